Context: an optimization exercise on an open-source flow, tuned for small area and a short achievable clock period. The choices shown serve that exercise and are no tape-out recipe.
At most, simulation tests tie the RTL to the original design; equivalence was not proved.
The runs stand in the order in which they began. Some may have run side by side, so a run need not build on the results above it, and the first need not be the original design.
The series may have gaps, and a smaller design here may also do less where the tests do not look.
No functional check of the RTL was part of runs 2, 3, 5 and 6.

[run.sh]
#!/bin/bash
# synth_recipe.tcl (not shown) runs the flow's synth.tcl, then flattens the netlist and writes it again
# the make line also repeats each setting of config.mk as NAME=value (left out here)
make -C /OpenROAD-flow-scripts/flow DESIGN_CONFIG=/design/flow/config.mk WORK_HOME=/design/flow/orfs CLKGATE_MAP_FILE= SYNTH_SCRIPT=/design/flow/synth_recipe.tcl finish
[config.mk]
export PLATFORM = sky130hd
export DESIGN_NAME = fifo_flagged
export DESIGN_NICKNAME = fifo_flagged
export VERILOG_FILES = /design/flow/design.v
export SDC_FILE = /design/flow/constraint.sdc
export NUM_CORES = 4
export LEC_CHECK = 0
export CAP_MARGIN = 20
export CORE_MARGIN = 2
export CORE_UTILIZATION = 40
export SETUP_SLACK_MARGIN = 0.3
export SLEW_MARGIN = 20
[constraint.sdc]
create_clock -name core_clock -period 6.0 [get_ports {clk}]
set_input_delay 1.2000 -clock core_clock [delete_from_list [all_inputs] [get_ports {clk}]]
set_output_delay 1.2000 -clock core_clock [all_outputs]
set_load 0.01 [all_outputs]
[design.v]
module fifo_flagged_ram #(
  parameter int WIDTH  = 8,
  parameter int DEPTH  = 256,
  parameter int ADDR_W = 8
) (
  input  logic              clk,
  input  logic              we,
  input  logic [ADDR_W-1:0] waddr,
  input  logic [WIDTH-1:0]  wdata,
  input  logic [ADDR_W-1:0] raddr,
  output logic [WIDTH-1:0]  rdata
);
  logic [WIDTH-1:0] mem [0:DEPTH-1];
  always_ff @(posedge clk) begin
    if (we) begin
      mem[waddr] <= wdata;
    end
  end
  assign rdata = mem[raddr];
endmodule
module fifo_flagged #(
  parameter int WIDTH    = 8,
  parameter int DEPTH    = 256,
  parameter int AF_LEVEL = DEPTH - 2,
  parameter int AE_LEVEL = 2
) (
  input  logic                           clk,
  input  logic                           reset_n,
  input  logic                           push,
  input  logic                           pop,
  input  logic                           flush,
  input  logic                           clear_err,
  input  logic [WIDTH-1:0]               din,
  output logic [WIDTH-1:0]               dout,
  output logic [$clog2(DEPTH+1)-1:0]     count,
  output logic                           empty,
  output logic                           full,
  output logic                           almost_full,
  output logic                           almost_empty,
  output logic                           overflow,
  output logic                           underflow,
  output logic [$clog2(DEPTH+1)-1:0]     max_level
);
  localparam int CNT_W  = $clog2(DEPTH+1);
  localparam int ADDR_W = ((DEPTH < 2) ? 1 : $clog2(DEPTH));
  localparam logic [CNT_W-1:0] ZERO_C  = {CNT_W{1'b0}};
  localparam logic [CNT_W-1:0] ONE_C   = CNT_W'(1);
  localparam logic [CNT_W-1:0] DEPTH_C = CNT_W'(DEPTH);
  localparam logic [CNT_W-1:0] AF_C    = CNT_W'(AF_LEVEL);
  localparam logic [CNT_W-1:0] AE_C    = CNT_W'(AE_LEVEL);
  localparam logic [ADDR_W-1:0] LAST_A = ADDR_W'(DEPTH - 1);
  localparam logic [ADDR_W-1:0] ONE_A  = ADDR_W'(1);
  logic [ADDR_W-1:0] waddr_r, raddr_r;
  logic [CNT_W-1:0]  count_r, count_nxt_s;
  logic              empty_r, full_r, af_r, ae_r, ovf_r, unf_r;
  logic              pop_ok_s, wr_s, rd_s, ovf_ev_s, unf_ev_s;
  logic [WIDTH-1:0]  dout_s;
  always_comb begin
    pop_ok_s    = pop & ~empty_r;
    wr_s        = push & (~full_r | pop_ok_s) & ~flush;
    rd_s        = pop_ok_s & ~flush;
    ovf_ev_s    = push & full_r & ~pop_ok_s & ~flush;
    unf_ev_s    = pop & empty_r & ~flush;
    count_nxt_s = count_r;
    if (flush) begin
      count_nxt_s = ZERO_C;
    end else if (wr_s & ~rd_s) begin
      count_nxt_s = count_r + ONE_C;
    end else if (rd_s & ~wr_s) begin
      count_nxt_s = count_r - ONE_C;
    end else begin
      count_nxt_s = count_r;
    end
  end
  always_ff @(posedge clk or negedge reset_n) begin
    if (!reset_n) begin
      waddr_r <= {ADDR_W{1'b0}};
      raddr_r <= {ADDR_W{1'b0}};
      count_r <= ZERO_C;
      empty_r <= 1'b1;
      full_r  <= 1'b0;
      af_r    <= (AF_C == ZERO_C);
      ae_r    <= 1'b1;
    end else begin
      if (flush) begin
        waddr_r <= {ADDR_W{1'b0}};
        raddr_r <= {ADDR_W{1'b0}};
      end else begin
        if (wr_s) waddr_r <= (waddr_r == LAST_A) ? {ADDR_W{1'b0}} : waddr_r + ONE_A;
        if (rd_s) raddr_r <= (raddr_r == LAST_A) ? {ADDR_W{1'b0}} : raddr_r + ONE_A;
      end
      count_r <= count_nxt_s;
      empty_r <= (count_nxt_s == ZERO_C);
      full_r  <= (count_nxt_s == DEPTH_C);
      af_r    <= (count_nxt_s >= AF_C);
      ae_r    <= (count_nxt_s <= AE_C);
    end
  end
  always_ff @(posedge clk or negedge reset_n) begin
    if (!reset_n) begin
      ovf_r <= 1'b0;
      unf_r <= 1'b0;
    end else begin
      if (ovf_ev_s) ovf_r <= 1'b1;
      else if (clear_err) ovf_r <= 1'b0;
      if (unf_ev_s) unf_r <= 1'b1;
      else if (clear_err) unf_r <= 1'b0;
    end
  end
  logic [CNT_W-1:0] max_r;
  always_ff @(posedge clk or negedge reset_n) begin
    if (!reset_n) begin
      max_r <= ZERO_C;
    end else if (clear_err) begin
      max_r <= count_nxt_s;
    end else if (count_nxt_s > max_r) begin
      max_r <= count_nxt_s;
    end
  end
  assign max_level = max_r;
  fifo_flagged_ram #(
    .WIDTH (WIDTH),
    .DEPTH (DEPTH),
    .ADDR_W(ADDR_W)
  ) u_ram (
    .clk  (clk),
    .we   (wr_s),
    .waddr(waddr_r),
    .wdata(din),
    .raddr(raddr_r),
    .rdata(dout_s)
  );
  assign dout         = dout_s;
  assign count        = count_r;
  assign empty        = empty_r;
  assign full         = full_r;
  assign almost_full  = af_r;
  assign almost_empty = ae_r;
  assign overflow     = ovf_r;
  assign underflow    = unf_r;
endmodule
==> results of run 1 <==
[registers in the layout, indices dropped and copies added, names as in the netlist]
name	count
u_ram.mem	2048
count_r	9
ae_r	1
waddr_r	8
af_r	1
ovf_r	1
max_r	9
unf_r	1
raddr_r	8
empty_r	1
full_r	1
[worst max-delay path, stage by stage, from the launching register on]
cell             delay (ns)
dfrtp_4                0.53
buf_12                 0.19
buf_12                 0.19
buf_4                  0.22
mux4_2                 0.52
o21ai_0                0.50
a22oi_1                0.31
a22oi_2                0.37
o211ai_1               0.14
buf_4                  0.21
clkdlybuf4s50_1        0.49
[cell usage after synthesis, types with 10 or more instances]
library cell and n:
a2111oi_0 10, a211oi_1 27, a21oi_1 77, a221oi_1 32, a22o_1 10, a22oi_1 33, a31oi_1 13, and3_1 13
buf_1 47, buf_2 49, buf_4 16, clkbuf_1 133, dfrtp_1 38, edfxtp_1 2048, ha_1 16, inv_1 22
mux2_2 12, mux2i_1 235, mux4_2 436, nand2_1 123, nand2b_1 10, nand3_1 38, nand4_1 20, nor2_1 299
nor2b_1 16, nor3_1 13, o211ai_1 12, o21ai_0 67, o221ai_1 40, o22ai_1 33
[layout make-up]
type / instances / area, µm² / area share (%)
multi-input combinational: 1682 / 18300 / 19.4
sequential: 2088 / 62500 / 66.3
timing repair buffer: 319 / 3430 / 3.64
tap: 2672 / 3340 / 3.54
antenna: 2 / 5.00 / 0.00531
clock buffer: 267 / 5470 / 5.80
clock inverter: 118 / 1140 / 1.21
inverter: 24 / 103 / 0.109
[metal layers]
metal	track usage (%)	part of all wire (%)	vias to the layer above
met1	30.0	41	22700
met3	4.17	8.3	359
met5	0	0.016	-
met2	33.6	47	2037
met4	7.39	3.4	4
li1	-	-	17300
[kinds of logic after synthesis]
| group | count (synthesis) |
|---|---|
| AO/OA/AOI/OAI | 400 |
| XOR/XNOR | 9 |
| adder cells (fa/ha/maj) | 16 |
| buffers and inverters | 271 |
| flip-flops | 2088 |
| multiplexers | 684 |
| AND/OR/NAND/NOR | 571 |
[per-stage QoR]
step           setup WS (ns)  std cells  hold slack, ns  utilization (%)  cell area [µm²]
2_1_floorplan           1.35       4039           0.523                -            81500
3_3_place_gp           0.117       6726           0.478             42.8            86500
3_5_place_dp           0.180       6727           0.491             42.8            86500
4_1_cts                0.218       7150           0.507             46.5            94000
5_1_grt                0.284       7171           0.366             46.6            94300
6_report               0.267       7172           0.362             46.6            94300
[worst min path at each step]
stage                from         end  slack, ns
4_1_cts             ovf_r       ovf_r       0.51
3_5_place_dp        ovf_r       ovf_r       0.49
5_1_grt           reset_n    max_r[1]       0.37
6_report          reset_n  count_r[5]       0.36
2_1_floorplan  waddr_r[5]  waddr_r[5]       0.52
3_3_place_gp        unf_r       unf_r       0.48
[repair_timing]
item | 4_1_cts | 5_1_grt
endpoints found under the setup margin | 8 | 7
setup buffers | 29 | 20
gates resized for setup | 84 | 34
cloned | 9 | 0
pin swaps | 11 | 10
[layout by cell type, fill, tap and decap left out, types with 32 or more instances in the layout]
cell type and instances:
clkbuf_16 210, mux4_2 436, edfxtp_1 2048, dfrtp_1 32, o21ai_0 54, a21oi_1 74, clkinv_1 49, o22ai_1 32
nand2_1 122, clkinv_2 34, o221ai_1 39, clkbuf_1 57, buf_4 206, nor2_1 294, buf_12 37, mux2i_1 234
==> flow_metrics.tcl, run 1 <==
set metrics [dict create \
    yosys_warnings 2 \
    grt_pass1_vias 41900 \
    ctsRootBufferMaster "clkbuf_16" \
    syn_inst 4039 \
    dr.pass1.iters 5 \
    clkSlewWorstSetupHoldPaths_ns 0.06 \
    layout_min_cycle_time_ns 5.73 \
    fin_nets 4353 \
    grt_overflow 0 \
    r2r_end "max_r[6]" \
    drt_wl_total_mm 225 \
    reg2reg_slack_ns 1.82 \
    worstPathMaxFanout 12 \
    antenna_found_initial 4 \
    detail-route-antenna-nets 0 \
    required_ns 4.80 \
    min-delay-path-class "primary input to asynchronous set/reset pin" \
    numCtsBuffers 208 \
    rsz0062_at_grt "yes" \
    initial_utilization_pct 40.3 \
    layout-drive-gt1-share_pct 24.5 \
    synth_compound_area_share_pct 3.39 \
    fp.dieW_um 456 \
    h-tree-depth 4 \
    cts_tree "done" \
    finalSetupViolCount 0 \
    drc_errors 0 \
    synth_area_leader_cell "edfxtp_1" \
    area_growth_pct 15.7 \
    cts_hold_buffers 0 \
    syn_avg_cell_area_um2 20.2 \
    final_max_slew_viol_count 0 \
    clock_path_buffers 3 \
    fin_skew_ns 0.0559 \
    hpwl_mm 134 \
    ys_seq_area_share_pct 76.7 \
    nFillCells 16800 \
    yosys.area_share.simple_pct 3.09 \
    drt_iter0_markers 5423 \
    wire_per_inst_um 31.4 \
    via_per_inst 5.91 \
    io_pins 46 \
    core_area_um2 202000 \
    crit_path_end "dout[5]" \
    worstSetupStartpoint "raddr_r[0]" \
    synthAdderAreaFrac_pct 0.246 \
    end_kind "output port" \
    fin_crit_sh_pct 95.5 \
    die-area_um2 207000 \
    cp.arrival_ns 4.53 \
    synth_xor_area_share_pct 0.0967 \
    relSlewSlack_pct 26.2 \
    ys_seq_elements 2088 \
    syn-num-nets 4069 \
    io_buffer_count 45 \
    row_count 165 \
    r2r_start "empty_r" \
    synth_top_area_share_pct 75.4 \
    synthMuxAreaShare_pct 15.1 \
    grt_pass1_wl_mm 318 \
    gp_congestion 0.847 \
    synth_area_um2 81500 \
    cts_sinks 2088 \
    async_reset_ff_share_pct 1.92 \
    clock.fmax_ghz 0.174 \
    critPathKind "register to output port" \
    synth_ff_type "edfxtp_1" \
    ys_types 69 \
    ff2ff_path_depth 12 \
    synth_edf_count 2048 \
    insertion_delay_ns 0.84 \
    die_h_um 456 \
    tns_ns 0 \
    worstMarginPinSlew_ns 1.10 \
    hold_viol 0 \
    synth_comb_area_leader "multiplexers" \
    critPathLaunchType "register" \
    grt_max_degree 173 \
    num_vias 42400 \
    grt.total_usage_pct 21.4 \
    timing.max_cap.violations 0 \
    outcome "finished clean" \
    yosys-top-cells-area "edfxtp_1, mux4_2, mux2i_1, nor2_1, dfrtp_1" \
]
Power of run 1 is not shown: the default activity estimate is doubtful for this run.
==> run 2: changes to the inputs <==
==> design.v (replaced) <==
module fifo_flagged_ram #(
  parameter int WIDTH  = 8,
  parameter int DEPTH  = 256,
  parameter int ADDR_W = 8
) (
  input  logic              clk,
  input  logic              shift,
  input  logic [WIDTH-1:0]  wdata,
  input  logic [ADDR_W-1:0] raddr,
  output logic [WIDTH-1:0]  rdata
);
  logic [WIDTH-1:0] mem [0:DEPTH-1];
  logic [15:0]      rhi, rlo;
  always_ff @(posedge clk) begin
    if (shift) begin
      mem[0] <= wdata;
      for (int w = 1; w < DEPTH; w++) mem[w] <= mem[w-1];
    end
  end
  logic [WIDTH-1:0] row [0:15];
  always_comb begin
    for (int i = 0; i < 16; i++) begin
      rhi[i] = (raddr[7:4] == 4'(i));
      rlo[i] = (raddr[3:0] == 4'(i));
    end
    rdata = '0;
    for (int i = 0; i < 16; i++) begin
      row[i] = '0;
      for (int j = 0; j < 16; j++)
        row[i] = row[i] | ({WIDTH{rlo[j]}} & mem[16*i + j]);
      rdata = rdata | ({WIDTH{rhi[i]}} & row[i]);
    end
  end
endmodule
module fifo_flagged #(
  parameter int WIDTH    = 8,
  parameter int DEPTH    = 256,
  parameter int AF_LEVEL = DEPTH - 2,
  parameter int AE_LEVEL = 2
) (
  input  logic                           clk,
  input  logic                           reset_n,
  input  logic                           push,
  input  logic                           pop,
  input  logic                           flush,
  input  logic                           clear_err,
  input  logic [WIDTH-1:0]               din,
  output logic [WIDTH-1:0]               dout,
  output logic [$clog2(DEPTH+1)-1:0]     count,
  output logic                           empty,
  output logic                           full,
  output logic                           almost_full,
  output logic                           almost_empty,
  output logic                           overflow,
  output logic                           underflow,
  output logic [$clog2(DEPTH+1)-1:0]     max_level
);
  localparam int CNT_W  = $clog2(DEPTH+1);
  localparam int ADDR_W = $clog2(DEPTH);
  logic [ADDR_W-1:0] rnext_r;
  logic [CNT_W-1:0]  count_r, max_r;
  logic              empty_r, full_r, af_r, ae_r, one_r, two_r, ovf_r, unf_r;
  logic              pend_v_r;
  logic [WIDTH-1:0]  pend_d_r, dout_r, rd_data;
  logic pop_ok, wr, rd, inc, dec, ovf_ev, unf_ev;
  logic [CNT_W-1:0] cnt_inc, cnt_dec, cnt_nxt, max_nxt;
  logic empty_n, full_n, af_n, ae_n, one_n, two_n;
  always_comb begin
    pop_ok = pop & ~empty_r;
    wr     = push & (~full_r | pop_ok) & ~flush;
    rd     = pop_ok & ~flush;
    inc    = wr & ~rd;
    dec    = rd & ~wr;
    ovf_ev = push & full_r & ~pop_ok & ~flush;
    unf_ev = pop & empty_r & ~flush;
    cnt_inc = count_r + 1'b1;
    cnt_dec = count_r - 1'b1;
    if (flush) begin
      cnt_nxt = '0;
      empty_n = 1'b1; full_n = 1'b0; af_n = 1'b0; ae_n = 1'b1; one_n = 1'b0; two_n = 1'b0;
    end else if (inc) begin
      cnt_nxt = cnt_inc;
      empty_n = 1'b0;
      full_n  = (count_r == CNT_W'(DEPTH - 1));
      af_n    = (count_r >= CNT_W'(AF_LEVEL - 1));
      ae_n    = (count_r <= CNT_W'(AE_LEVEL - 1));
      one_n   = empty_r;
      two_n   = one_r;
    end else if (dec) begin
      cnt_nxt = cnt_dec;
      empty_n = one_r;
      full_n  = 1'b0;
      af_n    = (count_r >= CNT_W'(AF_LEVEL + 1));
      ae_n    = (count_r <= CNT_W'(AE_LEVEL + 1));
      one_n   = two_r;
      two_n   = (count_r == CNT_W'(3));
    end else begin
      cnt_nxt = count_r;
      empty_n = empty_r; full_n = full_r; af_n = af_r; ae_n = ae_r; one_n = one_r; two_n = two_r;
    end
    if (clear_err | (inc & (count_r == max_r))) max_nxt = cnt_nxt;
    else                                        max_nxt = max_r;
  end
  always_ff @(posedge clk or negedge reset_n) begin
    if (!reset_n) begin
      count_r  <= '0;
      max_r    <= '0;
      empty_r  <= 1'b1;
      full_r   <= 1'b0;
      af_r     <= 1'b0;
      ae_r     <= 1'b1;
      one_r    <= 1'b0;
      two_r    <= 1'b0;
      ovf_r    <= 1'b0;
      unf_r    <= 1'b0;
      pend_v_r <= 1'b0;
      rnext_r  <= ADDR_W'(DEPTH - 2);
    end else begin
      count_r  <= cnt_nxt;
      max_r    <= max_nxt;
      empty_r  <= empty_n;
      full_r   <= full_n;
      af_r     <= af_n;
      ae_r     <= ae_n;
      one_r    <= one_n;
      two_r    <= two_n;
      if (ovf_ev) ovf_r <= 1'b1;
      else if (clear_err) ovf_r <= 1'b0;
      if (unf_ev) unf_r <= 1'b1;
      else if (clear_err) unf_r <= 1'b0;
      pend_v_r <= wr;
      if (flush)
        rnext_r <= ADDR_W'(DEPTH - 2);
      else if (pend_v_r & ~rd)
        rnext_r <= rnext_r + 1'b1;
      else if (rd & ~pend_v_r)
        rnext_r <= rnext_r - 1'b1;
    end
  end
  always_ff @(posedge clk) begin
    pend_d_r <= din;
    if (empty_r | (rd & one_r))
      dout_r <= din;
    else if (rd)
      dout_r <= (two_r & pend_v_r) ? pend_d_r : rd_data;
  end
  fifo_flagged_ram #(
    .WIDTH (WIDTH),
    .DEPTH (DEPTH),
    .ADDR_W(ADDR_W)
  ) u_ram (
    .clk  (clk),
    .shift(pend_v_r),
    .wdata(pend_d_r),
    .raddr(rnext_r),
    .rdata(rd_data)
  );
  assign dout         = dout_r;
  assign count        = count_r;
  assign empty        = empty_r;
  assign full         = full_r;
  assign almost_full  = af_r;
  assign almost_empty = ae_r;
  assign overflow     = ovf_r;
  assign underflow    = unf_r;
  assign max_level    = max_r;
endmodule
--- a/config.mk
+++ b/config.mk
@@ -10,3 +10,3 @@
 export CORE_UTILIZATION = 40
-export SETUP_SLACK_MARGIN = 0.3
+export SETUP_SLACK_MARGIN = 3.5
 export SLEW_MARGIN = 20
==> flow_metrics.tcl, run 2 <==
set metrics [dict create \
    crit_path_cell_trace "buf_8, clkbuf_16, nand2_2, buf_4, o22ai_1, a211o_1, o21ai_1, o2111ai_1, nor4_2, a21oi_1" \
    grt_max_degree 173 \
    synthMuxAreaShare_pct 2.55 \
    min-delay-path-class "register to register" \
    grt_pass1_vias 47400 \
    die-area_um2 200000 \
    end_kind "register" \
    relSlewSlack_pct 10.7 \
    rsz0062_at_grt "yes" \
    num_vias 51100 \
    ctsRootBufferMaster "clkbuf_16" \
    dpl_worst_slack_ns 1.08 \
    clkSlewWorstSetupHoldPaths_ns 0.07 \
    ys_seq_elements 2099 \
    ys_seq_area_share_pct 79.8 \
    synth_compound_area_share_pct 12.5 \
    largest_reg_flops 2048 \
    worstMarginPinSlew_ns 1.34 \
    cts_hold_buffers 0 \
    syn-num-nets 4383 \
    crit_buf_inv 3 \
    layout-drive-gt1-share_pct 22.0 \
    synth_top_area_share_pct 78.5 \
    detail-route-antenna-nets 0 \
    required_ns 6.59 \
    finalSetupViolCount 0 \
    syn_inst 4358 \
    setup_slack_ns 2.61 \
    cpPeakStageDelay_ns 0.50 \
    synth_comb_area_leader "compound AO/OA/AOI/OAI gates" \
    dr.pass1.iters 8 \
    tns_ns 0 \
    async_reset_ff_share_pct 1.67 \
    numCtsBuffers 206 \
    crit_slowest_cell "dfstp_4" \
    critPathKind "register to register" \
    timing.max_cap.violations 0 \
    synth_xor_area_share_pct 0.256 \
    yosys_warnings 4 \
    die_h_um 447 \
    fin_crit_sh_pct 56.5 \
    crit_family "compound AO/OA/AOI/OAI gates" \
    cts_tree "done" \
    via_per_inst 6.72 \
    ys_types 84 \
    fp.dieW_um 447 \
    critPathLaunchType "register" \
    mostFrequentLayoutCell "edfxtp_1" \
    cp.arrival_ns 3.98 \
    initial_utilization_pct 40.3 \
    mostFrequentLayoutCells "edfxtp_1, a22oi_1, buf_4" \
    cts_sinks 2099 \
    synth_area_um2 78600 \
    insertion_delay_ns 0.89 \
    synth_ff_type "edfxtp_1" \
    io_pins 46 \
    synth_edf_count 2056 \
    gp_congestion 0.896 \
    core_area_um2 195000 \
    largest_registers "u_ram.mem: 2048 flops, count_r: 9 flops, max_r: 9 flops" \
    drc_errors 0 \
    yosys.area_share.simple_pct 2.86 \
    synth_area_leader_cell "edfxtp_1" \
    synth_common_cells "edfxtp_1, a22oi_1, a22o_1" \
    layout_min_cycle_time_ns 3.39 \
    outcome "finished clean" \
    h-tree-depth 4 \
    io_buffer_count 45 \
    grt_overflow 0 \
    nFillCells 16000 \
    largest-register "u_ram.mem" \
    hold_ws_ns 0.418 \
    worstPathMaxFanout 8 \
    area_growth_pct 20.5 \
    hpwl_mm 163 \
    yosys-top-cells-area "edfxtp_1, a22oi_1, a22o_1, a221oi_1, mux2i_1" \
    yosysMostFrequentCell "edfxtp_1" \
    syn_avg_cell_area_um2 18.0 \
    fin_skew_ns 0.0517 \
    clock.fmax_ghz 0.295 \
    drt_iter0_markers 11400 \
    final_max_slew_viol_count 0 \
    fin_nets 4818 \
    clock_path_buffers 3 \
    hold_viol 0 \
    wire_per_inst_um 38.5 \
    antenna_found_initial 24 \
    synthAdderAreaFrac_pct 0.185 \
    row_count 162 \
    drt_wl_total_mm 293 \
    grt_pass1_wl_mm 393 \
    grt.total_usage_pct 28.5 \
]
## run 2: cell types whose count changed in the layout (fill, tap and decap cells not counted), sizes merged, moves of 75 or more
cell	delta
mux2i	-131
o21ai	+75
mux4	-432
nor2	-166
buf	+193
a22o	+167
a221oi	+124
a22oi	+383
## run 2: layout make-up
class	instances	area, µm²	area share, %
clock inverters	119	1120	1.19
clock buffers	256	5430	5.72
inverters	12	55.1	0.0581
well taps	2624	3280	3.46
repair buffers	499	6270	6.61
multi-input cells	1975	15800	16.6
flip-flops and latches	2099	62800	66.3
diodes	21	52.6	0.0554
## run 2: cells by family (layout without fill, tap and decap cells)
group / Yosys count / in the layout
fa+ha+maj: 11 / 11
simple gates: 459 / 462
flops: 2099 / 2099
buf+inv: 288 / 886
other cells: 0 / 21
mux: 186 / 186
xor+xnor: 23 / 23
compound gates: 1292 / 1293
## run 2: what timing repair did
| action | CTS | global route |
|---|---|---|
| setup buffers | 187 | 37 |
| pin swaps | 77 | 52 |
| endpoints found under the setup margin | 1925 | 1035 |
| resized for setup | 541 | 78 |
| gates cloned | 33 | 3 |
## run 2: through the flow
step                cell area [µm²]  std cells  utilization [%]
finish                        94800       7605             48.6
global route                  94700       7586             48.5
CTS                           93900       7543             48.1
detailed placement            83100       6948             42.6
global placement              83100       6948             42.6
floorplan                     78700       4358                -
## run 2: per-layer routing
| layer | wire length (µm) | GRT usage, % | vias up |
|---|---|---|---|
| met5 | 312 | 0.220 | - |
| met4 | 18800 | 15.8 | 32 |
| met3 | 44600 | 8.87 | 881 |
| met2 | 124000 | 40.7 | 4716 |
| met1 | 105000 | 38.6 | 26200 |
| li1 | - | - | 19300 |
## run 2: worst paths after layout
kind / depth (start not counted) / start / end / slack (ns)
max in group asynchronous: 2 / reset_n / rnext_r[0] / 4.88
hold reg to reg: 0 / u_ram.mem[230][3] / u_ram.mem[231][3] / 0.42
setup reg to reg: 10 / rnext_r[1] / dout_r[7] / 2.61
min in group asynchronous: 2 / reset_n / max_r[8] / 0.75
hold / removal: 0 / u_ram.mem[230][3] / u_ram.mem[231][3] / 0.42
setup / recovery: 10 / rnext_r[1] / dout_r[7] / 2.61
Power of run 2 is not shown: the default activity estimate is doubtful for this run.
==> run 3: changes to the inputs <==
--- a/design.v
+++ b/design.v
@@ -3,3 +3,3 @@
   parameter int DEPTH  = 256,
-  parameter int ADDR_W = 8
+  parameter int ADDR_W = 8    
 ) (
@@ -8,27 +8,82 @@
   input  logic [WIDTH-1:0]  wdata,
-  input  logic [ADDR_W-1:0] raddr,
+  input  logic [15:0]       nrhi,     
+  input  logic [15:0]       nrlo,     
   output logic [WIDTH-1:0]  rdata
 );
-  logic [WIDTH-1:0] mem [0:DEPTH-1];
-  logic [15:0]      rhi, rlo;
-  always_ff @(posedge clk) begin
-    if (shift) begin
-      mem[0] <= wdata;
-      for (int w = 1; w < DEPTH; w++) mem[w] <= mem[w-1];
-    end
-  end
-  logic [WIDTH-1:0] row [0:15];
+  localparam int NG1 = (DEPTH + 2) / 3;    
+  localparam int NG2 = (NG1 + 3) / 4;      
+  localparam int NG3 = (NG2 + 3) / 4;      
+  logic [DEPTH-1:0][WIDTH-1:0] mem, mem_nxt;
+  logic [DEPTH-1:0][WIDTH-1:0] mem_prev;
+  logic                        keep;
+  logic [DEPTH-1:0]            rsel;
+  assign keep = ~shift;
   always_comb begin
-    for (int i = 0; i < 16; i++) begin
-      rhi[i] = (raddr[7:4] == 4'(i));
-      rlo[i] = (raddr[3:0] == 4'(i));
-    end
-    rdata = '0;
-    for (int i = 0; i < 16; i++) begin
-      row[i] = '0;
-      for (int j = 0; j < 16; j++)
-        row[i] = row[i] | ({WIDTH{rlo[j]}} & mem[16*i + j]);
-      rdata = rdata | ({WIDTH{rhi[i]}} & row[i]);
-    end
-  end
+    mem_prev[0] = wdata;
+    for (int w = 1; w < DEPTH; w++) mem_prev[w] = mem[w-1];
+  end
+  for (genvar w = 0; w < DEPTH; w++) begin : g_word
+    for (genvar b = 0; b < WIDTH; b++) begin : g_bit
+      fifo_flagged_ao22 u_hold (
+        .a1(shift), .a2(mem_prev[w][b]), .b1(keep), .b2(mem[w][b]), .y(mem_nxt[w][b])
+      );
+    end
+  end
+  always_ff @(posedge clk) mem <= mem_nxt;
+  for (genvar w = 0; w < DEPTH; w++) begin : g_sel
+    fifo_flagged_nor2 u_sel (.a(nrhi[w / 16]), .b(nrlo[w % 16]), .y(rsel[w]));
+  end
+  for (genvar b = 0; b < WIDTH; b++) begin : g_rd
+    logic [NG1-1:0] t1;    
+    logic [NG2-1:0] t2;    
+    logic [NG3-1:0] t3;    
+    for (genvar g = 0; g < NG1; g++) begin : g_l1
+      if (3*g + 2 < DEPTH) begin : g_3
+        fifo_flagged_aoi222 u (
+          .a1(rsel[3*g]),   .a2(mem[3*g][b]),
+          .b1(rsel[3*g+1]), .b2(mem[3*g+1][b]),
+          .c1(rsel[3*g+2]), .c2(mem[3*g+2][b]),
+          .y(t1[g])
+        );
+      end else begin : g_1
+        fifo_flagged_nand2 u (.a(rsel[3*g]), .b(mem[3*g][b]), .y(t1[g]));
+      end
+    end
+    for (genvar g = 0; g < NG2; g++) begin : g_l2
+      if (4*g + 3 < NG1) begin : g_4
+        fifo_flagged_nand4 u (.a(t1[4*g]), .b(t1[4*g+1]), .c(t1[4*g+2]), .d(t1[4*g+3]), .y(t2[g]));
+      end else begin : g_2
+        fifo_flagged_nand2 u (.a(t1[4*g]), .b(t1[4*g+1]), .y(t2[g]));
+      end
+    end
+    for (genvar g = 0; g < NG3; g++) begin : g_l3
+      if (4*g + 3 < NG2) begin : g_4
+        fifo_flagged_nor4 u (.a(t2[4*g]), .b(t2[4*g+1]), .c(t2[4*g+2]), .d(t2[4*g+3]), .y(t3[g]));
+      end else begin : g_2
+        fifo_flagged_nor2 u (.a(t2[4*g]), .b(t2[4*g+1]), .y(t3[g]));
+      end
+    end
+    assign rdata[b] = ~&t3;
+  end
+endmodule
+module fifo_flagged_mux2 (input logic s, a1, a0, output logic y);
+  assign y = s ? a1 : a0;
+endmodule
+module fifo_flagged_ao22 (input logic a1, a2, b1, b2, output logic y);
+  assign y = (a1 & a2) | (b1 & b2);
+endmodule
+module fifo_flagged_aoi222 (input logic a1, a2, b1, b2, c1, c2, output logic y);
+  assign y = ~((a1 & a2) | (b1 & b2) | (c1 & c2));
+endmodule
+module fifo_flagged_nand2 (input logic a, b, output logic y);
+  assign y = ~(a & b);
+endmodule
+module fifo_flagged_nand4 (input logic a, b, c, d, output logic y);
+  assign y = ~(a & b & c & d);
+endmodule
+module fifo_flagged_nor2 (input logic a, b, output logic y);
+  assign y = ~(a | b);
+endmodule
+module fifo_flagged_nor4 (input logic a, b, c, d, output logic y);
+  assign y = ~(a | b | c | d);
 endmodule
@@ -59,3 +114,3 @@
   localparam int ADDR_W = $clog2(DEPTH);
-  logic [ADDR_W-1:0] rnext_r;
+  logic [15:0]       nrhi_r, nrlo_r;    
   logic [CNT_W-1:0]  count_r, max_r;
@@ -116,3 +171,4 @@
       pend_v_r <= 1'b0;
-      rnext_r  <= ADDR_W'(DEPTH - 2);
+      nrhi_r   <= ~16'h8000;    
+      nrlo_r   <= ~16'h4000;
     end else begin
@@ -131,9 +187,24 @@
       pend_v_r <= wr;
-      if (flush)
-        rnext_r <= ADDR_W'(DEPTH - 2);
-      else if (pend_v_r & ~rd)
-        rnext_r <= rnext_r + 1'b1;
-      else if (rd & ~pend_v_r)
-        rnext_r <= rnext_r - 1'b1;
-    end
+      if (flush) begin
+        nrhi_r <= ~16'h8000;
+        nrlo_r <= ~16'h4000;
+      end else if (pend_v_r & ~rd) begin
+        nrlo_r <= {nrlo_r[14:0], nrlo_r[15]};
+        if (~nrlo_r[15]) nrhi_r <= {nrhi_r[14:0], nrhi_r[15]};
+      end else if (rd & ~pend_v_r) begin
+        nrlo_r <= {nrlo_r[0], nrlo_r[15:1]};
+        if (~nrlo_r[0]) nrhi_r <= {nrhi_r[0], nrhi_r[15:1]};
+      end
+    end
+  end
+  logic             sel_mem;
+  logic [WIDTH-1:0] dout_alt, dout_nxt;
+  always_comb begin
+    sel_mem = rd & ~one_r & ~(two_r & pend_v_r);
+    if (empty_r | (rd & one_r)) dout_alt = din;
+    else if (rd)                dout_alt = pend_d_r;
+    else                        dout_alt = dout_r;
+  end
+  for (genvar b = 0; b < WIDTH; b++) begin : g_dout
+    fifo_flagged_mux2 u_mux (.s(sel_mem), .a1(rd_data[b]), .a0(dout_alt[b]), .y(dout_nxt[b]));
   end
@@ -141,6 +212,3 @@
     pend_d_r <= din;
-    if (empty_r | (rd & one_r))
-      dout_r <= din;
-    else if (rd)
-      dout_r <= (two_r & pend_v_r) ? pend_d_r : rd_data;
+    dout_r   <= dout_nxt;
   end
@@ -154,3 +222,4 @@
     .wdata(pend_d_r),
-    .raddr(rnext_r),
+    .nrhi (nrhi_r),
+    .nrlo (nrlo_r),
     .rdata(rd_data)
==> flow/run.sh (new file) <==
#!/bin/bash
# Own layout flow: the standard ORFS flow (standard.sh), with a few
# layout-only settings changed on the make command line:
#  * ports buffered with plain buffers instead of the delay buffer that
#    buffer_ports picks by default;
#  * timing repair and resizing not limited to cells of the same footprint;
#  * clock tree built from larger sink clusters, without dummy loads.
# Synthesis is standard.sh's own, unchanged. Each tool's full output goes to
# ORFS's own log folder (orfs/logs/...); make's output goes to flow_make.log.
set -euo pipefail
cd "$(dirname "$0")/.."
bash standard.sh \
  MATCH_CELL_FOOTPRINT=0 \
  "BUFFER_PORTS_ARGS=-buffer_cell sky130_fd_sc_hd__buf_4" \
  "CTS_ARGS=-sink_clustering_enable -repair_clock_nets -dont_use_dummy_load -sink_clustering_size 30 -sink_clustering_max_diameter 80" \
  finish > flow_make.log 2>&1
==> standard.sh (new file) <==
#!/bin/bash
# synth_recipe.tcl (not shown) runs the flow's synth.tcl, then flattens the netlist and writes it again
# the make line also repeats each setting of config.mk as NAME=value (left out here)
make -C /OpenROAD-flow-scripts/flow DESIGN_CONFIG=/design/flow/config.mk WORK_HOME=/design/flow/orfs CLKGATE_MAP_FILE= SYNTH_SCRIPT=/design/flow/synth_recipe.tcl "${@:-finish}"
--- a/config.mk
+++ b/config.mk
@@ -10,3 +10,4 @@
 export CORE_UTILIZATION = 40
-export SETUP_SLACK_MARGIN = 3.5
+export SETUP_SLACK_MARGIN = 3.6
 export SLEW_MARGIN = 20
+export SYNTH_HIERARCHICAL = 1
removed: run.sh
==> flow_metrics.tcl, run 3 <==
set metrics [dict create \
    synth_common_cells "dfxtp_1, a22o_1, a222oi_1" \
    required_ns 6.64 \
    grt.total_usage_pct 21.3 \
    crit_slowest_cell "nor4_4" \
    outcome "finished clean" \
    io_buffer_count 45 \
    die_h_um 429 \
    die-area_um2 184000 \
    setup_slack_ns 2.57 \
    core_area_um2 180000 \
    yosysMostFrequentCell "dfxtp_1" \
    ff2ff_path_depth 9 \
    nFillCells 16400 \
    grt_pass1_wl_mm 318 \
    critPathKind "register to register" \
    mostFrequentLayoutCell "dfxtp_1" \
    area_growth_pct 11.6 \
    cp.arrival_ns 4.07 \
    crit_family "simple AND/OR/NAND/NOR gates" \
    end_kind "register" \
    via_per_inst 6.78 \
    synth_top_area_share_pct 57.1 \
    maxUsedRoutingLayer "met4" \
    multi_input_area_um2 29800 \
    timing.max_cap.violations 0 \
    worstMarginPinSlew_ns 1.07 \
    num_vias 56400 \
    syn_inst 5666 \
    cts_tree "done" \
    clock.fmax_ghz 0.292 \
    ys_seq_area_share_pct 59.2 \
    largest_registers "u_ram.mem: 2048 flops, nrhi_r: 16 flops, nrlo_r: 16 flops" \
    design_area_um2 80700 \
    synth_area_leader_cell "dfxtp_1" \
    synth_area_um2 72300 \
    grt_pass1_vias 51300 \
    fin_cells 8318 \
    grt_overflow 0 \
    layout_min_cycle_time_ns 3.43 \
    crit_path_cell_trace "buf_12, buf_6, nor2_2, a222oi_1, nand4_1, nor4_4, and4_4, nand3_2, mux2_4" \
    clkSlewWorstSetupHoldPaths_ns 0.12 \
    fp.dieW_um 429 \
    hold_viol 0 \
    grt_max_degree 235 \
    r2r_end "dout_r[2]" \
    ctsRootBufferMaster "clkbuf_16" \
    crit_path_end "dout_r[2]" \
    layout-drive-gt1-share_pct 8.53 \
    yosys-top-cells-area "dfxtp_1, a22o_1, a222oi_1, nor2_1, nand4_1" \
    rsz0062_at_grt "yes" \
    ys_types 54 \
    initial_utilization_pct 40.1 \
    placed_area_um2 76100 \
    cts_sinks 2123 \
    min-delay-path-class "register to register" \
    syn_avg_cell_area_um2 12.8 \
    yosys_warnings 8 \
    wire_per_inst_um 25.5 \
    fin_nets 5966 \
    wl_met3_mm 13.0 \
    final_max_slew_viol_count 0 \
    dr.pass1.iters 11 \
    worstPathMaxFanout 8 \
    hpwl_mm 129 \
    drc_errors 0 \
    largest_reg_flops 2048 \
    r2r_start "nrhi_r[11]" \
    wl_met2_mm 94.2 \
    h-tree-depth 3 \
    finalSetupViolCount 0 \
    mostFrequentLayoutCells "dfxtp_1, a22o_1, a222oi_1" \
    dpl_worst_slack_ns 1.62 \
    worst-path-stages 9 \
    antenna_found_initial 5 \
    async_reset_ff_share_pct 2.78 \
    row_count 156 \
    worstSetupStartpoint "nrhi_r[11]" \
    gp_congestion 0.848 \
    synth_ff_type "dfxtp_1" \
    largest-register "u_ram.mem" \
    syn-num-nets 5684 \
    io_pins 46 \
    detail-route-antenna-nets 0 \
    seqCellArea_um2 43000 \
    relSlewSlack_pct 28.4 \
    wl_met1_mm 97.7 \
    cpPeakStageDelay_ns 0.77 \
    ys_seq_elements 2123 \
    tns_ns 0 \
    drt_wl_total_mm 212 \
    fin_skew_ns 0.106 \
    numCtsBuffers 98 \
    crit_buf_inv 2 \
    critPathLaunchType "register" \
    insertion_delay_ns 0.77 \
    drt_iter0_markers 9602 \
    dp.cells 8104 \
    clock_path_buffers 3 \
    synth_edf_count 0 \
    cts_hold_buffers 0 \
    reg2reg_slack_ns 2.57 \
    fin_crit_sh_pct 57.1 \
]
==> run 3: cell count changes in the layout (fill, tap and decap cells not counted), moves of 73 or more <==
cell,delta
edfxtp_1,-2056
dfxtp_1,+2049
a22o_1,+1871
a222oi_1,+613
a22oi_1,-408
buf_4,-160
nand4_1,+147
nor2_1,+121
a221oi_1,-112
clkbuf_16,-105
mux2i_1,-73
==> run 3: timing repair <==
| action | in CTS | in global routing |
|---|---|---|
| resized for setup | 210 | 70 |
| pin swaps | 64 | 60 |
| gates cloned | 3 | 4 |
| setup buffers | 86 | 21 |
| endpoints found under the setup margin | 1647 | 935 |
==> run 3: metal layers <==
layer | GRT usage [%] | up-vias
met5 | 0 | -
met4 | 6.86 | 0
met3 | 2.46 | 309
met2 | 32.3 | 2169
met1 | 31.5 | 28600
li1 | - | 25300
==> run 3: per-stage QoR <==
stage | util, % | hold slack (ns)
CTS | 44.5 | 0.438
finish | 44.8 | 0.423
floorplan | - | 0.439
global placement | 42.3 | 0.452
detailed placement | 42.3 | 0.455
global route | 44.8 | 0.457
==> run 3: modules after synthesis, one instance, submodules excluded, a selection <==
module               cell area (µm²)  times used  flops+latches
fifo_flagged                    3740           1             75
fifo_flagged_ao22               8.76        2048              0
fifo_flagged_nand2              3.75          16              0
fifo_flagged_nand4              6.26         168              0
fifo_flagged_aoi222             10.0         680              0
fifo_flagged_nor2               3.75         264              0
fifo_flagged_nor4               12.5          40              0
fifo_flagged_mux2               15.0           8              0
==> run 3: cell families (layout without fill, tap and decap cells) <==
logic type / Yosys count / after routing / share of synthesized area [%]
buffers and inverters: 33 / 313 / 0.182
flip-flops: 2123 / 2123 / 59.2
multiplexers: 51 / 51 / 0.787
AO/OA/AOI/OAI: 2813 / 2813 / 35.0
other: 0 / 2 / 0
adder cells (fa/ha/maj): 4 / 4 / 0.0692
AND/OR/NAND/NOR: 631 / 631 / 4.59
XOR/XNOR: 11 / 11 / 0.133
==> run 3: final cells by class <==
type | instances | area share (%)
clock buffer | 98 | 3.04
inverter | 8 | 0.0573
timing repair buffer | 207 | 3.06
antenna | 2 | 0.00620
multi-input combinational | 3510 | 36.9
tap | 2370 | 3.67
sequential | 2123 | 53.2
==> run 3: how the worst min path moves through the flow <==
stage	slack, ns	endpoint	start	cells past startpoint
6_report	0.42	u_ram.mem[1845]	u_ram.mem[1837]	1
5_1_grt	0.46	u_ram.mem[1856]	u_ram.mem[1848]	1
4_1_cts	0.44	u_ram.mem[1845]	u_ram.mem[1837]	1
3_5_place_dp	0.46	u_ram.mem[2043]	u_ram.mem[2043]	1
3_3_place_gp	0.45	u_ram.mem[2046]	u_ram.mem[2046]	1
2_1_floorplan	0.44	u_ram.mem[2040]	u_ram.mem[2040]	1
Power of run 3 is not shown: the default activity estimate is doubtful for this run.
==> run 4: changes to the inputs <==
--- a/design.v
+++ b/design.v
@@ -3,3 +3,3 @@
   parameter int DEPTH  = 256,
-  parameter int ADDR_W = 8    
+  parameter int ADDR_W = 8
 ) (
@@ -8,4 +8,3 @@
   input  logic [WIDTH-1:0]  wdata,
-  input  logic [15:0]       nrhi,     
-  input  logic [15:0]       nrlo,     
+  input  logic [ADDR_W-1:0] raddr,
   output logic [WIDTH-1:0]  rdata
@@ -18,2 +17,3 @@
   logic                        keep;
+  logic [15:0]                 rhi, rlo;
   logic [DEPTH-1:0]            rsel;
@@ -32,4 +32,8 @@
   always_ff @(posedge clk) mem <= mem_nxt;
-  for (genvar w = 0; w < DEPTH; w++) begin : g_sel
-    fifo_flagged_nor2 u_sel (.a(nrhi[w / 16]), .b(nrlo[w % 16]), .y(rsel[w]));
+  always_comb begin
+    for (int i = 0; i < 16; i++) begin
+      rhi[i] = (raddr[7:4] == 4'(i));
+      rlo[i] = (raddr[3:0] == 4'(i));
+    end
+    for (int w = 0; w < DEPTH; w++) rsel[w] = rhi[w / 16] & rlo[w % 16];
   end
@@ -67,5 +71,2 @@
   end
-endmodule
-module fifo_flagged_mux2 (input logic s, a1, a0, output logic y);
-  assign y = s ? a1 : a0;
 endmodule
@@ -114,3 +115,3 @@
   localparam int ADDR_W = $clog2(DEPTH);
-  logic [15:0]       nrhi_r, nrlo_r;    
+  logic [ADDR_W-1:0] rnext_r;
   logic [CNT_W-1:0]  count_r, max_r;
@@ -171,4 +172,3 @@
       pend_v_r <= 1'b0;
-      nrhi_r   <= ~16'h8000;    
-      nrlo_r   <= ~16'h4000;
+      rnext_r  <= ADDR_W'(DEPTH - 2);
     end else begin
@@ -187,24 +187,9 @@
       pend_v_r <= wr;
-      if (flush) begin
-        nrhi_r <= ~16'h8000;
-        nrlo_r <= ~16'h4000;
-      end else if (pend_v_r & ~rd) begin
-        nrlo_r <= {nrlo_r[14:0], nrlo_r[15]};
-        if (~nrlo_r[15]) nrhi_r <= {nrhi_r[14:0], nrhi_r[15]};
-      end else if (rd & ~pend_v_r) begin
-        nrlo_r <= {nrlo_r[0], nrlo_r[15:1]};
-        if (~nrlo_r[0]) nrhi_r <= {nrhi_r[0], nrhi_r[15:1]};
-      end
-    end
-  end
-  logic             sel_mem;
-  logic [WIDTH-1:0] dout_alt, dout_nxt;
-  always_comb begin
-    sel_mem = rd & ~one_r & ~(two_r & pend_v_r);
-    if (empty_r | (rd & one_r)) dout_alt = din;
-    else if (rd)                dout_alt = pend_d_r;
-    else                        dout_alt = dout_r;
-  end
-  for (genvar b = 0; b < WIDTH; b++) begin : g_dout
-    fifo_flagged_mux2 u_mux (.s(sel_mem), .a1(rd_data[b]), .a0(dout_alt[b]), .y(dout_nxt[b]));
+      if (flush)
+        rnext_r <= ADDR_W'(DEPTH - 2);
+      else if (pend_v_r & ~rd)
+        rnext_r <= rnext_r + 1'b1;
+      else if (rd & ~pend_v_r)
+        rnext_r <= rnext_r - 1'b1;
+    end
   end
@@ -212,3 +197,6 @@
     pend_d_r <= din;
-    dout_r   <= dout_nxt;
+    if (empty_r | (rd & one_r))
+      dout_r <= din;
+    else if (rd)
+      dout_r <= (two_r & pend_v_r) ? pend_d_r : rd_data;
   end
@@ -222,4 +210,3 @@
     .wdata(pend_d_r),
-    .nrhi (nrhi_r),
-    .nrlo (nrlo_r),
+    .raddr(rnext_r),
     .rdata(rd_data)
==> run.sh (new file) <==
#!/bin/bash
# synth_recipe.tcl (not shown) runs the flow's synth.tcl, then flattens the netlist and writes it again
# the make line also repeats each setting of config.mk as NAME=value (left out here)
make -C /OpenROAD-flow-scripts/flow DESIGN_CONFIG=/design/flow/config.mk WORK_HOME=/design/flow/orfs CLKGATE_MAP_FILE= SYNTH_SCRIPT=/design/flow/synth_recipe.tcl finish
--- a/config.mk
+++ b/config.mk
@@ -10,3 +10,3 @@
 export CORE_UTILIZATION = 40
-export SETUP_SLACK_MARGIN = 3.6
+export SETUP_SLACK_MARGIN = 3.5
 export SLEW_MARGIN = 20
removed: flow/run.sh
removed: standard.sh
==> flow_metrics.tcl, run 4 <==
set metrics [dict create \
    insertion_delay_ns 0.86 \
    crit_slowest_cell "nor4_4" \
    synth_area_um2 72000 \
    final_max_slew_viol_count 0 \
    area_growth_pct 18.8 \
    fp.dieW_um 428 \
    via_per_inst 6.67 \
    yosysMostFrequentCell "dfxtp_1" \
    crit_path_frequent_cell "buf_4" \
    synth_area_leader_cell "dfxtp_1" \
    synth_ff_type "dfxtp_1" \
    syn-num-nets 5676 \
    drt_iter0_markers 9776 \
    reg2reg_slack_ns 2.26 \
    die_h_um 428 \
    critPathLaunchType "register" \
    busiest_layer "met2" \
    timing.max_cap.violations 0 \
    largest_registers "u_ram.mem: 2048 flops, count_r: 9 flops, max_r: 9 flops" \
    finalSetupViolCount 0 \
    hpwl_mm 134 \
    rsz0062_at_grt "yes" \
    antenna_found_initial 11 \
    detail-route-antenna-nets 0 \
    cts_sinks 2099 \
    relSlewSlack_pct 25.6 \
    layout-drive-gt1-share_pct 13.2 \
    num_vias 57300 \
    critPathKind "register to register" \
    grt_max_degree 276 \
    io_buffer_count 45 \
    clock_path_buffers 3 \
    fin_crit_sh_pct 62.3 \
    fin_skew_ns 0.0412 \
    grt_pass1_vias 52600 \
    cts_tree "done" \
    grt_overflow 0 \
    clkSlewWorstSetupHoldPaths_ns 0.07 \
    outcome "finished clean" \
    nFillCells 15700 \
    synth_top_area_share_pct 57.2 \
    yosys_warnings 8 \
    min-delay-path-class "primary input to asynchronous set/reset pin" \
    yosys-top-cells-area "dfxtp_1, a22o_1, a222oi_1, nand4_1, nor2_1" \
    cpPeakStageDelay_ns 0.60 \
    multi_input_area_um2 30200 \
    ctsRootBufferMaster "clkbuf_16" \
    cp.arrival_ns 4.31 \
    worstPathMaxFanout 8 \
    grtUsageMet2_pct 33.7 \
    h-tree-depth 4 \
    worstMarginPinSlew_ns 1.12 \
    ys_seq_elements 2099 \
    grt_use_met1_pct 31.7 \
    synth_edf_count 8 \
    drc_errors 0 \
    mostFrequentLayoutCell "dfxtp_1" \
    largest-register "u_ram.mem" \
    tns_ns 0 \
    syn_avg_cell_area_um2 12.7 \
    hold_viol 0 \
    layout_min_cycle_time_ns 3.74 \
    async_reset_ff_share_pct 1.67 \
    use_met3_pct 3.42 \
    largest_reg_flops 2048 \
    clock.fmax_ghz 0.268 \
    crit_path_cell_trace "buf_4, buf_4, or4b_4, nor2_4, a222oi_1, nand4_1, nor4_4, and4_4, nand3_1, mux2i_1, a21oi_1" \
    gp_congestion 0.865 \
    drt_wl_total_mm 220 \
    ys_seq_area_share_pct 58.7 \
    required_ns 6.58 \
    wire_per_inst_um 25.6 \
    ys_types 66 \
    syn_inst 5650 \
    row_count 155 \
    dr.pass1.iters 10 \
    io_pins 46 \
    initial_utilization_pct 40.3 \
    seqCellArea_um2 42400 \
    core_area_um2 179000 \
    grt.total_usage_pct 22.4 \
    synth_common_cells "dfxtp_1, a22o_1, a222oi_1" \
    mostFrequentLayoutCells "dfxtp_1, a22o_1, a222oi_1" \
    fin_nets 6082 \
    grt_pass1_wl_mm 329 \
    die-area_um2 183000 \
    end_kind "register" \
    numCtsBuffers 209 \
]
run 4: cell types whose count changed after synthesis, moves of 13 or more:
cell,delta
a21o_1,-13
buf_2,+20
clkbuf_1,+25
dfstp_2,-23
mux2i_1,-21
nand2_1,-27
nor2_1,-27
run 4: what timing repair did:
action / 4_1_cts / 5_1_grt
cloned: 7 / 2
setup buffers: 140 / 25
pin swaps: 132 / 130
resized for setup: 410 / 74
setup endpoints to repair: 1987 / 214
hold buffers: 0 / 0
run 4: worst paths after layout:
kind / start / to / cells after the start
setup / recovery: rnext_r[1] / dout_r[4] / 11
hold / removal: reset_n / max_r[1] / 1
setup reg to reg: rnext_r[1] / dout_r[4] / 11
hold reg to reg: u_ram.mem[1270] / u_ram.mem[1278] / 1
max in group asynchronous: reset_n / count_r[4] / 1
min in group core_clock: u_ram.mem[1270] / u_ram.mem[1278] / 1
run 4: cells by family (layout without fill, tap and decap cells):
kind of cell	Yosys count	after routing	share of synthesized area, %
AOI/OAI and AO/OA	2789	2789	34.9
DFF	2099	2099	58.7
and+or+nand+nor	628	630	5.00
buffers and inverters	85	657	0.598
muxes	23	23	0.353
xor gates and xnor gates	14	14	0.170
adders and majority gates	12	12	0.219
other	0	7	0
run 4: per-stage QoR:
| step | hold slack, ns | area (µm²) | std cells | setup slack, ns | util, % |
|---|---|---|---|---|---|
| 3_3_place_gp | 0.451 | 75600 | 8023 | 1.15 | 42.3 |
| 5_1_grt | 0.487 | 85500 | 8585 | 2.28 | 47.9 |
| 2_1_floorplan | 0.439 | 72000 | 5650 | -87.80 | - |
| 6_report | 0.476 | 85500 | 8586 | 2.26 | 47.9 |
| 4_1_cts | 0.431 | 85000 | 8551 | 2.40 | 47.6 |
| 3_5_place_dp | 0.457 | 75600 | 8025 | 1.25 | 42.3 |
run 4: final cells by class:
| cell class | count | area share [%] |
|---|---|---|
| tap | 2355 | 3.44 |
| timing repair inverter | 1 | 0.0102 |
| clock buffer | 310 | 7.11 |
| sequential | 2099 | 49.5 |
| clock inverter | 69 | 0.948 |
| inverter | 8 | 0.0541 |
| timing repair buffer | 269 | 3.55 |
| antenna | 7 | 0.0205 |
| multi-input combinational | 3468 | 35.3 |
run 4: routing by layer:
| layer | wire length [µm] | up-vias |
|---|---|---|
| li1 | - | 25600 |
| met1 | 97900 | 29100 |
| met2 | 98600 | 2184 |
| met3 | 14500 | 387 |
| met4 | 8630 | 4 |
| met5 | 23 | - |
run 4: Yosys stat by module, one instance, submodules excluded, a selection:
module               cells inside  cell area [µm²]  flip-flops and latches  copies in the design
fifo_flagged_nand2              1             3.75                       0                    16
fifo_flagged_ao22               1             8.76                       0                  2048
fifo_flagged_nor4               1             12.5                       0                    40
fifo_flagged_nand4              1             6.26                       0                   168
fifo_flagged_nor2               1             3.75                       0                     8
fifo_flagged_aoi222             1             10.0                       0                   680
fifo_flagged                  275             2830                      51                     1
run 4: worst max-delay path, delay by kind of cell, from the launching register on:
kind | cells | cell delay, ns
mux | 1 | 0.15
compound gates | 2 | 0.52
simple gates | 6 | 1.98
flops | 1 | 0.49
buf+inv | 2 | 0.32
Power of run 4 is not shown: the default activity estimate is doubtful for this run.
==> run 5: changes to the inputs <==
--- a/design.v
+++ b/design.v
@@ -3,3 +3,3 @@
   parameter int DEPTH  = 256,
-  parameter int ADDR_W = 8
+  parameter int ADDR_W = 8    
 ) (
@@ -8,3 +8,4 @@
   input  logic [WIDTH-1:0]  wdata,
-  input  logic [ADDR_W-1:0] raddr,
+  input  logic [15:0]       rhi,      
+  input  logic [15:0]       rlo,      
   output logic [WIDTH-1:0]  rdata
@@ -12,4 +13,6 @@
   localparam int NG1 = (DEPTH + 2) / 3;    
-  localparam int NG2 = (NG1 + 3) / 4;      
-  localparam int NG3 = (NG2 + 3) / 4;      
+  localparam int NG2 = (NG1 + 2) / 3;      
+  localparam int NG3 = (NG2 + 1) / 2;      
+  localparam int NG4 = (NG3 + 2) / 3;      
+  localparam int NG5 = (NG4 + 1) / 2;      
   logic [DEPTH-1:0][WIDTH-1:0] mem, mem_nxt;
@@ -17,4 +20,4 @@
   logic                        keep;
-  logic [15:0]                 rhi, rlo;
   logic [DEPTH-1:0]            rsel;
+  logic [15:0]                 nrhi, nrlo;
   assign keep = ~shift;
@@ -32,13 +35,13 @@
   always_ff @(posedge clk) mem <= mem_nxt;
-  always_comb begin
-    for (int i = 0; i < 16; i++) begin
-      rhi[i] = (raddr[7:4] == 4'(i));
-      rlo[i] = (raddr[3:0] == 4'(i));
-    end
-    for (int w = 0; w < DEPTH; w++) rsel[w] = rhi[w / 16] & rlo[w % 16];
+  assign nrhi = ~rhi;
+  assign nrlo = ~rlo;
+  for (genvar w = 0; w < DEPTH; w++) begin : g_sel
+    fifo_flagged_nor2 u_sel (.a(nrhi[w / 16]), .b(nrlo[w % 16]), .y(rsel[w]));
   end
   for (genvar b = 0; b < WIDTH; b++) begin : g_rd
-    logic [NG1-1:0] t1;    
-    logic [NG2-1:0] t2;    
-    logic [NG3-1:0] t3;    
+    logic [NG1-1:0] t1;
+    logic [NG2-1:0] t2;
+    logic [NG3-1:0] t3;
+    logic [NG4-1:0] t4;
+    logic [NG5-1:0] t5;
     for (genvar g = 0; g < NG1; g++) begin : g_l1
@@ -51,2 +54,8 @@
         );
+      end else if (3*g + 1 < DEPTH) begin : g_2
+        fifo_flagged_aoi22 u (
+          .a1(rsel[3*g]),   .a2(mem[3*g][b]),
+          .b1(rsel[3*g+1]), .b2(mem[3*g+1][b]),
+          .y(t1[g])
+        );
       end else begin : g_1
@@ -55,18 +64,11 @@
     end
-    for (genvar g = 0; g < NG2; g++) begin : g_l2
-      if (4*g + 3 < NG1) begin : g_4
-        fifo_flagged_nand4 u (.a(t1[4*g]), .b(t1[4*g+1]), .c(t1[4*g+2]), .d(t1[4*g+3]), .y(t2[g]));
-      end else begin : g_2
-        fifo_flagged_nand2 u (.a(t1[4*g]), .b(t1[4*g+1]), .y(t2[g]));
-      end
-    end
-    for (genvar g = 0; g < NG3; g++) begin : g_l3
-      if (4*g + 3 < NG2) begin : g_4
-        fifo_flagged_nor4 u (.a(t2[4*g]), .b(t2[4*g+1]), .c(t2[4*g+2]), .d(t2[4*g+3]), .y(t3[g]));
-      end else begin : g_2
-        fifo_flagged_nor2 u (.a(t2[4*g]), .b(t2[4*g+1]), .y(t3[g]));
-      end
-    end
-    assign rdata[b] = ~&t3;
-  end
+    fifo_flagged_nand3_tree #(.N(NG1)) u_l2 (.a(t1), .y(t2));
+    fifo_flagged_nor2_tree  #(.N(NG2)) u_l3 (.a(t2), .y(t3));
+    fifo_flagged_nand3_tree #(.N(NG3)) u_l4 (.a(t3), .y(t4));
+    fifo_flagged_nor2_tree  #(.N(NG4)) u_l5 (.a(t4), .y(t5));
+    assign rdata[b] = ~&t5;
+  end
+endmodule
+module fifo_flagged_mux2 (input logic s, a1, a0, output logic y);
+  assign y = s ? a1 : a0;
 endmodule
@@ -81,4 +83,33 @@
 endmodule
-module fifo_flagged_nand4 (input logic a, b, c, d, output logic y);
-  assign y = ~(a & b & c & d);
+module fifo_flagged_nand3 (input logic a, b, c, output logic y);
+  assign y = ~(a & b & c);
+endmodule
+module fifo_flagged_aoi22 (input logic a1, a2, b1, b2, output logic y);
+  assign y = ~((a1 & a2) | (b1 & b2));
+endmodule
+module fifo_flagged_nand3_tree #(parameter int N = 3) (
+  input  logic [N-1:0]         a,
+  output logic [(N+2)/3-1:0]   y
+);
+  for (genvar g = 0; g < (N+2)/3; g++) begin : g_n
+    if (3*g + 2 < N) begin : g_3
+      fifo_flagged_nand3 u (.a(a[3*g]), .b(a[3*g+1]), .c(a[3*g+2]), .y(y[g]));
+    end else if (3*g + 1 < N) begin : g_2
+      fifo_flagged_nand2 u (.a(a[3*g]), .b(a[3*g+1]), .y(y[g]));
+    end else begin : g_1
+      assign y[g] = ~a[3*g];
+    end
+  end
+endmodule
+module fifo_flagged_nor2_tree #(parameter int N = 2) (
+  input  logic [N-1:0]         a,
+  output logic [(N+1)/2-1:0]   y
+);
+  for (genvar g = 0; g < (N+1)/2; g++) begin : g_n
+    if (2*g + 1 < N) begin : g_2
+      fifo_flagged_nor2 u (.a(a[2*g]), .b(a[2*g+1]), .y(y[g]));
+    end else begin : g_1
+      assign y[g] = ~a[2*g];
+    end
+  end
 endmodule
@@ -86,5 +117,2 @@
   assign y = ~(a | b);
-endmodule
-module fifo_flagged_nor4 (input logic a, b, c, d, output logic y);
-  assign y = ~(a | b | c | d);
 endmodule
@@ -115,3 +143,3 @@
   localparam int ADDR_W = $clog2(DEPTH);
-  logic [ADDR_W-1:0] rnext_r;
+  logic [15:0]       rhi_r, rlo_r;      
   logic [CNT_W-1:0]  count_r, max_r;
@@ -172,3 +200,4 @@
       pend_v_r <= 1'b0;
-      rnext_r  <= ADDR_W'(DEPTH - 2);
+      rhi_r    <= 16'h8000;     
+      rlo_r    <= 16'h4000;
     end else begin
@@ -187,9 +216,24 @@
       pend_v_r <= wr;
-      if (flush)
-        rnext_r <= ADDR_W'(DEPTH - 2);
-      else if (pend_v_r & ~rd)
-        rnext_r <= rnext_r + 1'b1;
-      else if (rd & ~pend_v_r)
-        rnext_r <= rnext_r - 1'b1;
-    end
+      if (flush) begin
+        rhi_r <= 16'h8000;
+        rlo_r <= 16'h4000;
+      end else if (pend_v_r & ~rd) begin
+        rlo_r <= {rlo_r[14:0], rlo_r[15]};
+        if (rlo_r[15]) rhi_r <= {rhi_r[14:0], rhi_r[15]};
+      end else if (rd & ~pend_v_r) begin
+        rlo_r <= {rlo_r[0], rlo_r[15:1]};
+        if (rlo_r[0]) rhi_r <= {rhi_r[0], rhi_r[15:1]};
+      end
+    end
+  end
+  logic             sel_mem;
+  logic [WIDTH-1:0] dout_alt, dout_nxt;
+  always_comb begin
+    sel_mem = rd & ~one_r & ~(two_r & pend_v_r);
+    if (empty_r | (rd & one_r)) dout_alt = din;
+    else if (rd)                dout_alt = pend_d_r;
+    else                        dout_alt = dout_r;
+  end
+  for (genvar b = 0; b < WIDTH; b++) begin : g_dout
+    fifo_flagged_mux2 u_mux (.s(sel_mem), .a1(rd_data[b]), .a0(dout_alt[b]), .y(dout_nxt[b]));
   end
@@ -197,6 +241,3 @@
     pend_d_r <= din;
-    if (empty_r | (rd & one_r))
-      dout_r <= din;
-    else if (rd)
-      dout_r <= (two_r & pend_v_r) ? pend_d_r : rd_data;
+    dout_r   <= dout_nxt;
   end
@@ -210,3 +251,4 @@
     .wdata(pend_d_r),
-    .raddr(rnext_r),
+    .rhi  (rhi_r),
+    .rlo  (rlo_r),
     .rdata(rd_data)
==> flow/run.sh (new file) <==
#!/bin/bash
# Own layout flow: the standard ORFS flow (standard.sh), with a few
# layout-only settings changed on the make command line:
#  * ports buffered with plain buffers instead of the delay buffer that
#    buffer_ports picks by default;
#  * timing repair and resizing not limited to cells of the same footprint;
#  * clock tree built from larger sink clusters, without dummy loads.
# Synthesis is standard.sh's own, unchanged. Each tool's full output goes to
# ORFS's own log folder (orfs/logs/...); make's output goes to flow_make.log.
set -euo pipefail
cd "$(dirname "$0")/.."
bash standard.sh \
  MATCH_CELL_FOOTPRINT=0 \
  "BUFFER_PORTS_ARGS=-buffer_cell sky130_fd_sc_hd__buf_4" \
  "CTS_ARGS=-sink_clustering_enable -repair_clock_nets -dont_use_dummy_load -sink_clustering_size 30 -sink_clustering_max_diameter 70" \
  finish > flow_make.log 2>&1
==> standard.sh (new file) <==
#!/bin/bash
# synth_recipe.tcl (not shown) runs the flow's synth.tcl, then flattens the netlist and writes it again
# the make line also repeats each setting of config.mk as NAME=value (left out here)
make -C /OpenROAD-flow-scripts/flow DESIGN_CONFIG=/design/flow/config.mk WORK_HOME=/design/flow/orfs CLKGATE_MAP_FILE= SYNTH_SCRIPT=/design/flow/synth_recipe.tcl "${@:-finish}"
--- a/config.mk
+++ b/config.mk
@@ -9,4 +9,4 @@
 export CORE_MARGIN = 2
-export CORE_UTILIZATION = 40
-export SETUP_SLACK_MARGIN = 3.5
+export CORE_UTILIZATION = 55
+export SETUP_SLACK_MARGIN = 3.7
 export SLEW_MARGIN = 20
removed: run.sh
==> flow_metrics.tcl, run 5 <==
set metrics [dict create \
    r2r_end "max_r[6]" \
    cts_tree "done" \
    end_kind "output port" \
    syn_inst 5880 \
    ys_seq_elements 2123 \
    nFillCells 10400 \
    cpPeakStageDelay_ns 0.68 \
    syn-num-nets 5898 \
    yosys_warnings 8 \
    synth_edf_count 0 \
    crit_slowest_cell "dfstp_4" \
    worstMarginPinSlew_ns 1.23 \
    synth_ff_type "dfxtp_1" \
    dp.cells 7712 \
    cp.arrival_ns 1.54 \
    async_reset_ff_share_pct 2.78 \
    reg2reg_slack_ns 3.33 \
    grt_overflow 0 \
    finalSetupViolCount 0 \
    dpl_worst_slack_ns 2.15 \
    placed_area_um2 75700 \
    fin_cells 8007 \
    relSlewSlack_pct 17.7 \
    grt_pass1_vias 51300 \
    die-area_um2 135000 \
    maxUsedRoutingLayer "met4" \
    num_vias 57400 \
    hp-start "u_ram.mem[1716]" \
    fp.dieW_um 367 \
    area_growth_pct 14.0 \
    crit_buf_inv 1 \
    worstSetupStartpoint "empty_r" \
    clock.fmax_ghz 0.365 \
    row_count 133 \
    grt_pass1_wl_mm 318 \
    wl_met3_mm 14.5 \
    required_ns 4.80 \
    drt_iter0_markers 10700 \
    holdPathStages 1 \
    ff2ff_path_depth 8 \
    grt_max_degree 235 \
    largest-register "u_ram.mem" \
    mostFrequentLayoutCells "dfxtp_1, a22o_1, a222oi_1" \
    synth_area_um2 72600 \
    insertion_delay_ns 0.78 \
    ys_types 60 \
    ctsRootBufferMaster "clkbuf_16" \
    largest_registers "u_ram.mem: 2048 flops, rhi_r: 16 flops, rlo_r: 16 flops" \
    setup_slack_ns 3.26 \
    r2r_start "empty_r" \
    synth_top_area_share_pct 56.9 \
    clock_path_buffers 3 \
    wl_met1_mm 100 \
    mostFrequentLayoutCell "dfxtp_1" \
    diodes 0 \
    hold_end "u_ram.mem[1724]" \
    fin_skew_ns 0.0708 \
    wl_met2_mm 91.7 \
    wire_per_inst_um 26.4 \
    design_area_um2 82800 \
    clkSlewWorstSetupHoldPaths_ns 0.12 \
    dr.pass1.iters 9 \
    crit_path_cell_trace "buf_6" \
    yosysMostFrequentCell "dfxtp_1" \
    critPathKind "register to output port" \
    via_per_inst 7.16 \
    synth_common_cells "dfxtp_1, a22o_1, a222oi_1" \
    syn_avg_cell_area_um2 12.4 \
    yosys-top-cells-area "dfxtp_1, a22o_1, a222oi_1, nor2_1, nand3_1" \
    outcome "finished clean" \
    initial_utilization_pct 55.3 \
    final_max_slew_viol_count 0 \
    fin_crit_sh_pct 45.6 \
    cts_sinks 2123 \
    io_buffer_count 45 \
    io_pins 46 \
    timing.max_cap.violations 0 \
    hold_viol 0 \
    min-delay-path-class "register to register" \
    crit_family "flip-flops" \
    numCtsBuffers 119 \
    fin_nets 6272 \
    gp_congestion 0.847 \
    synth_area_leader_cell "dfxtp_1" \
    layout-drive-gt1-share_pct 12.9 \
    grt.total_usage_pct 29.3 \
    antenna_found_initial 1 \
    hpwl_mm 130 \
    h-tree-depth 3 \
    layout_min_cycle_time_ns 2.74 \
    rsz0062_at_grt "yes" \
    tns_ns 0 \
    critPathLaunchType "register" \
    core_area_um2 131000 \
    drt_wl_total_mm 211 \
    die_h_um 367 \
    detail-route-antenna-nets 0 \
    worstPathMaxFanout 2 \
    largest_reg_flops 2048 \
    ys_seq_area_share_pct 58.9 \
    drc_errors 0 \
]
## run 5: changes by cell type after synthesis, moves of 12 or more
cell	delta
nand4bb_1	-12
a21oi_1	-16
inv_1	+47
nor2_2	-12
o21ai_0	+16
nand2_1	+43
nand4_1	-171
mux2i_1	+20
dfrtp_1	+29
nand3_1	+263
clkbuf_1	-27
nor4_2	-41
buf_2	-13
nor2_1	+131
## run 5: routing by layer
metal	vias to the layer above	track usage [%]
met2	2186	42.4
met1	29000	45.6
met3	281	3.76
li1	25900	-
met5	-	0
met4	0	7.72
## run 5: Yosys stat by module (local to each module, per instance), excerpt
module	copies in the design	flops+latches
fifo_flagged_mux2	8	0
fifo_flagged_nor2	384	0
fifo_flagged	1	75
fifo_flagged_ao22	2048	0
fifo_flagged_nand2	16	0
fifo_flagged_aoi222	680	0
fifo_flagged_nand3	264	0
## run 5: cell type report
cell class | count | area [µm²] | share of cell area (%)
Timing Repair inverter | 2 | 18.8 | 0.0227
Clock buffer | 119 | 2980 | 3.60
Sequential cell | 2123 | 42900 | 51.8
Inverter | 55 | 368 | 0.444
Tap cell | 1755 | 2200 | 2.65
Timing Repair Buffer | 279 | 3390 | 4.09
Multi-Input combinational cell | 3674 | 31000 | 37.4
## run 5: kinds of logic after synthesis
kind of cell	Yosys count	share of synthesized area [%]
muxes	46	0.703
xor gates and xnor gates	14	0.169
AOI/OAI and AO/OA	2804	34.8
adders and majority gates	4	0.0689
and+or+nand+nor	805	4.89
buffers and inverters	84	0.462
DFF	2123	58.9
## run 5: stage by stage
step	hold WS, ns	util, %
2_1_floorplan	0.439	-
3_3_place_gp	0.453	57.7
3_5_place_dp	0.457	57.7
4_1_cts	0.460	62.6
5_1_grt	0.487	63.0
6_report	0.474	63.0
## run 5: repair_timing
| action | in CTS | in global routing |
|---|---|---|
| setup buffers | 133 | 31 |
| hold buffers | 0 | 0 |
| pin swaps | 261 | 120 |
| gates cloned | 8 | 4 |
| setup endpoints to repair | 1746 | 1467 |
| resized for setup | 537 | 72 |
## run 5: worst max-delay path by stage
stage | end | slack (ns) | cells after the start
after global routing | empty | 3.22 | 1
after detailed placement | dout_r[6] | 2.15 | 8
after CTS | empty | 3.22 | 1
after global placement | dout_r[5] | 1.97 | 9
after floorplan | u_ram.mem[0] | -87.93 | 2
final | empty | 3.26 | 1
## run 5: worst register-to-register path, delay by kind of cell (launching register included)
kind | cells | cell delay [ns]
simple gates | 2 | 0.58
flops | 1 | 0.68
buf+inv | 3 | 0.47
compound gates | 1 | 0.19
mux | 2 | 0.62
Power of run 5 is not shown: the default activity estimate is doubtful for this run.
==> run 6: changes to the inputs <==
--- a/design.v
+++ b/design.v
@@ -144,2 +144,6 @@
   logic [15:0]       rhi_r, rlo_r;      
+  localparam logic [15:0] RHI_RST = 16'h8000;    
+  localparam logic [15:0] RLO_RST = 16'h4000;
+  logic [15:0]       rhi_q, rlo_q;
+  logic              ne_q, nae_q;
   logic [CNT_W-1:0]  count_r, max_r;
@@ -191,6 +195,6 @@
       max_r    <= '0;
-      empty_r  <= 1'b1;
+      ne_q     <= 1'b0;
       full_r   <= 1'b0;
       af_r     <= 1'b0;
-      ae_r     <= 1'b1;
+      nae_q    <= 1'b0;
       one_r    <= 1'b0;
@@ -200,4 +204,4 @@
       pend_v_r <= 1'b0;
-      rhi_r    <= 16'h8000;     
-      rlo_r    <= 16'h4000;
+      rhi_q    <= '0;
+      rlo_q    <= '0;
     end else begin
@@ -205,6 +209,6 @@
       max_r    <= max_nxt;
-      empty_r  <= empty_n;
+      ne_q     <= ~empty_n;
       full_r   <= full_n;
       af_r     <= af_n;
-      ae_r     <= ae_n;
+      nae_q    <= ~ae_n;
       one_r    <= one_n;
@@ -217,10 +221,10 @@
       if (flush) begin
-        rhi_r <= 16'h8000;
-        rlo_r <= 16'h4000;
+        rhi_q <= '0;
+        rlo_q <= '0;
       end else if (pend_v_r & ~rd) begin
-        rlo_r <= {rlo_r[14:0], rlo_r[15]};
-        if (rlo_r[15]) rhi_r <= {rhi_r[14:0], rhi_r[15]};
+        rlo_q <= {rlo_r[14:0], rlo_r[15]} ^ RLO_RST;
+        if (rlo_r[15]) rhi_q <= {rhi_r[14:0], rhi_r[15]} ^ RHI_RST;
       end else if (rd & ~pend_v_r) begin
-        rlo_r <= {rlo_r[0], rlo_r[15:1]};
-        if (rlo_r[0]) rhi_r <= {rhi_r[0], rhi_r[15:1]};
+        rlo_q <= {rlo_r[0], rlo_r[15:1]} ^ RLO_RST;
+        if (rlo_r[0]) rhi_q <= {rhi_r[0], rhi_r[15:1]} ^ RHI_RST;
       end
@@ -228,2 +232,6 @@
   end
+  assign empty_r = ~ne_q;
+  assign ae_r    = ~nae_q;
+  assign rhi_r   = rhi_q ^ RHI_RST;
+  assign rlo_r   = rlo_q ^ RLO_RST;
   logic             sel_mem;
==> flow_metrics.tcl, run 6 <==
set metrics [dict create \
    largest-register "u_ram.mem" \
    fin_skew_ns 0.0427 \
    gp_congestion 0.836 \
    row_count 133 \
    worstPathMaxFanout 8 \
    final_max_slew_viol_count 0 \
    antenna_found_initial 0 \
    tns_ns 0 \
    end_kind "register" \
    syn-num-nets 5911 \
    grt_pass1_wl_mm 322 \
    numCtsBuffers 130 \
    relSlewSlack_pct 29.3 \
    synth_ff_type "dfxtp_1" \
    mostFrequentLayoutCell "dfxtp_1" \
    min-delay-path-class "register to register" \
    fp.dieW_um 368 \
    grt.total_usage_pct 29.8 \
    core_area_um2 131000 \
    die-area_um2 135000 \
    detail-route-antenna-nets 0 \
    num_vias 57800 \
    fin_nets 6287 \
    clock_path_buffers 3 \
    finalSetupViolCount 0 \
    required_ns 6.65 \
    grt_max_degree 184 \
    clock.fmax_ghz 0.352 \
    ctsRootBufferMaster "clkbuf_16" \
    ys_seq_area_share_pct 58.8 \
    critPathLaunchType "register" \
    drt_iter0_markers 10300 \
    synth_area_um2 72700 \
    final_util_pct 63.3 \
    nFillCells 10200 \
    clkSlewWorstSetupHoldPaths_ns 0.10 \
    cts_tree "done" \
    diodes 0 \
    outcome "finished clean" \
    largest_registers "u_ram.mem: 2048 flops, rhi_q: 16 flops, rlo_q: 16 flops" \
    cp.arrival_ns 3.50 \
    grt_overflow 0 \
    synth_top_area_share_pct 56.8 \
    async_reset_ff_share_pct 2.78 \
    synth_common_cells "dfxtp_1, a22o_1, a222oi_1" \
    design_area_um2 83100 \
    wire_per_inst_um 26.7 \
    hpwl_mm 130 \
    hold_viol 0 \
    yosys_warnings 8 \
    area_growth_pct 14.2 \
    worstMarginPinSlew_ns 1.06 \
    initial_utilization_pct 55.4 \
    via_per_inst 7.20 \
    ys_types 60 \
    h-tree-depth 4 \
    drc_errors 0 \
    syn_inst 5893 \
    synth_edf_count 0 \
    drt_wl_total_mm 215 \
    placed_area_um2 75800 \
    ys_seq_elements 2123 \
    timing.max_cap.violations 0 \
    critPathKind "register to register" \
    die_h_um 368 \
    layout-drive-gt1-share_pct 12.5 \
    syn_avg_cell_area_um2 12.3 \
    dr.pass1.iters 10 \
    cts_sinks 2123 \
    io_pins 46 \
    rsz0062_at_grt "yes" \
    grt_pass1_vias 52100 \
    cts_hold_buffers 0 \
    insertion_delay_ns 0.78 \
    largest_reg_flops 2048 \
    layout_min_cycle_time_ns 2.84 \
    synth_area_leader_cell "dfxtp_1" \
    mostFrequentLayoutCells "dfxtp_1, a22o_1, a222oi_1" \
    fin_crit_sh_pct 47.4 \
    yosys-top-cells-area "dfxtp_1, a22o_1, a222oi_1, nor2_1, dfrtp_1" \
    yosysMostFrequentCell "dfxtp_1" \
    io_buffer_count 45 \
]
[run 6: changes by cell type after synthesis, sizes merged, moves of 5 or more]
cell	change
nand2	-12
o22ai	+7
a22oi	-10
nor3	+5
nor2	+9
a21oi	+18
xor2	-7
[run 6: cell families (layout without fill, tap and decap cells)]
kind of cell             count (synthesis)  after routing  share of synthesized area [%]
multiplexers                            49             49                          0.748
XOR/XNOR                                10             10                          0.120
AND/OR/NAND/NOR                        801            801                           4.89
AO/OA/AOI/OAI                         2817           2818                           34.8
adder cells (fa/ha/maj)                  4              4                         0.0688
buffers and inverters                   89            462                          0.509
flip-flops                            2123           2123                           58.8
[run 6: final cells by class]
type / instances / area (µm²) / share of cell area, %
Timing Repair inverter: 4 / 33.8 / 0.0407
Clock buffer: 130 / 3250 / 3.92
Multi-Input combinational cell: 3682 / 30900 / 37.2
Sequential cell: 2123 / 42900 / 51.6
Inverter: 59 / 369 / 0.444
Timing Repair Buffer: 269 / 3450 / 4.15
Tap cell: 1755 / 2200 / 2.64
[run 6: worst paths after layout]
kind                       cells past startpoint  slack [ns]            from              to
setup / recovery                              10        3.16       rlo_q[15]       dout_r[1]
hold / removal                                 1        0.48  u_ram.mem[296]  u_ram.mem[304]
setup reg to reg                              10        3.16       rlo_q[15]       dout_r[1]
hold reg to reg                                1        0.48  u_ram.mem[296]  u_ram.mem[304]
max in group asynchronous                      1        4.84         reset_n        rhi_q[1]
min in group asynchronous                      1        0.51         reset_n        max_r[6]
[run 6: routing by layer]
layer	GRT usage, %	vias up	part of all wire, %
met5	0	-	0
met4	9.32	0	3.0
met3	4.70	313	7.3
met2	43.8	2389	44
met1	44.5	29100	46
li1	-	25900	-
[run 6: metrics by stage]
stage | hold WS [ns] | cells | setup slack [ns]
5_1_grt | 0.495 | 8022 | 3.19
6_report | 0.477 | 8022 | 3.16
3_3_place_gp | 0.452 | 7714 | 2.06
2_1_floorplan | 0.439 | 5893 | -87.80
4_1_cts | 0.476 | 7982 | 3.20
3_5_place_dp | 0.456 | 7716 | 2.23
[run 6: timing repair]
item / CTS / global route
cloned: 12 / 6
endpoints found under the setup margin: 2018 / 1428
resized for setup: 496 / 88
pin swaps: 182 / 149
setup buffers: 124 / 34
[run 6: critical path, cell delays in order, from the launching register on]
cell and delay, ns:
dfrtp_2 0.45, inv_4 0.08, buf_12 0.16, nor2_4 0.09
a222oi_1 0.69, nand3_1 0.29, nor2_4 0.28, nand3_2 0.16
nor2_2 0.13, nand3_1 0.09, mux2_4 0.26
[run 6: Yosys stat by module, one instance, submodules excluded, excerpt]
module	area [µm²]	cells inside	times used	flops+latches
fifo_flagged	3830	388	1	75
fifo_flagged_mux2	15.0	1	8	0
fifo_flagged_aoi222	10.0	1	680	0
fifo_flagged_ao22	8.76	1	2048	0
fifo_flagged_nand3	5.00	1	264	0
fifo_flagged_nand2	3.75	1	16	0
fifo_flagged_nor2	3.75	1	384	0
Power of run 6 is not shown: the default activity estimate is doubtful for this run.
==> run 7: changes to the inputs <==
--- a/design.v
+++ b/design.v
@@ -10,3 +10,4 @@
   input  logic [15:0]       rlo,      
-  output logic [WIDTH-1:0]  rdata
+  output logic [WIDTH-1:0]  nrd0,     
+  output logic [WIDTH-1:0]  nrd1
 );
@@ -16,3 +17,2 @@
   localparam int NG4 = (NG3 + 2) / 3;      
-  localparam int NG5 = (NG4 + 1) / 2;      
   logic [DEPTH-1:0][WIDTH-1:0] mem, mem_nxt;
@@ -21,3 +21,2 @@
   logic [DEPTH-1:0]            rsel;
-  logic [15:0]                 nrhi, nrlo;
   assign keep = ~shift;
@@ -35,6 +34,4 @@
   always_ff @(posedge clk) mem <= mem_nxt;
-  assign nrhi = ~rhi;
-  assign nrlo = ~rlo;
   for (genvar w = 0; w < DEPTH; w++) begin : g_sel
-    fifo_flagged_nor2 u_sel (.a(nrhi[w / 16]), .b(nrlo[w % 16]), .y(rsel[w]));
+    fifo_flagged_and2 u_sel (.a(rhi[w / 16]), .b(rlo[w % 16]), .y(rsel[w]));
   end
@@ -45,3 +42,2 @@
     logic [NG4-1:0] t4;
-    logic [NG5-1:0] t5;
     for (genvar g = 0; g < NG1; g++) begin : g_l1
@@ -67,8 +63,5 @@
     fifo_flagged_nand3_tree #(.N(NG3)) u_l4 (.a(t3), .y(t4));
-    fifo_flagged_nor2_tree  #(.N(NG4)) u_l5 (.a(t4), .y(t5));
-    assign rdata[b] = ~&t5;
-  end
-endmodule
-module fifo_flagged_mux2 (input logic s, a1, a0, output logic y);
-  assign y = s ? a1 : a0;
+    fifo_flagged_nor3 u_l5a (.a(t4[0]), .b(t4[1]), .c(t4[2]), .y(nrd0[b]));
+    fifo_flagged_nor2 u_l5b (.a(t4[3]), .b(t4[4]), .y(nrd1[b]));
+  end
 endmodule
@@ -114,2 +107,8 @@
   end
+endmodule
+module fifo_flagged_and2 (input logic a, b, output logic y);
+  assign y = a & b;
+endmodule
+module fifo_flagged_nor3 (input logic a, b, c, output logic y);
+  assign y = ~(a | b | c);
 endmodule
@@ -148,2 +147,3 @@
   logic              ne_q, nae_q;
+  logic              empty_o_r, ae_o_r;
   logic [CNT_W-1:0]  count_r, max_r;
@@ -196,2 +196,4 @@
       ne_q     <= 1'b0;
+      empty_o_r <= 1'b1;
+      ae_o_r   <= 1'b1;
       full_r   <= 1'b0;
@@ -210,2 +212,4 @@
       ne_q     <= ~empty_n;
+      empty_o_r <= empty_n;
+      ae_o_r   <= ae_n;
       full_r   <= full_n;
@@ -236,4 +240,4 @@
   assign rlo_r   = rlo_q ^ RLO_RST;
-  logic             sel_mem;
-  logic [WIDTH-1:0] dout_alt, dout_nxt;
+  logic             sel_mem, nsel_mem;
+  logic [WIDTH-1:0] dout_alt, dout_nxt, rd_n0, rd_n1, rd_m, alt_m;
   always_comb begin
@@ -244,4 +248,8 @@
   end
+  assign nsel_mem = ~sel_mem;
   for (genvar b = 0; b < WIDTH; b++) begin : g_dout
-    fifo_flagged_mux2 u_mux (.s(sel_mem), .a1(rd_data[b]), .a0(dout_alt[b]), .y(dout_nxt[b]));
+    fifo_flagged_nand2 u_rd  (.a(rd_n0[b]), .b(rd_n1[b]), .y(rd_data[b]));
+    fifo_flagged_nand2 u_m1  (.a(sel_mem), .b(rd_data[b]), .y(rd_m[b]));
+    fifo_flagged_nand2 u_m0  (.a(nsel_mem), .b(dout_alt[b]), .y(alt_m[b]));
+    fifo_flagged_nand2 u_out (.a(rd_m[b]), .b(alt_m[b]), .y(dout_nxt[b]));
   end
@@ -261,3 +269,4 @@
     .rlo  (rlo_r),
-    .rdata(rd_data)
+    .nrd0 (rd_n0),
+    .nrd1 (rd_n1)
   );
@@ -265,6 +274,6 @@
   assign count        = count_r;
-  assign empty        = empty_r;
+  assign empty        = empty_o_r;
   assign full         = full_r;
   assign almost_full  = af_r;
-  assign almost_empty = ae_r;
+  assign almost_empty = ae_o_r;
   assign overflow     = ovf_r;
--- a/config.mk
+++ b/config.mk
@@ -10,3 +10,3 @@
 export CORE_UTILIZATION = 55
-export SETUP_SLACK_MARGIN = 3.7
+export SETUP_SLACK_MARGIN = 3.45
 export SLEW_MARGIN = 20
==> flow_metrics.tcl, run 7 <==
set metrics [dict create \
    wire_per_inst_um 26.2 \
    drc_errors 0 \
    critPathLaunchType "register" \
    largest_reg_flops 2048 \
    crit_buf_inv 1 \
    mostFrequentLayoutCell "dfxtp_1" \
    synth_area_um2 73200 \
    synth_edf_count 0 \
    fin_skew_ns 0.0438 \
    required_ns 4.80 \
    clock_path_buffers 3 \
    yosysMostFrequentCell "dfxtp_1" \
    clock.fmax_ghz 0.366 \
    die-area_um2 136000 \
    fin_crit_sh_pct 45.5 \
    final_max_slew_viol_count 0 \
    drt_wl_total_mm 207 \
    gp_congestion 0.845 \
    largest-register "u_ram.mem" \
    detail-route-antenna-nets 0 \
    crit_slowest_cell "dfstp_2" \
    layout_min_cycle_time_ns 2.73 \
    hp-start "u_ram.mem[1352]" \
    tns_ns 0 \
    grt_pass1_vias 52100 \
    outcome "finished clean" \
    ys_types 56 \
    ff2ff_path_depth 10 \
    cts_sinks 2125 \
    hpwl_mm 128 \
    synth_area_leader_cell "dfxtp_1" \
    drt_iter0_markers 9549 \
    cts_hold_buffers 0 \
    min-delay-path-class "register to register" \
    fin_nets 6145 \
    yosys-top-cells-area "dfxtp_1, a22o_1, a222oi_1, and2_1, dfrtp_1" \
    hold_viol 0 \
    num_vias 56700 \
    cpPeakStageDelay_ns 0.65 \
    finalSetupViolCount 0 \
    synth_top_area_share_pct 56.5 \
    core_area_um2 132000 \
    r2r_end "dout_r[3]" \
    dr.pass1.iters 10 \
    io_pins 46 \
    syn_avg_cell_area_um2 12.5 \
    grt.total_usage_pct 28.7 \
    h-tree-depth 4 \
    reg2reg_slack_ns 3.38 \
    crit_family "flip-flops" \
    clkSlewWorstSetupHoldPaths_ns 0.10 \
    r2r_start "rlo_q[12]" \
    initial_utilization_pct 55.5 \
    row_count 133 \
    holdPathStages 1 \
    worstPathMaxFanout 1 \
    grt_overflow 0 \
    syn-num-nets 5875 \
    die_h_um 369 \
    cp.arrival_ns 1.53 \
    worstMarginPinSlew_ns 1.14 \
    relSlewSlack_pct 24.0 \
    ys_seq_area_share_pct 58.5 \
    yosys_warnings 8 \
    crit_path_cell_trace "buf_6" \
    layout-drive-gt1-share_pct 10.3 \
    timing.max_cap.violations 0 \
    syn_inst 5857 \
    hold_end "u_ram.mem[1360]" \
    numCtsBuffers 131 \
    rsz0062_at_grt "yes" \
    grt_max_degree 233 \
    ctsRootBufferMaster "clkbuf_16" \
    cts_tree "done" \
    worstSetupStartpoint "ae_o_r" \
    end_kind "output port" \
    synth_ff_type "dfxtp_1" \
    largest_registers "u_ram.mem: 2048 flops, rhi_q: 16 flops, rlo_q: 16 flops" \
    async_reset_ff_share_pct 2.87 \
    critPathKind "register to output port" \
    via_per_inst 7.19 \
    antenna_found_initial 7 \
    io_buffer_count 45 \
    ys_seq_elements 2125 \
    area_growth_pct 11.4 \
    insertion_delay_ns 0.78 \
    hold_ws_ns 0.465 \
    grt_pass1_wl_mm 313 \
    mostFrequentLayoutCells "dfxtp_1, a22o_1, a222oi_1" \
    fp.dieW_um 369 \
    synth_common_cells "dfxtp_1, a22o_1, a222oi_1" \
]
run 7: changes by cell type in the layout (fill, tap and decap cells not counted), sizes merged, moves of 6 or more:
cell / change
mux2: -7
nand2: +35
inv: -11
nor2: -271
nand3: -9
clkinvlp: -27
clkbuf: -7
buf: -96
a211oi: -6
and2: +255
run 7: what timing repair did:
| item | CTS | global route |
|---|---|---|
| gates cloned | 3 | 0 |
| endpoints found under the setup margin | 1890 | 85 |
| gates resized for setup | 292 | 185 |
| pin swaps | 59 | 167 |
| setup buffers | 45 | 20 |
| hold endpoints to repair | 0 | 0 |
run 7: metrics by stage:
step                      instance area, µm²  setup slack [ns]  util, %  instances
final                                  81500              3.27     61.8       7883
after global routing                   81500              3.25     61.8       7881
after CTS                              80800              3.24     61.3       7860
after detailed placement               76200              2.24     57.8       7681
after global placement                 76200              2.31     57.8       7681
after floorplan                        73200            -87.90        -       5857
run 7: kinds of logic after synthesis:
family	count (synthesis)	share of synthesized area [%]
AND/OR/NAND/NOR	818	5.84
flip-flops	2125	58.5
adder cells (fa/ha/maj)	4	0.0684
buffers and inverters	50	0.291
AO/OA/AOI/OAI	2806	34.5
multiplexers	43	0.609
XOR/XNOR	11	0.132
run 7: cell type report:
cell class	count	area, µm²
Timing Repair Buffer	165	1900
Inverter	22	106
Fill cell	10700	50300
Tap cell	1755	2200
Sequential cell	2125	43000
Multi-Input combinational cell	3682	31100
Clock buffer	131	3280
Antenna cell	3	7.51
run 7: worst register-to-register path, delay by kind of cell (launching register included):
kind                   cells  cell delay (ns)
buffers and inverters      1             0.24
AOI/OAI and AO/OA          1             0.36
DFF                        1             0.42
and+or+nand+nor            8             1.51
run 7: how the worst max path moves through the flow:
stage	end	slack (ns)	cells past startpoint
after floorplan	u_ram.mem[0]	-87.90	2
after global placement	rhi_q[3]	2.31	6
after detailed placement	rhi_q[2]	2.24	6
after CTS	almost_empty	3.24	1
after global routing	almost_empty	3.25	1
final	almost_empty	3.27	1
run 7: Yosys stat by module (local to each module, per instance), excerpt:
module / cell area (µm²) / cells / copies in the design / flip-flops and latches
fifo_flagged: 3780 / 376 / 1 / 77
fifo_flagged_and2: 6.26 / 1 / 256 / 0
fifo_flagged_ao22: 8.76 / 1 / 2048 / 0
fifo_flagged_aoi222: 10.0 / 1 / 680 / 0
fifo_flagged_nand2: 3.75 / 1 / 48 / 0
fifo_flagged_nand3: 5.00 / 1 / 264 / 0
fifo_flagged_nor2: 3.75 / 1 / 120 / 0
fifo_flagged_nor3: 10.0 / 1 / 8 / 0
run 7: layer usage:
metal  track usage [%]  wire length [µm]  up-vias
li1                  -                 -    25600
met1              42.9             93700    28600
met2              42.9             92400     2193
met3              4.15             14900      307
met4              8.43              5860        0
met5                 0                 0        -
Power of run 7 is not shown: the default activity estimate is doubtful for this run.
==> run 8: changes to the inputs <==
--- a/design.v
+++ b/design.v
@@ -147,3 +147,4 @@
   logic              ne_q, nae_q;
-  logic              empty_o_r, ae_o_r;
+  logic              empty_o_r, ae_o_r, full_o_r;
+  logic [CNT_W-1:0]  count_o_r, max_o_r;
   logic [CNT_W-1:0]  count_r, max_r;
@@ -196,4 +197,2 @@
       ne_q     <= 1'b0;
-      empty_o_r <= 1'b1;
-      ae_o_r   <= 1'b1;
       full_r   <= 1'b0;
@@ -212,4 +211,2 @@
       ne_q     <= ~empty_n;
-      empty_o_r <= empty_n;
-      ae_o_r   <= ae_n;
       full_r   <= full_n;
@@ -259,2 +256,8 @@
   end
+  fifo_flagged_outreg #(.W(2*CNT_W + 3), .RST({{(2*CNT_W + 1){1'b0}}, 2'b11})) u_out (
+    .clk    (clk),
+    .reset_n(reset_n),
+    .d      ({cnt_nxt, max_nxt, full_n, empty_n, ae_n}),
+    .q      ({count_o_r, max_o_r, full_o_r, empty_o_r, ae_o_r})
+  );
   fifo_flagged_ram #(
@@ -273,5 +276,5 @@
   assign dout         = dout_r;
-  assign count        = count_r;
+  assign count        = count_o_r;
   assign empty        = empty_o_r;
-  assign full         = full_r;
+  assign full         = full_o_r;
   assign almost_full  = af_r;
@@ -280,3 +283,17 @@
   assign underflow    = unf_r;
-  assign max_level    = max_r;
-endmodule
+  assign max_level    = max_o_r;
+endmodule
+module fifo_flagged_outreg #(
+  parameter int          W   = 1,
+  parameter logic [W-1:0] RST = '0
+) (
+  input  logic         clk,
+  input  logic         reset_n,
+  input  logic [W-1:0] d,
+  output logic [W-1:0] q
+);
+  always_ff @(posedge clk or negedge reset_n) begin
+    if (!reset_n) q <= RST;
+    else          q <= d;
+  end
+endmodule
--- a/flow/run.sh
+++ b/flow/run.sh
@@ -14,3 +14,3 @@
   "BUFFER_PORTS_ARGS=-buffer_cell sky130_fd_sc_hd__buf_4" \
-  "CTS_ARGS=-sink_clustering_enable -repair_clock_nets -dont_use_dummy_load -sink_clustering_size 30 -sink_clustering_max_diameter 70" \
+  "CTS_ARGS=-sink_clustering_enable -repair_clock_nets -dont_use_dummy_load -sink_clustering_size 25 -sink_clustering_max_diameter 90" \
   finish > flow_make.log 2>&1
==> flow_metrics.tcl, run 8 <==
set metrics [dict create \
    row_count 134 \
    tns_ns 0 \
    cp.arrival_ns 1.57 \
    fin_nets 6097 \
    min-delay-path-class "primary input to asynchronous set/reset pin" \
    ctsRootBufferMaster "clkbuf_16" \
    syn-num-nets 5892 \
    gp_congestion 0.854 \
    cpPeakStageDelay_ns 0.69 \
    grt_overflow 0 \
    mostFrequentLayoutCell "dfxtp_1" \
    synth_top_area_share_pct 56.1 \
    initial_utilization_pct 55.3 \
    via_per_inst 7.23 \
    clkSlewWorstSetupHoldPaths_ns 0.10 \
    io_pins 46 \
    wire_per_inst_um 26.3 \
    syn_avg_cell_area_um2 12.5 \
    reg2reg_slack_ns 3.30 \
    layout-drive-gt1-share_pct 7.95 \
    grt.total_usage_pct 28.3 \
    ys_seq_elements 2144 \
    crit_family "flip-flops" \
    grt_max_degree 265 \
    outcome "finished clean" \
    die-area_um2 137000 \
    largest-register "u_ram.mem" \
    crit_path_cell_trace "buf_6" \
    finalSetupViolCount 0 \
    fp.dieW_um 370 \
    num_vias 56700 \
    cts_hold_buffers 0 \
    layout_min_cycle_time_ns 2.77 \
    critPathLaunchType "register" \
    mostFrequentLayoutCells "dfxtp_1, a22o_1, a222oi_1" \
    grt_pass1_wl_mm 311 \
    synth_area_um2 73600 \
    worstMarginPinSlew_ns 1.19 \
    largest_registers "u_ram.mem: 2048 flops, u_out.q: 21 flops" \
    h-tree-depth 3 \
    grt_pass1_vias 51400 \
    die_h_um 370 \
    cts_tree "done" \
    core_area_um2 133000 \
    insertion_delay_ns 0.74 \
    antenna_found_initial 10 \
    hpwl_mm 126 \
    dp.cells 7704 \
    clock.fmax_ghz 0.362 \
    io_buffer_count 45 \
    crit_slowest_cell "dfstp_2" \
    largest_reg_flops 2048 \
    ys_types 68 \
    hold_viol 0 \
    crit_buf_inv 1 \
    synth_common_cells "dfxtp_1, a22o_1, a222oi_1" \
    required_ns 4.80 \
    timing.max_cap.violations 0 \
    drt_iter0_markers 10000 \
    yosysMostFrequentCell "dfxtp_1" \
    yosys-top-cells-area "dfxtp_1, a22o_1, a222oi_1, dfrtp_1, and2_1" \
    fin_skew_ns 0.0347 \
    dr.pass1.iters 10 \
    cts_sinks 2144 \
    area_growth_pct 9.75 \
    yosys_warnings 9 \
    async_reset_ff_share_pct 3.73 \
    relSlewSlack_pct 20.9 \
    ys_seq_area_share_pct 58.8 \
    worstPathMaxFanout 1 \
    end_kind "output port" \
    synth_edf_count 0 \
    clock_path_buffers 3 \
    critPathKind "register to output port" \
    numCtsBuffers 95 \
    fin_cells 7853 \
    drc_errors 0 \
    drt_wl_total_mm 206 \
    detail-route-antenna-nets 0 \
    fin_crit_sh_pct 46.1 \
    syn_inst 5874 \
    rsz0062_at_grt "yes" \
    final_max_slew_viol_count 0 \
    synth_area_leader_cell "dfxtp_1" \
    final_util_pct 60.7 \
    synth_ff_type "dfxtp_1" \
]
[run 8: changes by cell type after synthesis, moves of 7 or more]
cell,previous run,this run
mux2_2,12,2
clkbuf_1,15,8
xnor2_1,9,2
and3b_1,12,0
xor2_1,2,11
and3_1,2,11
o21ai_0,22,4
dfrtp_1,59,78
o21ai_1,0,15
[run 8: final cells by class]
cell class	instances	area, µm²
antenna	8	20.0
clock buffer	95	2380
fill	10800	52300
inverter	20	103
multi-input combinational	3684	30900
sequential	2144	43400
tap	1768	2210
timing repair buffer	134	1750
[run 8: worst paths after layout]
check	from	endpoint	depth (start not counted)
min in group core_clock	u_ram.mem[2042]	u_ram.mem[2042]	1
max reg2reg	rhi_q[4]	dout_r[3]	10
max in group asynchronous	reset_n	rlo_q[1]	3
min reg2reg	u_ram.mem[2042]	u_ram.mem[2042]	1
max	u_out.q[0]	almost_empty	1
min	reset_n	unf_r	1
[run 8: timing repair]
action,CTS,global route
setup buffers,34,5
endpoints found under the hold margin,0,0
gates resized for setup,286,95
cloned,3,3
pin swaps,79,109
endpoints found under the setup margin,1965,967
[run 8: cell families (layout without fill, tap and decap cells)]
group                    Yosys count  count (layout)  share of synthesized area [%]
adder cells (fa/ha/maj)            4               4                         0.0680
buffers and inverters             46             249                          0.282
multiplexers                      38              38                          0.535
XOR/XNOR                          13              13                          0.155
flip-flops                      2144            2144                           58.8
AND/OR/NAND/NOR                  822             822                           5.83
other                              0               8                              0
AO/OA/AOI/OAI                   2807            2807                           34.3
[run 8: Yosys stat by module (local to each module, per instance), a selection]
module / cells inside / copies in the design
fifo_flagged_and2: 1 / 256
fifo_flagged: 372 / 1
fifo_flagged_aoi222: 1 / 680
fifo_flagged_nor2: 1 / 120
fifo_flagged_nor3: 1 / 8
fifo_flagged_ao22: 1 / 2048
fifo_flagged_nand2: 1 / 48
fifo_flagged_nand3: 1 / 264
[run 8: per-layer routing]
| layer | wire [µm] | GRT usage, % | vias up | share of wire [%] |
|---|---|---|---|---|
| met5 | 0 | 0 | - | 0 |
| met4 | 5510 | 7.43 | 0 | 2.7 |
| met3 | 13200 | 3.03 | 245 | 6.4 |
| met2 | 90600 | 41.7 | 2098 | 44 |
| met1 | 97100 | 43.9 | 28800 | 47 |
| li1 | - | - | 25600 | - |
[run 8: stage by stage]
step | cell area (µm²) | worst slack [ns] | hold WS [ns]
3_3_place_gp | 76600 | 2.48 | 0.452
4_1_cts | 80300 | 3.23 | 0.223
3_5_place_dp | 76600 | 2.50 | 0.457
2_1_floorplan | 73600 | -87.93 | 0.439
5_1_grt | 80800 | 3.23 | 0.233
6_report | 80800 | 3.23 | 0.264
Power of run 8 is not shown: the default activity estimate is doubtful for this run.
==> run 9: changes to the inputs <==
--- a/design.v
+++ b/design.v
@@ -34,4 +34,7 @@
   always_ff @(posedge clk) mem <= mem_nxt;
+  logic [15:0] nrhi, nrlo;
+  assign nrhi = ~rhi;
+  assign nrlo = ~rlo;
   for (genvar w = 0; w < DEPTH; w++) begin : g_sel
-    fifo_flagged_and2 u_sel (.a(rhi[w / 16]), .b(rlo[w % 16]), .y(rsel[w]));
+    fifo_flagged_nor2 u_sel (.a(nrhi[w / 16]), .b(nrlo[w % 16]), .y(rsel[w]));
   end
@@ -107,5 +110,2 @@
   end
-endmodule
-module fifo_flagged_and2 (input logic a, b, output logic y);
-  assign y = a & b;
 endmodule
==> flow_metrics.tcl, run 9 <==
set metrics [dict create \
    syn_avg_cell_area_um2 12.4 \
    worstMarginPinSlew_ns 1.17 \
    clkSlewWorstSetupHoldPaths_ns 0.10 \
    cts_tree "done" \
    cts_hold_buffers 0 \
    row_count 133 \
    area_growth_pct 10.5 \
    hold_viol 0 \
    grt_pass1_wl_mm 312 \
    fp.dieW_um 369 \
    rsz0062_at_grt "yes" \
    reg2reg_slack_ns 3.32 \
    fin_crit_sh_pct 44.7 \
    ys_seq_elements 2144 \
    synth_area_leader_cell "dfxtp_1" \
    required_ns 6.60 \
    critPathKind "register to register" \
    yosysMostFrequentCell "dfxtp_1" \
    insertion_delay_ns 0.73 \
    initial_utilization_pct 55.5 \
    grt.total_usage_pct 28.4 \
    yosys_warnings 9 \
    io_pins 46 \
    crit_path_end "dout_r[2]" \
    ys_types 63 \
    tns_ns 0 \
    r2r_start "rlo_q[14]" \
    h-tree-depth 3 \
    final_util_pct 61.4 \
    fin_nets 6187 \
    ys_seq_area_share_pct 59.3 \
    yosys-top-cells-area "dfxtp_1, a22o_1, a222oi_1, dfrtp_1, nor2_1" \
    grt_overflow 0 \
    min-delay-path-class "primary input to asynchronous set/reset pin" \
    timing.max_cap.violations 0 \
    fin_skew_ns 0.0418 \
    synth_area_um2 73100 \
    r2r_end "dout_r[2]" \
    async_reset_ff_share_pct 3.73 \
    numCtsBuffers 95 \
    antenna_found_initial 3 \
    critPathLaunchType "register" \
    diodes 0 \
    detail-route-antenna-nets 0 \
    wire_per_inst_um 25.9 \
    ctsRootBufferMaster "clkbuf_16" \
    drt_wl_total_mm 205 \
    worstSetupStartpoint "rlo_q[14]" \
    seqCellArea_um2 43400 \
    end_kind "register" \
    largest-register "u_ram.mem" \
    finalSetupViolCount 0 \
    multi_input_area_um2 30200 \
    die-area_um2 136000 \
    syn_inst 5914 \
    relSlewSlack_pct 22.0 \
    largest_reg_flops 2048 \
    outcome "finished clean" \
    synth_top_area_share_pct 56.5 \
    clock.fmax_ghz 0.373 \
    largest_registers "u_ram.mem: 2048 flops, u_out.q: 21 flops" \
    final_max_slew_viol_count 0 \
    dp.cells 7736 \
    core_area_um2 132000 \
    synth_ff_type "dfxtp_1" \
    hpwl_mm 125 \
    gp_congestion 0.830 \
    drt_iter0_markers 9487 \
    fin_cells 7922 \
    cp.arrival_ns 3.28 \
    grt_max_degree 244 \
    drc_errors 0 \
    mostFrequentLayoutCells "dfxtp_1, a22o_1, a222oi_1" \
    nFillCells 10800 \
    ff2ff_path_depth 12 \
    syn-num-nets 5932 \
    grt_pass1_vias 51900 \
    via_per_inst 7.17 \
    dr.pass1.iters 12 \
    synth_common_cells "dfxtp_1, a22o_1, a222oi_1" \
    num_vias 56800 \
    cts_sinks 2144 \
    clock_path_buffers 3 \
    io_buffer_count 45 \
    layout_min_cycle_time_ns 2.68 \
    mostFrequentLayoutCell "dfxtp_1" \
    synth_edf_count 0 \
    worstPathMaxFanout 9 \
    layout-drive-gt1-share_pct 8.33 \
    die_h_um 369 \
]
run 9: cell types whose count changed in the layout (fill, tap and decap cells not counted), moves of 22 or more:
| cell | previous run | this run |
|---|---|---|
| nor2_1 | 75 | 272 |
| and2_1 | 190 | 2 |
| nor2_2 | 35 | 101 |
| and2_2 | 47 | 0 |
| buf_4 | 59 | 104 |
| dfrtp_1 | 38 | 75 |
| clkinvlp_4 | 3 | 33 |
| dfrtp_2 | 31 | 1 |
| and2_4 | 23 | 1 |
run 9: kinds of logic after synthesis:
group                      share of synthesized area (%)
AOI/OAI and AO/OA                                   34.6
buffers and inverters                              0.467
muxes                                              0.472
and+or+nand+nor                                     4.98
DFF                                                 59.3
xor gates and xnor gates                           0.168
adders and majority gates                         0.0685
run 9: area by class of cell:
cell class                 count  share of cell area [%]
sequential                  2144                    53.7
multi-input combinational   3689                    37.4
clock buffer                  95                    2.94
timing repair buffer         186                    2.86
tap                         1755                    2.72
inverter                      52                   0.438
timing repair inverter         1                 0.00929
run 9: per-layer routing:
metal	GRT usage, %	vias up	wire [µm]
met4	9.18	4	5860
met5	0	-	27
met1	42.2	28700	94100
met3	3.70	265	13800
met2	42.8	2038	91600
li1	-	25700	-
run 9: timing repair:
item,in CTS,in global routing
pin swaps,71,35
cloned,4,5
setup buffers,75,7
resized for setup,306,40
setup endpoints to repair,540,1619
run 9: how the worst min path moves through the flow:
stage	startpoint	cells after the start	slack [ns]	end
final	reset_n	1	0.39	count_r[3]
after global routing	reset_n	1	0.38	count_r[3]
after CTS	reset_n	1	0.34	count_r[3]
after detailed placement	u_ram.mem[2040]	1	0.45	u_ram.mem[2040]
after global placement	u_ram.mem[2045]	1	0.45	u_ram.mem[2045]
after floorplan	u_ram.mem[2040]	1	0.44	u_ram.mem[2040]
run 9: worst max-delay path, stage by stage (launching register included):
cell        delay, ns
dfrtp_1          0.37
inv_1            0.09
clkinvlp_4       0.20
buf_8            0.23
nor2_2           0.17
a222oi_1         0.42
nand3_1          0.20
nor2_2           0.23
nand3_2          0.19
nor3_2           0.25
nand2_1          0.07
nand2_1          0.06
nand2_1          0.05
run 9: modules after synthesis (local to each module, per instance), a selection:
module,flip-flops and latches,times used,cells,area [µm²]
fifo_flagged_nand3,0,264,1,5.00
fifo_flagged_aoi222,0,680,1,10.0
fifo_flagged,75,1,380,3690
fifo_flagged_ao22,0,2048,1,8.76
fifo_flagged_nor3,0,8,1,10.0
fifo_flagged_nand2,0,48,1,3.75
fifo_flagged_nor2,0,376,1,3.75
run 9: stage by stage:
stage | hold WS (ns) | setup slack, ns | instance area (µm²)
6_report | 0.387 | 3.32 | 80800
5_1_grt | 0.381 | 3.26 | 80800
4_1_cts | 0.344 | 3.32 | 80400
3_5_place_dp | 0.454 | 2.03 | 76100
3_3_place_gp | 0.455 | 2.01 | 76100
2_1_floorplan | 0.439 | -87.93 | 73100
Power of run 9 is not shown: the default activity estimate is doubtful for this run.
==> run 10: changes to the inputs <==
--- a/design.v
+++ b/design.v
@@ -147,3 +147,3 @@
   logic              ne_q, nae_q;
-  logic              empty_o_r, ae_o_r, full_o_r;
+  logic              empty_o_r, ae_o_r, full_o_r, af_o_r;
   logic [CNT_W-1:0]  count_o_r, max_o_r;
@@ -256,7 +256,7 @@
   end
-  fifo_flagged_outreg #(.W(2*CNT_W + 3), .RST({{(2*CNT_W + 1){1'b0}}, 2'b11})) u_out (
+  fifo_flagged_outreg #(.W(2*CNT_W + 4), .RST({{(2*CNT_W + 2){1'b0}}, 2'b11})) u_out (
     .clk    (clk),
     .reset_n(reset_n),
-    .d      ({cnt_nxt, max_nxt, full_n, empty_n, ae_n}),
-    .q      ({count_o_r, max_o_r, full_o_r, empty_o_r, ae_o_r})
+    .d      ({cnt_nxt, max_nxt, full_n, af_n, empty_n, ae_n}),
+    .q      ({count_o_r, max_o_r, full_o_r, af_o_r, empty_o_r, ae_o_r})
   );
@@ -279,3 +279,3 @@
   assign full         = full_o_r;
-  assign almost_full  = af_r;
+  assign almost_full  = af_o_r;
   assign almost_empty = ae_o_r;
==> flow/run.sh (replaced) <==
#!/bin/bash
# Own layout flow: the standard ORFS flow (standard.sh), with a few
# layout-only settings changed on the make command line:
#  * ports buffered with plain buffers instead of the delay buffer that
#    buffer_ports picks by default;
#  * timing repair and resizing not limited to cells of the same footprint;
#  * clock tree built from larger sink clusters, without dummy loads;
# and one extra step between placement and clock tree synthesis: each
# register that drives nothing but an output port's buffer is moved next to
# that buffer and the placement is legalized again (flow/move_outregs.tcl).
# Synthesis is standard.sh's own, unchanged. Each tool's full output goes to
# ORFS's own log folder (orfs/logs/...); make's output goes to
# flow_make_place.log and flow_make_finish.log, the extra step's to
# move_outregs.log.
set -euo pipefail
cd "$(dirname "$0")/.."
VARS=(
  MATCH_CELL_FOOTPRINT=0
  "BUFFER_PORTS_ARGS=-buffer_cell sky130_fd_sc_hd__buf_4"
  "CTS_ARGS=-sink_clustering_enable -repair_clock_nets -dont_use_dummy_load -sink_clustering_size 25 -sink_clustering_max_diameter 90"
)
bash standard.sh "${VARS[@]}" place > flow_make_place.log 2>&1
RES=orfs/results/${FLOW_PLATFORM}/fifo_flagged/base
cat > move_outregs_run.tcl <<EOT
read_db $RES/3_place.odb
source flow/move_outregs.tcl
port_reg_moves
detailed_placement
check_placement -verbose
write_db $RES/3_place.odb.new
EOT
openroad -no_init -exit move_outregs_run.tcl > move_outregs.log 2>&1
mv -f $RES/3_place.odb.new $RES/3_place.odb
touch $RES/3_place.odb
bash standard.sh "${VARS[@]}" finish > flow_make_finish.log 2>&1
==> flow/move_outregs.tcl (new file) <==
# Move each register that drives an output port's buffer next to that buffer,
# then legalize. Reads and writes the ODB given in env IN_ODB / OUT_ODB.
proc port_reg_moves {} {
  set block [ord::get_db_block]
  set moved 0
  set kept 0
  foreach bterm [$block getBTerms] {
    if {[$bterm getIoType] != "OUTPUT"} { continue }
    set net [$bterm getNet]
    if {$net == "NULL"} { continue }
    # the output buffer drives the port net
    set buf ""
    foreach it [$net getITerms] { if {[$it isOutputSignal]} { set buf [$it getInst] } }
    if {$buf == ""} { continue }
    # the buffer's input net and its driver
    set reg ""
    set nload 0
    foreach it [$buf getITerms] {
      if {[$it isInputSignal]} {
        set in [$it getNet]
        if {$in == "NULL"} { continue }
        foreach it2 [$in getITerms] {
          if {[$it2 isOutputSignal]} { set reg [$it2 getInst] } else { incr nload }
        }
      }
    }
    if {$reg == ""} { continue }
    if {![string match "*df*" [[$reg getMaster] getName]]} { continue }
    # Only registers that drive nothing but this port's buffer.
    if {$nload != 1} { incr kept; continue }
    set loc [$buf getLocation]
    $reg setLocation [lindex $loc 0] [lindex $loc 1]
    $reg setPlacementStatus PLACED
    incr moved
  }
  puts "moved $moved output registers, left $kept with other loads"
}
==> flow_metrics.tcl, run 10 <==
set metrics [dict create \
    min-delay-path-class "register to register" \
    area_growth_pct 12.1 \
    yosysMostFrequentCell "dfxtp_1" \
    core_area_um2 132000 \
    detail-route-antenna-nets 0 \
    layout_min_cycle_time_ns 2.66 \
    dp.cells 7735 \
    drt_wl_total_mm 207 \
    grt_overflow 0 \
    wl_met2_mm 95.4 \
    required_ns 6.66 \
    die_h_um 369 \
    hpwl_mm 127 \
    outcome "finished clean" \
    drt_iter0_markers 9799 \
    syn_inst 5911 \
    async_reset_ff_share_pct 3.78 \
    syn-num-nets 5929 \
    layout-drive-gt1-share_pct 11.3 \
    mostFrequentLayoutCells "dfxtp_1, a22o_1, a222oi_1" \
    cts_sinks 2145 \
    gp_congestion 0.848 \
    row_count 133 \
    ys_seq_area_share_pct 59.2 \
    ys_types 64 \
    cts_hold_buffers 0 \
    cp.arrival_ns 3.32 \
    fin_nets 6244 \
    critPathKind "register to register" \
    cts_tree "done" \
    synth_area_um2 73200 \
    fp.dieW_um 369 \
    largest_registers "u_ram.mem: 2048 flops, u_out.q: 22 flops" \
    insertion_delay_ns 0.74 \
    clock.fmax_ghz 0.376 \
    critPathLaunchType "register" \
    final_max_slew_viol_count 0 \
    wire_per_inst_um 26.0 \
    synth_ff_type "dfxtp_1" \
    initial_utilization_pct 55.5 \
    dr.pass1.iters 10 \
    grt_pass1_vias 52700 \
    die-area_um2 136000 \
    grt_pass1_wl_mm 313 \
    antenna_found_initial 4 \
    grt.total_usage_pct 28.5 \
    synth_common_cells "dfxtp_1, a22o_1, a222oi_1" \
    worstMarginPinSlew_ns 1.07 \
    largest-register "u_ram.mem" \
    synth_edf_count 0 \
    io_pins 46 \
    clock_path_buffers 3 \
    relSlewSlack_pct 28.5 \
    yosys-top-cells-area "dfxtp_1, a22o_1, a222oi_1, dfrtp_1, nor2_1" \
    yosys_warnings 9 \
    holdPathStages 1 \
    worstPathMaxFanout 208 \
    synth_area_leader_cell "dfxtp_1" \
    fin_cells 7980 \
    timing.max_cap.violations 0 \
    fin_skew_ns 0.0367 \
    ys_seq_elements 2145 \
    synth_top_area_share_pct 56.5 \
    h-tree-depth 3 \
    wl_met1_mm 93.1 \
    num_vias 57300 \
    syn_avg_cell_area_um2 12.4 \
    mostFrequentLayoutCell "dfxtp_1" \
    end_kind "register" \
    maxUsedRoutingLayer "met5" \
    rsz0062_at_grt "yes" \
    fin_crit_sh_pct 44.3 \
    finalSetupViolCount 0 \
    tns_ns 0 \
    wl_met3_mm 13.3 \
    io_buffer_count 45 \
    clkSlewWorstSetupHoldPaths_ns 0.10 \
    numCtsBuffers 95 \
    ctsRootBufferMaster "clkbuf_16" \
    hold_viol 0 \
    ff2ff_path_depth 3 \
    via_per_inst 7.17 \
    drc_errors 0 \
    grt_max_degree 237 \
    largest_reg_flops 2048 \
]
run 10: changes by cell type after synthesis, sizes merged, moves of 2 or more:
cell | before | now
xor2 | 13 | 3
xnor2 | 1 | 10
nand2 | 103 | 96
clkbuf | 14 | 8
mux2 | 6 | 12
nor3 | 14 | 19
inv | 51 | 55
o31ai | 4 | 1
a21boi | 3 | 1
run 10: area by class of cell:
class	count	area, µm²
fill	10700	49800
sequential	2145	43400
multi-input combinational	3688	30800
timing repair buffer	241	2920
clock buffer	95	2380
tap	1755	2200
inverter	55	345
antenna	1	2.50
run 10: layer usage:
| layer | vias up | GRT usage, % |
|---|---|---|
| li1 | 25900 | - |
| met1 | 29000 | 41.7 |
| met2 | 2085 | 44.1 |
| met4 | 2 | 8.04 |
| met5 | - | 0 |
| met3 | 270 | 3.55 |
run 10: final timing paths:
| path | start | to | slack [ns] |
|---|---|---|---|
| min in group asynchronous | reset_n | count_r[5] | 0.52 |
| max in group asynchronous | reset_n | pend_v_r | 4.91 |
| max | pend_v_r | u_ram.mem[1739] | 3.34 |
| min | pend_d_r[3] | u_ram.mem[3] | 0.48 |
| min reg2reg | pend_d_r[3] | u_ram.mem[3] | 0.48 |
| max reg2reg | pend_v_r | u_ram.mem[1739] | 3.34 |
run 10: through the flow:
step / utilization [%] / instance area (µm²) / hold slack [ns] / setup WS (ns)
after floorplan: - / 73200 / 0.439 / -88.03
after global placement: 57.8 / 76200 / 0.454 / 2.24
after detailed placement: 57.8 / 76200 / 0.453 / 2.19
after CTS: 61.2 / 80700 / 0.481 / 3.31
after global routing: 62.2 / 82000 / 0.492 / 3.31
final: 62.2 / 82000 / 0.482 / 3.34
run 10: critical path, stage by stage, from the launching register on:
cell and delay [ns]:
dfrtp_4 0.76, buf_16 0.65, buf_16 0.53, a22o_1 0.29
run 10: cells by family (layout without fill, tap and decap cells):
logic type / after synthesis / after routing / share of synthesized area (%)
AO/OA/AOI/OAI: 2807 / 2807 / 34.5
flip-flops: 2145 / 2145 / 59.2
AND/OR/NAND/NOR: 825 / 825 / 5.00
other: 0 / 1 / 0
XOR/XNOR: 13 / 13 / 0.156
multiplexers: 39 / 39 / 0.564
buffers and inverters: 78 / 391 / 0.433
adder cells (fa/ha/maj): 4 / 4 / 0.0684
run 10: Yosys stat by module (local to each module, per instance), excerpt:
module	area (µm²)	cells	times used
fifo_flagged	3730	376	1
fifo_flagged_aoi222	10.0	1	680
fifo_flagged_nor3	10.0	1	8
fifo_flagged_ao22	8.76	1	2048
fifo_flagged_nand3	5.00	1	264
fifo_flagged_nand2	3.75	1	48
fifo_flagged_nor2	3.75	1	376
run 10: repair_timing:
item	in CTS	in global routing
cloned	4	4
endpoints found under the setup margin	1753	742
pin swaps	81	233
gates resized for setup	298	208
setup buffers	91	50
Power of run 10 is not shown: the default activity estimate is doubtful for this run.
==> run 11: changes to the inputs <==
--- a/design.v
+++ b/design.v
@@ -10,2 +10,3 @@
   input  logic [15:0]       rlo,      
+  input  logic [15:0]       rlo2,     
   output logic [WIDTH-1:0]  nrd0,     
@@ -34,7 +35,10 @@
   always_ff @(posedge clk) mem <= mem_nxt;
-  logic [15:0] nrhi, nrlo;
-  assign nrhi = ~rhi;
-  assign nrlo = ~rlo;
+  logic [15:0] nrhi, nrlo, nrlo2;
+  assign nrhi  = ~rhi;
+  assign nrlo  = ~rlo;
+  assign nrlo2 = ~rlo2;
   for (genvar w = 0; w < DEPTH; w++) begin : g_sel
-    fifo_flagged_nor2 u_sel (.a(nrhi[w / 16]), .b(nrlo[w % 16]), .y(rsel[w]));
+    fifo_flagged_nor2 u_sel (
+      .a(nrhi[w / 16]), .b((w / 16 < 8) ? nrlo[w % 16] : nrlo2[w % 16]), .y(rsel[w])
+    );
   end
@@ -146,4 +150,6 @@
   logic [15:0]       rhi_q, rlo_q;
+  logic [15:0]       rlo2_r;
+  logic              ring_up, ring_down;
   logic              ne_q, nae_q;
-  logic              empty_o_r, ae_o_r, full_o_r, af_o_r;
+  logic              nempty_o_r, nae_o_r, full_o_r, af_o_r;
   logic [CNT_W-1:0]  count_o_r, max_o_r;
@@ -237,2 +243,12 @@
   assign rlo_r   = rlo_q ^ RLO_RST;
+  assign ring_up   = ~flush & pend_v_r & ~rd;
+  assign ring_down = ~flush & rd & ~pend_v_r;
+  fifo_flagged_ring #(.RST(RLO_RST)) u_rlo2 (
+    .clk    (clk),
+    .reset_n(reset_n),
+    .flush  (flush),
+    .up     (ring_up),
+    .down   (ring_down),
+    .q      (rlo2_r)
+  );
   logic             sel_mem, nsel_mem;
@@ -256,7 +272,7 @@
   end
-  fifo_flagged_outreg #(.W(2*CNT_W + 4), .RST({{(2*CNT_W + 2){1'b0}}, 2'b11})) u_out (
+  fifo_flagged_outreg #(.W(2*CNT_W + 4)) u_out (
     .clk    (clk),
     .reset_n(reset_n),
-    .d      ({cnt_nxt, max_nxt, full_n, af_n, empty_n, ae_n}),
-    .q      ({count_o_r, max_o_r, full_o_r, af_o_r, empty_o_r, ae_o_r})
+    .d      ({cnt_nxt, max_nxt, full_n, af_n, ~empty_n, ~ae_n}),
+    .q      ({count_o_r, max_o_r, full_o_r, af_o_r, nempty_o_r, nae_o_r})
   );
@@ -272,2 +288,3 @@
     .rlo  (rlo_r),
+    .rlo2 (rlo2_r),
     .nrd0 (rd_n0),
@@ -277,6 +294,6 @@
   assign count        = count_o_r;
-  assign empty        = empty_o_r;
+  assign empty        = ~nempty_o_r;
   assign full         = full_o_r;
   assign almost_full  = af_o_r;
-  assign almost_empty = ae_o_r;
+  assign almost_empty = ~nae_o_r;
   assign overflow     = ovf_r;
@@ -298,2 +315,21 @@
   end
+endmodule
+module fifo_flagged_ring #(
+  parameter logic [15:0] RST = 16'h0001
+) (
+  input  logic        clk,
+  input  logic        reset_n,
+  input  logic        flush,
+  input  logic        up,
+  input  logic        down,
+  output logic [15:0] q
+);
+  logic [15:0] q_s;
+  assign q = q_s ^ RST;
+  always_ff @(posedge clk or negedge reset_n) begin
+    if (!reset_n)  q_s <= '0;
+    else if (flush) q_s <= '0;
+    else if (up)    q_s <= {q[14:0], q[15]} ^ RST;
+    else if (down)  q_s <= {q[0], q[15:1]} ^ RST;
+  end
 endmodule
--- a/flow/run.sh
+++ b/flow/run.sh
@@ -9,3 +9,4 @@
 # register that drives nothing but an output port's buffer is moved next to
-# that buffer and the placement is legalized again (flow/move_outregs.tcl).
+# that buffer (with the inverter between them, if any) and the placement is
+# legalized again (flow/move_outregs.tcl).
 # Synthesis is standard.sh's own, unchanged. Each tool's full output goes to
==> flow/move_outregs.tcl (replaced) <==
# Move each register that drives nothing but an output port's buffer (either
# directly or through an inverter that drives nothing else) next to that
# buffer; the caller then legalizes the placement.

# The instance driving net, or "" if none.
proc mo_driver {net} {
  foreach it [$net getITerms] { if {[$it isOutputSignal]} { return [$it getInst] } }
  return ""
}

# The net on inst's single signal input, and the number of loads on it.
proc mo_input_net {inst} {
  foreach it [$inst getITerms] {
    if {[$it isInputSignal]} { return [$it getNet] }
  }
  return "NULL"
}

proc mo_loads {net} {
  set n 0
  foreach it [$net getITerms] { if {![$it isOutputSignal]} { incr n } }
  return $n
}

proc port_reg_moves {} {
  set block [ord::get_db_block]
  set moved 0
  set kept 0
  foreach bterm [$block getBTerms] {
    if {[$bterm getIoType] != "OUTPUT"} { continue }
    set net [$bterm getNet]
    if {$net == "NULL"} { continue }
    set buf [mo_driver $net]
    if {$buf == ""} { continue }
    set in [mo_input_net $buf]
    if {$in == "NULL" || [mo_loads $in] != 1} { incr kept; continue }
    set drv [mo_driver $in]
    if {$drv == ""} { continue }
    set chain {}
    if {[string match "*inv*" [[$drv getMaster] getName]]} {
      lappend chain $drv
      set in2 [mo_input_net $drv]
      if {$in2 == "NULL" || [mo_loads $in2] != 1} { incr kept; continue }
      set drv [mo_driver $in2]
      if {$drv == ""} { continue }
    }
    if {![string match "*df*" [[$drv getMaster] getName]]} { incr kept; continue }
    lappend chain $drv
    set loc [$buf getLocation]
    foreach inst $chain {
      $inst setLocation [lindex $loc 0] [lindex $loc 1]
      $inst setPlacementStatus PLACED
    }
    incr moved
  }
  puts "moved $moved output registers, left $kept with other loads"
}
==> flow_metrics.tcl, run 11 <==
set metrics [dict create \
    die-area_um2 138000 \
    clkSlewWorstSetupHoldPaths_ns 0.10 \
    end_kind "register" \
    antenna_found_initial 7 \
    io_pins 46 \
    fp.dieW_um 371 \
    async_reset_ff_share_pct 4.49 \
    layout-drive-gt1-share_pct 10.1 \
    area_growth_pct 11.3 \
    critPathKind "register to register" \
    dpl_worst_slack_ns 2.36 \
    mostFrequentLayoutCell "dfxtp_1" \
    syn-num-nets 6039 \
    drc_errors 0 \
    tns_ns 0 \
    grt_pass1_wl_mm 310 \
    ys_types 62 \
    mostFrequentLayoutCells "dfxtp_1, a22o_1, a222oi_1" \
    relSlewSlack_pct 23.3 \
    synthAdderAreaFrac_pct 0.0675 \
    ff2ff_path_depth 10 \
    synth_area_um2 74100 \
    nFillCells 10800 \
    synthMuxAreaShare_pct 0.484 \
    synth_top_area_share_pct 55.7 \
    core_area_um2 134000 \
    worstPathMaxFanout 8 \
    critPathLaunchType "register" \
    grt_pass1_vias 51000 \
    outcome "finished clean" \
    diodes 0 \
    drt_wl_total_mm 204 \
    cts_hold_buffers 0 \
    clock_path_buffers 3 \
    dr.pass1.iters 10 \
    fin_skew_ns 0.0394 \
    required_ns 6.63 \
    ys_seq_area_share_pct 59.0 \
    clock.fmax_ghz 0.380 \
    num_vias 57100 \
    detail-route-antenna-nets 0 \
    synth_xor_area_share_pct 0.177 \
    yosys_warnings 10 \
    ys_seq_elements 2161 \
    timing.max_cap.violations 0 \
    drt_iter0_markers 10000 \
    row_count 134 \
    gp_congestion 0.844 \
    dp.cells 7825 \
    fin_nets 6325 \
    grt_overflow 0 \
    synth_area_leader_cell "dfxtp_1" \
    largest_reg_flops 2048 \
    io_buffer_count 45 \
    yosys-top-cells-area "dfxtp_1, a22o_1, a222oi_1, dfrtp_1, nor2_1" \
    synth_common_cells "dfxtp_1, a22o_1, a222oi_1" \
    insertion_delay_ns 0.73 \
    cts_tree "done" \
    finalSetupViolCount 0 \
    placed_area_um2 76900 \
    worstMarginPinSlew_ns 1.15 \
    largest-register "u_ram.mem" \
    design_area_um2 82500 \
    setup_slack_ns 3.37 \
    final_max_slew_viol_count 0 \
    cp.arrival_ns 3.26 \
    hold_viol 0 \
    numCtsBuffers 96 \
    via_per_inst 7.08 \
    h-tree-depth 3 \
    grt.total_usage_pct 27.8 \
    layout_min_cycle_time_ns 2.63 \
    fin_cells 8073 \
    rsz0062_at_grt "yes" \
    syn_inst 6021 \
    die_h_um 371 \
    fin_crit_sh_pct 43.9 \
    synth_edf_count 0 \
    cts_sinks 2161 \
    largest_registers "u_ram.mem: 2048 flops, u_out.q: 22 flops" \
    synth_comb_area_leader "compound AO/OA/AOI/OAI gates" \
    synth_compound_area_share_pct 34.3 \
    hpwl_mm 127 \
    wire_per_inst_um 25.3 \
    grt_max_degree 263 \
    initial_utilization_pct 55.5 \
    min-delay-path-class "primary input to asynchronous set/reset pin" \
    syn_avg_cell_area_um2 12.3 \
    synth_ff_type "dfxtp_1" \
    yosys.area_share.simple_pct 5.15 \
    ctsRootBufferMaster "clkbuf_16" \
    yosysMostFrequentCell "dfxtp_1" \
]
[run 11: cell types whose count changed after synthesis, moves of 6 or more]
| cell | delta |
|---|---|
| buf_4 | +12 |
| and3b_1 | +12 |
| and3_1 | -9 |
| mux2_2 | -7 |
| o21ai_1 | -7 |
| a22oi_1 | +14 |
| xor2_1 | +8 |
| nand2_1 | +11 |
| inv_1 | +19 |
| dfrtp_1 | +18 |
| and2b_1 | +8 |
| a211oi_1 | +16 |
| xnor2_1 | -6 |
[run 11: worst max-delay path: stages (launching register included)]
cell	delay, ns
dfrtp_2	0.51
clkinvlp_4	0.28
nor2_2	0.17
a222oi_1	0.37
nand3_1	0.28
nor2_2	0.26
nand3_2	0.12
nor3_4	0.29
nand2_1	0.11
nand2_1	0.06
nand2_1	0.05
[run 11: routing by layer]
metal	track usage (%)	vias to the layer above	wire, µm	part of all wire (%)
li1	-	26200	-	-
met1	43.5	28800	98200	48
met2	41.1	1931	90000	44
met3	3.26	260	11900	5.8
met4	5.76	0	4360	2.1
met5	0	-	0	0
[run 11: path summary, 6_finish.rpt]
check                           startpoint         endpoint  slack [ns]
min in group core_clock    u_ram.mem[2043]  u_ram.mem[2043]        0.48
hold reg to reg            u_ram.mem[2043]  u_ram.mem[2043]        0.48
setup / recovery                  rhi_q[5]        dout_r[3]        3.37
max in group asynchronous          reset_n        rhi_q[13]        4.28
setup reg to reg                  rhi_q[5]        dout_r[3]        3.37
hold / removal                     reset_n       u_out.q[1]        0.41
[run 11: through the flow]
stage,util (%),hold slack (ns)
final,61.8,0.412
after CTS,61.1,0.370
after global routing,61.8,0.412
after detailed placement,57.6,0.457
after floorplan,-,0.439
after global placement,57.6,0.455
[run 11: cell families (layout without fill, tap and decap cells)]
| family | count (synthesis) | after routing |
|---|---|---|
| AOI/OAI and AO/OA | 2836 | 2837 |
| DFF | 2161 | 2161 |
| and+or+nand+nor | 848 | 849 |
| buffers and inverters | 122 | 404 |
| muxes | 35 | 35 |
| xor gates and xnor gates | 15 | 15 |
| adders and majority gates | 4 | 4 |
[run 11: Yosys stat by module (local to each module, per instance), a selection]
module	area (µm²)	times used	flops+latches	cells inside
fifo_flagged	3650	1	75	381
fifo_flagged_aoi222	10.0	680	0	1
fifo_flagged_ao22	8.76	2048	0	1
fifo_flagged_nand3	5.00	264	0	1
fifo_flagged_nor2	3.75	376	0	1
fifo_flagged_nand2	3.75	48	0	1
[run 11: area by class of cell]
cell class | count | area [µm²] | share of cell area, %
Clock buffer | 96 | 2400 | 2.91
Inverter | 73 | 463 | 0.561
Multi-Input combinational cell | 3740 | 30900 | 37.5
Sequential cell | 2161 | 43800 | 53.0
Tap cell | 1768 | 2210 | 2.68
Timing Repair Buffer | 226 | 2680 | 3.24
Timing Repair inverter | 9 | 60.1 | 0.0728
[run 11: repair_timing]
item	CTS	global route
cloned	5	9
setup endpoints to repair	625	1305
pin swaps	70	166
resized for setup	232	165
setup buffers	118	20
Power of run 11 is not shown: the default activity estimate is doubtful for this run.

[re-timing with driven ports]
In the flow no input, the clock included, has a driving cell. The finished layouts below were timed again as built, in two steps.
Step 1 (the two cells are an assumption about what drives the block):
set clk [get_ports {clk}]
set_driving_cell -lib_cell sky130_fd_sc_hd__clkbuf_16 $clk
set_driving_cell -lib_cell sky130_fd_sc_hd__buf_2 [delete_from_list [all_inputs] $clk]
Step 2 also shifts input and output timing later by t, the mid clock arrival at the registers, as if the neighbouring blocks saw the same clock.
a / b / c = no drivers / after step 1 / after step 2; a / b = the first two.
| run | t (ns) | setup slack, ns | worst setup path at the end | worst data-port slew with drivers (ns) | cell pins on the clock port's net |
|---|---|---|---|---|---|
| run 1 | 0.910 | 0.267 / 0.183 / 0.546 | input to register | 0.05 | 1 |
| run 2 | 0.940 | 2.612 / 2.612 / 2.290 | input to register | 0.05 | 1 |
| run 3 | 0.803 | 2.573 / 2.573 / 2.491 | input to register | 0.08 | 1 |
| run 4 | 0.916 | 2.264 / 2.264 / 2.264 | register to register | 0.18 | 1 |
| run 5 | 0.823 | 3.262 / 3.180 / 2.753 | input to register | 0.10 | 1 |
| run 6 | 0.845 | 3.157 / 3.132 / 2.886 | input to register | 0.04 | 1 |
| run 7 | 0.849 | 3.267 / 3.180 / 2.762 | input to register | 0.04 | 1 |
| run 8 | 0.804 | 3.234 / 3.153 / 2.750 | input to register | 0.05 | 1 |
| run 9 | 0.801 | 3.320 / 3.320 / 2.784 | input to register | 0.04 | 1 |
| run 10 | 0.809 | 3.340 / 3.340 / 2.726 | input to register | 0.05 | 1 |
| run 11 | 0.798 | 3.369 / 3.348 / 2.753 | input to register | 0.18 | 1 |
After both steps setup and hold are still met in every run listed. The setup slack of run 11, which loses most, moves by -0.021 ns with the drivers and by -0.616 ns with both steps.
